From an optimization exercise on the open Yosys and OpenROAD flow, aimed at small area, a short achievable clock period and few clock cycles; shortcuts taken in it are not production practice.
At most, simulation tests tie the RTL to the original design; equivalence was not proved.
The runs stand in the order in which they began. Some may have run side by side, so a run need not build on the results above it, and the first need not be the original design.
The series may have gaps, and a smaller design here may also do less where the tests do not look.
For runs 3 and 4, only the layout was checked, not whether the RTL still works.

`config.mk`:
```
export PLATFORM = sky130hd
export DESIGN_NAME = arsb_top
export DESIGN_NICKNAME = arsb_top
export VERILOG_FILES = /design/flow/design.v
export SDC_FILE = /design/flow/constraint.sdc
export NUM_CORES = 4
export LEC_CHECK = 0
export CAP_MARGIN = 20
export CORE_MARGIN = 2
export CORE_UTILIZATION = 40
export SLEW_MARGIN = 20
```
`constraint.sdc`:
```
create_clock -name core_clock -period 10.0 [get_ports {clk_i}]
set_input_delay 2.0000 -clock core_clock [delete_from_list [all_inputs] [get_ports {clk_i}]]
set_output_delay 2.0000 -clock core_clock [all_outputs]
set_load 0.01 [all_outputs]
```
`design.v`:
```
package arsb_pkg;
  localparam int unsigned CfgIdxW = 1;
  localparam int unsigned CfgDataW = 6;
  localparam logic [CfgIdxW-1:0] CFG_RANGE_COUNT = 1'd0;
  localparam logic [CfgIdxW-1:0] CFG_BUFFER_LIMIT = 1'd1;
  localparam logic [1:0] CMD_DATA = 2'd0;
  localparam logic [1:0] CMD_END = 2'd1;
  localparam logic [1:0] CMD_LOAD = 2'd2;
  localparam logic [1:0] KIND_SEG = 2'd0;
  localparam logic [1:0] KIND_ACC = 2'd1;
  localparam logic [1:0] KIND_REJ = 2'd2;
  typedef struct packed {
    logic [1:0]  cmd;
    logic [31:0] address;
    logic [7:0]  data_byte;
    logic [2:0]  entry_index;
    logic [31:0] entry_start;
    logic [31:0] entry_length;
    logic        entry_relative;
  } in_item_t;
  typedef struct packed {
    logic [1:0]  kind;
    logic [2:0]  range_slot;
    logic [31:0] segment_address;
    logic [7:0]  data_out;
    logic        last;
  } out_item_t;
  typedef struct packed {
    logic capture;      
    logic search_step;  
    logic search_init;  
    logic open_range;   
    logic close_range;
    logic append;       
    logic load_commit;  
    logic set_bad;
    logic flush_start;  
    logic flush_step;   
  } ctrl_t;
  typedef struct packed {
    logic [1:0] cmd;
    logic       table_bad;
    logic       range_open;
    logic       addr_match;   
    logic       search_done;
    logic       search_hit;
    logic       full_before;  
    logic       hit_limit;    
    logic       range_end;    
    logic       fill_zero;
    logic       flush_last;   
    logic       load_bad;
    logic       load_ignore;
  } stat_t;
endpackage
module arsb_ram #(
  parameter int unsigned Width = 8,
  parameter int unsigned Depth = 32
) (
  input  logic                     clk_i,
  input  logic                     we_i,
  input  logic [$clog2(Depth)-1:0] waddr_i,
  input  logic [Width-1:0]         wdata_i,
  input  logic [$clog2(Depth)-1:0] raddr_i,
  output logic [Width-1:0]         rdata_o
);
  logic [Width-1:0] mem_q [Depth];
  always_ff @(posedge clk_i) begin
    if (we_i) begin
      mem_q[waddr_i] <= wdata_i;
    end
    rdata_o <= mem_q[raddr_i];
  end
endmodule
module arsb_datapath #(
  parameter int unsigned RangeSlots = 8,
  parameter int unsigned BufferBytes = 32
) (
  input  logic      clk_i,
  input  logic      rst_ni,
  input  arsb_pkg::in_item_t  in_i,
  input  logic [3:0] range_count_i,
  input  logic [5:0] buffer_limit_i,
  input  arsb_pkg::ctrl_t     ctrl_i,
  output arsb_pkg::stat_t     stat_o,
  output arsb_pkg::out_item_t out_o
);
  localparam int unsigned SlotW = (RangeSlots > 1) ? $clog2(RangeSlots) : 1;
  localparam int unsigned BufW = (BufferBytes > 1) ? $clog2(BufferBytes) : 1;
  localparam int unsigned CntW = $clog2(BufferBytes + 1);
  arsb_pkg::in_item_t req_q;
  logic [31:0] start_q [RangeSlots];
  logic [31:0] len_q [RangeSlots];
  logic [RangeSlots-1:0] rel_q, wr_q;
  logic table_bad_q, open_q;
  logic [SlotW-1:0] act_q, srch_q;
  logic srch_done_q, srch_hit_q;
  logic [31:0] off_q;
  logic [CntW-1:0] fill_q, rd_q;
  logic [31:0] seg_addr_q;
  logic [SlotW-1:0] ri;
  logic [3:0] eff_cnt;
  logic [CntW-1:0] eff_lim;
  logic [32:0] act_end, srch_end;
  logic prev_bad, next_bad;
  logic [7:0] rdata;
  assign ri = req_q.entry_index[SlotW-1:0];
  assign eff_cnt = (range_count_i > 4'(RangeSlots)) ? 4'(RangeSlots) : range_count_i;
  always_comb begin
    if (buffer_limit_i == '0) eff_lim = CntW'(1);
    else if (7'(buffer_limit_i) > 7'(BufferBytes)) eff_lim = CntW'(BufferBytes);
    else eff_lim = CntW'(buffer_limit_i);
  end
  assign srch_end = {1'b0, start_q[srch_q]} + {1'b0, len_q[srch_q]};
  assign act_end = {1'b0, start_q[act_q]} + {1'b0, off_q};
  always_comb begin
    prev_bad = 1'b0;
    next_bad = 1'b0;
    if (32'(req_q.entry_index) > 0 && 32'(req_q.entry_index) <= RangeSlots) begin
      if (wr_q[ri - 1'b1]) begin
        prev_bad = (start_q[ri - 1'b1] >= req_q.entry_start) ||
          ({1'b0, start_q[ri - 1'b1]} + {1'b0, len_q[ri - 1'b1]} > {1'b0, req_q.entry_start});
      end
    end
    if (32'(req_q.entry_index) + 1 < RangeSlots) begin
      if (wr_q[ri + 1'b1]) begin
        next_bad = (req_q.entry_start >= start_q[ri + 1'b1]) ||
          ({1'b0, req_q.entry_start} + {1'b0, req_q.entry_length} >
           {1'b0, start_q[ri + 1'b1]});
      end
    end
  end
  always_ff @(posedge clk_i or negedge rst_ni) begin
    if (!rst_ni) begin
      wr_q <= '0;
      table_bad_q <= 1'b0;
      open_q <= 1'b0;
      act_q <= '0;
      off_q <= '0;
      fill_q <= '0;
      rd_q <= '0;
      srch_q <= '0;
      srch_done_q <= 1'b0;
      srch_hit_q <= 1'b0;
    end else begin
      if (ctrl_i.search_init) begin
        srch_q <= '0;
        srch_hit_q <= 1'b0;
        srch_done_q <= (eff_cnt == 4'd0);
      end else if (ctrl_i.search_step && !srch_done_q) begin
        if (srch_end > {1'b0, req_q.address}) begin
          srch_done_q <= 1'b1;
          srch_hit_q <= (start_q[srch_q] <= req_q.address);
        end else if (32'(srch_q) + 1 >= 32'(eff_cnt)) begin
          srch_done_q <= 1'b1;
        end else begin
          srch_q <= srch_q + 1'b1;
        end
      end
      if (ctrl_i.open_range) begin
        open_q <= 1'b1;
        act_q <= srch_q;
        off_q <= req_q.address - start_q[srch_q];
        fill_q <= '0;
      end
      if (ctrl_i.append) begin
        fill_q <= fill_q + 1'b1;
        off_q <= off_q + 32'd1;
      end
      if (ctrl_i.flush_start) begin
        rd_q <= '0;
      end
      if (ctrl_i.flush_step) begin
        rd_q <= rd_q + 1'b1;
        if (rd_q + 1'b1 == fill_q) fill_q <= '0;
      end
      if (ctrl_i.close_range) begin
        open_q <= 1'b0;
        act_q <= '0;
        off_q <= '0;
        fill_q <= '0;
      end
      if (ctrl_i.set_bad) table_bad_q <= 1'b1;
      if (ctrl_i.load_commit) begin
        wr_q[ri] <= 1'b1;
      end
    end
  end
  always_ff @(posedge clk_i) begin
    if (ctrl_i.capture) req_q <= in_i;
    if (ctrl_i.flush_start) begin
      seg_addr_q <= (off_q - 32'(fill_q)) + (rel_q[act_q] ? 32'd0 : start_q[act_q]);
    end
    if (ctrl_i.load_commit) begin
      start_q[ri] <= req_q.entry_start;
      len_q[ri] <= req_q.entry_length;
      rel_q[ri] <= req_q.entry_relative;
    end
  end
  arsb_ram #(.Width(8), .Depth(BufferBytes)) u_buf (
    .clk_i   (clk_i),
    .we_i    (ctrl_i.append),
    .waddr_i (fill_q[BufW-1:0]),
    .wdata_i (req_q.data_byte),
    .raddr_i (ctrl_i.flush_start ? BufW'(0) :
              (ctrl_i.flush_step ? BufW'(rd_q + 1'b1) : BufW'(rd_q))),
    .rdata_o (rdata)
  );
  always_comb begin
    stat_o.cmd = req_q.cmd;
    stat_o.table_bad = table_bad_q;
    stat_o.range_open = open_q;
    stat_o.addr_match = (act_end == {1'b0, req_q.address});
    stat_o.search_done = srch_done_q;
    stat_o.search_hit = srch_hit_q;
    stat_o.full_before = (fill_q >= CntW'(BufferBytes));
    stat_o.hit_limit = (fill_q >= eff_lim);
    stat_o.range_end = (off_q == len_q[act_q]);
    stat_o.fill_zero = (fill_q == '0);
    stat_o.flush_last = (rd_q + 1'b1 == fill_q);
    stat_o.load_bad = prev_bad || next_bad;
    stat_o.load_ignore = (32'(req_q.entry_index) >= RangeSlots);
  end
  always_comb begin
    out_o.kind = arsb_pkg::KIND_SEG;
    out_o.range_slot = 3'(act_q);
    out_o.segment_address = seg_addr_q;
    out_o.data_out = rdata;
    out_o.last = (rd_q + 1'b1 == fill_q);
  end
endmodule
module arsb_ctrl (
  input  logic      clk_i,
  input  logic      rst_ni,
  input  logic      in_valid_i,
  output logic      in_ready_o,
  input  logic      out_ready_i,
  output logic      out_valid_o,
  output logic      load_res_o,
  output logic [1:0] load_kind_o,
  input  arsb_pkg::stat_t     stat_i,
  output arsb_pkg::ctrl_t     ctrl_o
);
  typedef enum logic [3:0] {
    S_IDLE, S_DECODE, S_SEARCH, S_APPEND, S_CHECK, S_FLUSHPRE, S_FLUSH,
    S_LOADRES
  } state_e;
  typedef enum logic [1:0] {
    N_DONE, N_CLOSE_SEARCH, N_APPEND, N_CHECK_END
  } next_e;
  state_e state_q;
  next_e nxt_q;
  logic [1:0] lkind_q;
  assign in_ready_o = (state_q == S_IDLE);
  assign out_valid_o = (state_q == S_FLUSH) || (state_q == S_LOADRES);
  assign load_res_o = (state_q == S_LOADRES);
  assign load_kind_o = lkind_q;
  always_comb begin
    ctrl_o = '0;
    ctrl_o.capture = (state_q == S_IDLE) && in_valid_i;
    unique case (state_q)
      S_DECODE: begin
        if (stat_i.cmd == arsb_pkg::CMD_DATA && !stat_i.table_bad && !stat_i.range_open) begin
          ctrl_o.search_init = 1'b1;
        end else if (stat_i.cmd == arsb_pkg::CMD_DATA && !stat_i.table_bad &&
                     !stat_i.addr_match && stat_i.fill_zero) begin
          ctrl_o.close_range = 1'b1;
          ctrl_o.search_init = 1'b1;
        end else if (stat_i.cmd == arsb_pkg::CMD_END && stat_i.fill_zero) begin
          ctrl_o.close_range = 1'b1;
        end else if (stat_i.cmd == arsb_pkg::CMD_LOAD && !stat_i.load_ignore) begin
          ctrl_o.set_bad = stat_i.load_bad;
          ctrl_o.load_commit = !stat_i.load_bad;
        end
      end
      S_SEARCH: begin
        ctrl_o.search_step = 1'b1;
        ctrl_o.open_range = stat_i.search_done && stat_i.search_hit;
      end
      S_APPEND: ctrl_o.append = !stat_i.full_before;
      S_CHECK: begin
        if ((stat_i.hit_limit || stat_i.range_end) && stat_i.fill_zero) begin
          ctrl_o.close_range = stat_i.range_end;
        end
      end
      S_FLUSHPRE: ctrl_o.flush_start = 1'b1;
      S_FLUSH: begin
        ctrl_o.flush_step = out_ready_i;
        ctrl_o.close_range = out_ready_i && stat_i.flush_last &&
          (nxt_q == N_CLOSE_SEARCH || nxt_q == N_DONE && stat_i.cmd == arsb_pkg::CMD_END ||
           nxt_q == N_CHECK_END);
        ctrl_o.search_init = out_ready_i && stat_i.flush_last && nxt_q == N_CLOSE_SEARCH;
      end
      default: ;
    endcase
  end
  always_ff @(posedge clk_i or negedge rst_ni) begin
    if (!rst_ni) begin
      state_q <= S_IDLE;
      nxt_q <= N_DONE;
      lkind_q <= arsb_pkg::KIND_ACC;
    end else begin
      unique case (state_q)
        S_IDLE: if (in_valid_i) state_q <= S_DECODE;
        S_DECODE: begin
          state_q <= S_IDLE;
          if (stat_i.cmd == arsb_pkg::CMD_DATA && !stat_i.table_bad) begin
            if (!stat_i.range_open) state_q <= S_SEARCH;
            else if (stat_i.addr_match) state_q <= S_APPEND;
            else if (stat_i.fill_zero) state_q <= S_SEARCH;
            else begin
              nxt_q <= N_CLOSE_SEARCH;
              state_q <= S_FLUSHPRE;
            end
          end else if (stat_i.cmd == arsb_pkg::CMD_END && !stat_i.fill_zero &&
                       stat_i.range_open) begin
            nxt_q <= N_DONE;
            state_q <= S_FLUSHPRE;
          end else if (stat_i.cmd == arsb_pkg::CMD_LOAD && !stat_i.load_ignore) begin
            lkind_q <= stat_i.load_bad ? arsb_pkg::KIND_REJ : arsb_pkg::KIND_ACC;
            state_q <= S_LOADRES;
          end
        end
        S_SEARCH: if (stat_i.search_done) state_q <= stat_i.search_hit ? S_APPEND : S_IDLE;
        S_APPEND: begin
          if (stat_i.full_before) begin
            nxt_q <= N_APPEND;
            state_q <= S_FLUSHPRE;
          end else begin
            state_q <= S_CHECK;
          end
        end
        S_CHECK: begin
          if ((stat_i.hit_limit || stat_i.range_end) && !stat_i.fill_zero) begin
            nxt_q <= stat_i.range_end ? N_CHECK_END : N_DONE;
            state_q <= S_FLUSHPRE;
          end else begin
            state_q <= S_IDLE;
          end
        end
        S_FLUSHPRE: state_q <= S_FLUSH;
        S_FLUSH: begin
          if (out_ready_i && stat_i.flush_last) begin
            unique case (nxt_q)
              N_CLOSE_SEARCH: state_q <= S_SEARCH;
              N_APPEND: state_q <= S_APPEND;
              default: state_q <= S_IDLE;
            endcase
          end
        end
        S_LOADRES: if (out_ready_i) state_q <= S_IDLE;
        default: state_q <= S_IDLE;
      endcase
    end
  end
endmodule
module address_range_segment_buffer #(
  parameter int unsigned RANGE_SLOTS = 8,
  parameter int unsigned BUFFER_BYTES = 32
) (
  input  logic                clk_i,
  input  logic                rst_ni,
  input  logic                in_valid_i,
  output logic                in_ready_o,
  input  arsb_pkg::in_item_t            in_data_i,
  output logic                out_valid_o,
  input  logic                out_ready_i,
  output arsb_pkg::out_item_t           out_data_o,
  input  logic                cfg_we_i,
  input  logic [arsb_pkg::CfgIdxW-1:0]  cfg_index_i,
  input  logic [arsb_pkg::CfgDataW-1:0] cfg_data_i
);
  logic [3:0] range_count_q;
  logic [5:0] buffer_limit_q;
  arsb_pkg::ctrl_t ctrl;
  arsb_pkg::stat_t stat;
  arsb_pkg::out_item_t seg;
  logic load_res;
  logic [1:0] load_kind;
  arsb_pkg::in_item_t req_view;
  always_ff @(posedge clk_i or negedge rst_ni) begin
    if (!rst_ni) begin
      range_count_q <= 4'd1;
      buffer_limit_q <= 6'd32;
    end else if (cfg_we_i) begin
      case (cfg_index_i)
        arsb_pkg::CFG_RANGE_COUNT: range_count_q <= cfg_data_i[3:0];
        arsb_pkg::CFG_BUFFER_LIMIT: buffer_limit_q <= cfg_data_i;
        default: ;
      endcase
    end
  end
  arsb_ctrl u_ctrl (
    .clk_i       (clk_i),
    .rst_ni      (rst_ni),
    .in_valid_i  (in_valid_i),
    .in_ready_o  (in_ready_o),
    .out_ready_i (out_ready_i),
    .out_valid_o (out_valid_o),
    .load_res_o  (load_res),
    .load_kind_o (load_kind),
    .stat_i      (stat),
    .ctrl_o      (ctrl)
  );
  arsb_datapath #(.RangeSlots(RANGE_SLOTS), .BufferBytes(BUFFER_BYTES)) u_dp (
    .clk_i          (clk_i),
    .rst_ni         (rst_ni),
    .in_i           (in_data_i),
    .range_count_i  (range_count_q),
    .buffer_limit_i (buffer_limit_q),
    .ctrl_i         (ctrl),
    .stat_o         (stat),
    .out_o          (seg)
  );
  always_ff @(posedge clk_i) begin
    if (ctrl.capture) req_view <= in_data_i;
  end
  always_comb begin
    out_data_o = seg;
    if (load_res) begin
      out_data_o.kind = load_kind;
      out_data_o.range_slot = req_view.entry_index;
      out_data_o.segment_address = '0;
      out_data_o.data_out = '0;
      out_data_o.last = 1'b0;
    end
  end
endmodule
module arsb_top (
  input  logic        clk_i,
  input  logic        rst_ni,
  input  logic        in_valid_i,
  output logic        in_ready_o,
  input  logic [1:0]  in_cmd_i,
  input  logic [31:0] in_address_i,
  input  logic [7:0]  in_data_byte_i,
  input  logic [2:0]  in_entry_index_i,
  input  logic [31:0] in_entry_start_i,
  input  logic [31:0] in_entry_length_i,
  input  logic        in_entry_relative_i,
  output logic        out_valid_o,
  input  logic        out_ready_i,
  output logic [1:0]  out_kind_o,
  output logic [2:0]  out_range_slot_o,
  output logic [31:0] out_segment_address_o,
  output logic [7:0]  out_data_o,
  output logic        out_last_o,
  input  logic        cfg_we_i,
  input  logic        cfg_index_i,
  input  logic [5:0]  cfg_data_i
);
  arsb_pkg::in_item_t  in_item;
  arsb_pkg::out_item_t out_item;
  assign in_item.cmd            = in_cmd_i;
  assign in_item.address        = in_address_i;
  assign in_item.data_byte      = in_data_byte_i;
  assign in_item.entry_index    = in_entry_index_i;
  assign in_item.entry_start    = in_entry_start_i;
  assign in_item.entry_length   = in_entry_length_i;
  assign in_item.entry_relative = in_entry_relative_i;
  address_range_segment_buffer #(
    .RANGE_SLOTS (8),
    .BUFFER_BYTES(32)
  ) u_arsb (
    .clk_i       (clk_i),
    .rst_ni      (rst_ni),
    .in_valid_i  (in_valid_i),
    .in_ready_o  (in_ready_o),
    .in_data_i   (in_item),
    .out_valid_o (out_valid_o),
    .out_ready_i (out_ready_i),
    .out_data_o  (out_item),
    .cfg_we_i    (cfg_we_i),
    .cfg_index_i (cfg_index_i),
    .cfg_data_i  (cfg_data_i)
  );
  assign out_kind_o            = out_item.kind;
  assign out_range_slot_o      = out_item.range_slot;
  assign out_segment_address_o = out_item.segment_address;
  assign out_data_o            = out_item.data_out;
  assign out_last_o            = out_item.last;
endmodule
```
`run.sh`:
```
#!/bin/bash
# synth_recipe.tcl (not shown) runs the flow's synth.tcl, then flattens the netlist and writes it again
# the make line also repeats each setting of config.mk as NAME=value (left out here)
make -C /OpenROAD-flow-scripts/flow DESIGN_CONFIG=/design/flow/config.mk WORK_HOME=/design/flow/orfs CLKGATE_MAP_FILE= SYNTH_SCRIPT=/design/flow/synth_recipe.tcl finish
```
==> results of run 1 <==
-- cell families after synthesis --
| logic type | count (synthesis) |
|---|---|
| xor gates and xnor gates | 237 |
| and+or+nand+nor | 1172 |
| muxes | 679 |
| DFF | 1005 |
| buffers and inverters | 521 |
| AOI/OAI and AO/OA | 1005 |
| adders and majority gates | 415 |
-- through the flow --
stage / area [µm²] / util / hold WS, ns / setup slack [ns]
2_1_floorplan: 63900 / - / 0.439 / 0.288
3_3_place_gp: 68200 / 0.431 / 0.457 / 0.974
3_5_place_dp: 68200 / 0.431 / 0.470 / 0.918
4_1_cts: 72100 / 0.456 / 0.483 / 0.883
5_1_grt: 72300 / 0.456 / 0.512 / 0.426
6_report: 72300 / 0.456 / 0.480 / 0.919
-- registers in the layout (all words and copies together) (netlist names), 2 cells and up --
name / count
u_arsb.u_dp.start_q: 256
u_arsb.u_dp.len_q: 256
u_arsb.u_dp.off_q: 32
u_arsb.u_ctrl.lkind_q: 2
u_arsb.u_dp.seg_addr_q: 32
u_arsb.u_ctrl.nxt_q: 2
u_arsb.u_dp.fill_q: 6
u_arsb.u_dp.act_q: 3
u_arsb.req_view: 110
u_arsb.u_ctrl.state_q: 3
u_arsb.u_dp.srch_q: 3
u_arsb.u_dp.u_buf.rdata_o: 8
u_arsb.buffer_limit_q: 6
u_arsb.u_dp.u_buf.mem_q: 256
u_arsb.u_dp.rd_q: 6
u_arsb.u_dp.wr_q: 8
u_arsb.range_count_q: 4
u_arsb.u_dp.rel_q: 8
-- cell usage after synthesis (9+ instances only) --
library cell	count	share of area
nand2b_1	38	0.0037
edfxtp_1	918	0.43
o21a_1	43	0.0051
a221oi_1	9	0.0012
a311oi_1	10	0.0014
nor3_1	67	0.0053
o211ai_1	19	0.0022
a21oi_1	265	0.021
a2111oi_0	10	0.0014
nor4_1	35	0.0034
or3_1	14	0.0014
nand4_1	61	0.0060
dfrtp_1	76	0.030
a211o_1	9	0.0012
fa_1	11	0.0034
mux2i_1	144	0.023
o31ai_1	16	0.0019
o21bai_1	31	0.0036
and4_1	11	0.0015
nand3_1	66	0.0052
xnor2_1	180	0.025
inv_1	275	0.016
mux4_2	450	0.16
ha_1	404	0.079
nand2_1	444	0.026
mux2_2	85	0.015
clkbuf_1	178	0.010
buf_2	13	0.0010
buf_1	51	0.0030
o22ai_1	10	0.00098
a21o_1	124	0.015
and2_1	74	0.0073
nor2b_1	86	0.0084
nor2_1	215	0.013
a31oi_1	52	0.0051
a211oi_1	150	0.018
o21ai_0	148	0.012
and3_1	32	0.0031
xor2_1	57	0.0078
-- layer usage --
| metal | up-vias | global-route usage | share of wire |
|---|---|---|---|
| met5 | - | 0 | 0.000089 |
| met4 | 2 | 0.0933 | 0.039 |
| met3 | 367 | 0.0578 | 0.094 |
| met2 | 2249 | 0.412 | 0.46 |
| met1 | 23000 | 0.344 | 0.41 |
| li1 | 19900 | - | - |
-- layout make-up --
type                            count  area, µm²
Fill cell                       14200      86100
Inverter                          276       1040
Timing Repair Buffer              264       2680
Tap cell                         2072       2590
Clock buffer                      149       3010
Multi-Input combinational cell   3508      32300
Clock inverter                     61        906
Sequential cell                  1005      29700
Antenna cell                        3       7.51
-- worst max-delay path, delay by kind of cell (launching register included) --
kind            cells  cell delay, ns
fa+ha+maj           2            0.71
buf+inv             3            1.14
mux                 2            1.21
flops               1            1.07
simple gates        8            2.11
compound gates      9            2.49
xor+xnor            2            0.17
-- how the worst max path moves through the flow --
stage | start | end | slack (ns) | depth (start not counted)
after CTS | u_arsb.u_dp.srch_q[0]$_DFFE_PN0P_ | u_arsb.u_dp.srch_q[0]$_DFFE_PN0P_ | 0.88 | 26
after detailed placement | u_arsb.u_dp.srch_q[0]$_DFFE_PN0P_ | u_arsb.u_dp.srch_q[0]$_DFFE_PN0P_ | 0.92 | 26
after global routing | u_arsb.u_dp.srch_q[0]$_DFFE_PN0P_ | u_arsb.u_dp.srch_q[0]$_DFFE_PN0P_ | 0.43 | 26
final | u_arsb.u_dp.srch_q[0]$_DFFE_PN0P_ | u_arsb.u_dp.srch_q[0]$_DFFE_PN0P_ | 0.92 | 26
after floorplan | u_arsb.req_view[65]$_DFFE_PP_ | u_arsb.u_dp.len_q[0][0]$_DFFE_PP_ | 0.29 | 33
after global placement | u_arsb.u_dp.srch_q[0]$_DFFE_PN0P_ | u_arsb.u_dp.srch_q[0]$_DFFE_PN0P_ | 0.97 | 26
==> summary.txt, run 1 <==
vias in the first global route=44500; crit start category=register; Net Count, Synth=5571; first-pass iteration count of the detailed router=5; post-synthesis compound-gate area fraction=0.104; area of the core=158000 µm²; Syn Area/Cell=12.7 µm²; Distinct cells, synth=85; DPL Wire Length=153000 µm; arrival time worst endpoint=9.71 ns; # clock sinks=1005; I/O Buffers=169; DRC Markers=0; Reg clk slew, reported paths=0.07 ns; Hold Crit Class=register to register; total number of vias=45600; sequential area share after synthesis=0.465; most common cell after layout, fill and taps aside=edfxtp_1; WHS Path Cells=1; setup tns final=0 ns; fin crit share=0.908; share of layout cells above drive strength 1=0.166; Yosys reg bits=1005; crit-path max FO=44; ys flop type=edfxtp_1; min cycle time layout=9.08 ns; crit path kind=register to register; status=no timing/DRC/antenna violations; Final ANT Viol Nets=0; post-synthesis mux area share=0.196; Synth warnings=5; H-Tree Depth=3; initial core utilization=0.403; clock root buffer=clkbuf_16; Die Y=404 µm; fraction of registers with async set/reset=0.0786; Max Freq=110 MHz; Mapped Area=63900 µm²; post-placement cell count=7117; initial antenna violation count=7; Max clock buf depth=3; Cell Rows=146; Syn Inst Count=5034; max_cap viols=0; synthesis-to-finish area growth=13.2%; CTS tree=built; non-filler cells, final=7338; All-Layer GR Usage=0.257; WP data required=10.63 ns; largest family of logic cells by synthesized area=multiplexers; capture point of the worst reg-to-reg path=u_arsb.u_dp.srch_q[0]$_DFFE_PN0P_; grt total ovfl=0; Crit Reg-Reg Startpoint=u_arsb.u_dp.srch_q[0]$_DFFE_PN0P_; EDFF count, synth=918; post-synthesis adder-cell area fraction=0.0826; setup violators final=0; Post-Route WL=212000 µm; Ports=170; CTS Buf Count=110; nets@finish=5702; XOR/XNOR Fraction of Synth Area=0.0325; Wirelength per Cell=29.0 µm; simple logic cell fraction of the synthesized area=0.0877; end of the worst hold path=u_arsb.u_dp.wr_q[4]$_DFFE_PN0P_; first-pass GRT wire length=309000 µm; worst slew pin tran=1.17 ns; R2R cell count=26; clock latency (worst-skew pair)=0.76 ns; RSZ-0062 raised after global routing=no; Hold Vio Cnt, Final=0; Post-CTS Resized=0; CTS Hold Buffers Added=0; largest net degree at the start of global routing=95; CP endpoint kind=register; Clock Skew=0.0558 ns; postcts setup bufs=0; Die Span X=404 µm; drt initial violations=5054; die area=163000 µm²; GPL Wtd Cong=0.926; Worst Min Path Start=u_arsb.u_dp.wr_q[4]$_DFFE_PN0P_; most frequent cells in the layout=edfxtp_1 (918), mux4_2 (450), nand2_1 (444), ha_1 (402), inv_1 (274); Vias/cell=6.21; relative slew slack=0.201; slowest stage delay, CP=1.07 ns; Reg2Reg Setup Slack=0.92 ns; final-report max-slew violation count=0; slowest CP cell=dfrtp_4
Testbench counts, summed over its fixed seeds: cycles 72,322.
Power of run 1 is not shown: the default activity estimate is doubtful for this run.
==> inputs of run 2 (changes only) <==
==> design.v (replaced) <==
module arsb_top (
  input  logic        clk_i,
  input  logic        rst_ni,
  input  logic        in_valid_i,
  output logic        in_ready_o,
  input  logic [1:0]  in_cmd_i,
  input  logic [31:0] in_address_i,
  input  logic [7:0]  in_data_byte_i,
  input  logic [2:0]  in_entry_index_i,
  input  logic [31:0] in_entry_start_i,
  input  logic [31:0] in_entry_length_i,
  input  logic        in_entry_relative_i,
  output logic        out_valid_o,
  input  logic        out_ready_i,
  output logic [1:0]  out_kind_o,
  output logic [2:0]  out_range_slot_o,
  output logic [31:0] out_segment_address_o,
  output logic [7:0]  out_data_o,
  output logic        out_last_o,
  input  logic        cfg_we_i,
  input  logic        cfg_index_i,
  input  logic [5:0]  cfg_data_i
);
  localparam int QD = 2;                       
  localparam int QW = (QD > 1) ? $clog2(QD) : 1;
  logic        rv, lph;
  logic [1:0]  rcmd;
  logic [31:0] ra;                             
  logic [32:0] rb;                             
  logic [2:0]  ridx;
  logic        rrel;
  logic [31:0] ts [8];
  logic [32:0] te [8];
  logic [7:0]  trel, wr;
  logic [7:0]  cmask;                          
  logic [5:0]  elim;                           
  logic        bad;
  logic        open, chk;
  logic [2:0]  act;
  logic [32:0] nxt;
  logic [5:0]  fill;
  logic [7:0]  mem [32];
  logic [5:0]  wp, rp;
  logic [1:0]  qk [QD];
  logic [2:0]  qs [QD];
  logic [31:0] qa [QD];
  logic [5:0]  ql [QD];
  logic [QW-1:0] qh, qt;
  logic [QW:0] qn;
  logic        ov, olast;
  logic [1:0]  okind;
  logic [2:0]  oslot;
  logic [31:0] oaddr;
  logic [7:0]  odata;
  logic [5:0]  orem;
  logic [7:0] gt, le, cand, first;
  logic       hit;
  logic [2:0] sel;
  always_comb begin
    for (int i = 0; i < 8; i++) begin
      gt[i] = te[i] > {1'b0, ra};
      le[i] = ts[i] <= ra;
    end
    cand = gt & cmask;
    first = cand & (~cand + 8'd1);
    hit = |(first & le);
    sel = '0;
    for (int i = 0; i < 8; i++) if (first[i]) sel = 3'(i);
  end
  logic is_data, is_end, is_load, ddo;
  logic rend, lim, dchk, cend, open1, fnz1, match;
  logic qfull, ffull, r_commit, chk_ok, r_ok, enq_seg, enq_load, app;
  logic [2:0] ip, inx;
  logic pbad, nbad, lbad;
  logic [31:0] segaddr;
  logic [32:0] nfix;
  assign is_data = (rcmd == 2'd0);
  assign is_end  = (rcmd == 2'd1);
  assign is_load = (rcmd == 2'd2);
  assign ddo     = is_data & ~bad;
  assign rend  = (nxt == te[act]);
  assign lim   = (fill >= elim);
  assign dchk  = chk & (lim | rend);
  assign cend  = chk & rend;
  assign open1 = open & ~cend;
  assign fnz1  = ~dchk & (fill != 6'd0);
  assign match = open1 & (nxt == {1'b0, ra});
  assign qfull = (qn == (QW+1)'(QD));
  assign ffull = ((wp - rp) == 6'd32);
  assign r_commit = (ddo & ~match & open1 & fnz1) | (is_end & fnz1);
  assign chk_ok   = ~(dchk & qfull);
  assign r_ok     = rv & chk_ok & ~(r_commit & qfull) & ~(is_data & ffull) &
                    ~(is_load & (~lph | chk | qfull));
  assign in_ready_o = ~rv | r_ok;
  assign enq_seg  = (dchk & chk_ok) | (r_ok & r_commit);
  assign enq_load = r_ok & is_load;
  assign app      = r_ok & ddo & (match | hit);
  assign ip  = ridx - 3'd1;
  assign inx = ridx + 3'd1;
  assign pbad = (ridx != 3'd0) & wr[ip] & ((ts[ip] >= ra) | (te[ip] > {1'b0, ra}));
  assign nbad = (ridx != 3'd7) & wr[inx] & ((ra >= ts[inx]) | (rb > {1'b0, ts[inx]}));
  assign lbad = pbad | nbad;
  assign segaddr = nxt[31:0] - {26'd0, fill} - (trel[act] ? ts[act] : 32'd0);
  assign nfix = nxt + {1'b0, ra} - {1'b0, ts[act]};
  logic adv, more, qe, pop, rd, enq;
  assign qe   = (qn == '0);
  assign adv  = ~ov | out_ready_i;
  assign more = ov & (okind == 2'd0) & (orem != 6'd0);
  assign pop  = adv & ~more & ~qe;
  assign rd   = adv & (more | (pop & (qk[qh] == 2'd0)));
  assign enq  = enq_seg | enq_load;
  assign out_valid_o = ov;
  assign out_kind_o = okind;
  assign out_range_slot_o = oslot;
  assign out_segment_address_o = oaddr;
  assign out_data_o = odata;
  assign out_last_o = olast;
  always_ff @(posedge clk_i or negedge rst_ni) begin
    if (!rst_ni) begin
      rv <= 1'b0;
      lph <= 1'b0;
      cmask <= 8'h01;
      elim <= 6'd32;
      bad <= 1'b0;
      open <= 1'b0;
      chk <= 1'b0;
      fill <= '0;
      wr <= '0;
      wp <= '0;
      rp <= '0;
      qh <= '0;
      qt <= '0;
      qn <= '0;
      ov <= 1'b0;
    end else begin
      if (cfg_we_i) begin
        if (!cfg_index_i) begin
          for (int i = 0; i < 8; i++) cmask[i] <= (4'(i) < cfg_data_i[3:0]);
        end else begin
          if (cfg_data_i == 6'd0) elim <= 6'd1;
          else if (cfg_data_i > 6'd32) elim <= 6'd32;
          else elim <= cfg_data_i;
        end
      end
      if (in_valid_i && in_ready_o) rv <= 1'b1;
      else if (r_ok) rv <= 1'b0;
      if (r_ok) lph <= 1'b0;
      else if (rv && is_load) lph <= 1'b1;
      if (chk_ok) begin
        chk <= 1'b0;
        if (dchk) fill <= '0;
        if (cend) open <= 1'b0;
      end
      if (r_ok) begin
        if (ddo) begin
          if (match) begin
            fill <= (dchk ? 6'd0 : fill) + 6'd1;
            chk <= 1'b1;
          end else if (hit) begin
            open <= 1'b1;
            fill <= 6'd1;
            chk <= 1'b1;
          end else begin
            open <= 1'b0;
            fill <= '0;
          end
        end else if (is_end) begin
          open <= 1'b0;
          fill <= '0;
        end else if (is_load) begin
          if (lbad) bad <= 1'b1;
          else wr[ridx] <= 1'b1;
        end
      end
      if (app) wp <= wp + 6'd1;
      if (rd) rp <= rp + 6'd1;
      if (enq) qt <= (qt == QW'(QD - 1)) ? '0 : qt + 1'b1;
      if (pop) qh <= (qh == QW'(QD - 1)) ? '0 : qh + 1'b1;
      qn <= qn + (QW+1)'(enq) - (QW+1)'(pop);
      if (adv) ov <= more | ~qe;
    end
  end
  always_ff @(posedge clk_i) begin
    if (in_valid_i && in_ready_o) begin
      rcmd <= in_cmd_i;
      ra <= (in_cmd_i == 2'd2) ? in_entry_start_i : in_address_i;
      rb <= {1'b0, in_entry_length_i[31:8],
             (in_cmd_i == 2'd2) ? in_entry_length_i[7:0] : in_data_byte_i};
      ridx <= in_entry_index_i;
      rrel <= in_entry_relative_i;
    end else if (rv && is_load && !lph) begin
      rb <= {1'b0, ra} + {1'b0, rb[31:0]};
    end
    if (app) begin
      mem[wp[4:0]] <= rb[7:0];
      nxt <= {1'b0, ra} + 33'd1;
      if (!match) act <= sel;
    end
    if (r_ok && is_load && !lbad) begin
      ts[ridx] <= ra;
      te[ridx] <= rb;
      trel[ridx] <= rrel;
      if (open && ridx == act) nxt <= nfix;
    end
    if (enq) begin
      qk[qt] <= enq_load ? (lbad ? 2'd2 : 2'd1) : 2'd0;
      qs[qt] <= enq_load ? ridx : act;
      qa[qt] <= enq_load ? 32'd0 : segaddr;
      ql[qt] <= fill;
    end
    if (adv) begin
      if (more) begin
        odata <= mem[rp[4:0]];
        orem <= orem - 6'd1;
        olast <= (orem == 6'd1);
      end else if (!qe) begin
        okind <= qk[qh];
        oslot <= qs[qh];
        oaddr <= qa[qh];
        if (qk[qh] == 2'd0) begin
          odata <= mem[rp[4:0]];
          orem <= ql[qh] - 6'd1;
          olast <= (ql[qh] == 6'd1);
        end else begin
          odata <= '0;
          orem <= '0;
          olast <= 1'b0;
        end
      end
    end
  end
endmodule
==> run 2 against run 1 <==
- die area up 8.8%
- clock skew increased by 0.037 ns
- sequential share of layout area fell by 0.88 points
- synthesized area rose by 8.9%
- still clean
- sequential cell count increased by 74
- synthesized cell count grew 6.7%
- fmax fell by 0.19%
- non-clock buffer count up 43
==> summary.txt, run 2 <==
Top Metal Used=met5; Distinct cells, synth=87 (+2.4%); H-Tree Depth=3 (unchanged); setup violators final=0 (unchanged); min cycle time layout=9.10 ns (+0.0173 ns); Post-Route WL=248000 µm (+16%); Max clock buf depth=3 (unchanged); Die Y=421 µm (+4.3%); fraction of registers with async set/reset=0.0463 (-0.0323); Ports=170 (unchanged); crit start category=register; first-pass iteration count of the detailed router=5 (unchanged); Reg clk slew, reported paths=0.06 ns (about the same); max_cap viols=0 (unchanged); Max Freq=110 MHz (-0.19%); most common library cells after synthesis=edfxtp_1 (995), ha_1 (793), nand2_1 (396); clock root buffer=clkbuf_16; Die Span X=421 µm (+4.3%); count leader, synth=edfxtp_1; Sequential cell area=31800 µm² (+7.0%); top cell type's share of synthesized area=0.430 (-0.00197); crit-path max FO=44 (unchanged); total number of vias=50200 (+10%); most flop-heavy register=te; relative slew slack=0.131 (-0.0706); share of layout cells above drive strength 1=0.159 (-0.00628); worst slew pin tran=1.29 ns (+0.124 ns); Filler cells=15500 (+9.3%); max FFs per register=264; CTS tree=built; # clock sinks=1079 (+7.4%); Final ANT Viol Nets=0 (unchanged); WL met3=24400 µm (+23%); largest net degree at the start of global routing=106 (+12%); RSZ-0062 raised after global routing=no; drt initial violations=6053 (+20%); nets@finish=6584 (+15%); initial antenna violation count=7 (unchanged); area of the core=173000 µm² (+9.4%); Net Count, Synth=6326 (+14%); initial core utilization=0.401 (-0.00186); Multi-input gate area=36100 µm² (+12%); Clock Skew=0.0926 ns (+0.0369 ns); postcts setup bufs=0 (unchanged); met2 routed WL=108000 µm (+10%); I/O Buffers=169 (unchanged); CTS Hold Buffers Added=0 (unchanged); sequential area share after synthesis=0.458 (-0.00767); met1 WL=101000 µm (+17%); synthesis-to-finish area growth=13.7%; area leader, netlist=edfxtp_1; arrival time worst endpoint=9.50 ns (-0.21 ns); most frequent cells in the layout=edfxtp_1 (995), ha_1 (790), nand2_1 (396), mux4_2 (380), a21oi_1 (299); Wirelength per Cell=30.7 µm (+6.0%); DPL Wire Length=184000 µm (+20%); setup tns final=0 ns (unchanged); status=no timing/DRC/antenna violations; final-report max-slew violation count=0 (unchanged); Hold Vio Cnt, Final=0 (unchanged); clock latency (worst-skew pair)=0.84 ns (+0.08 ns); Area contributors post-synth=edfxtp_1 (43%), ha_1 (14%), mux4_2 (12%); first-pass GRT wire length=353000 µm (+14%); Cell Rows=153 (+4.8%); vias in the first global route=49000 (+10%); GPL Wtd Cong=0.990 (+7.0%); Yosys reg bits=1079 (+7.4%); Mapped Area=69500 µm² (+8.9%); CTS Buf Count=120 (+9.1%); Hold Crit Class=register to register; most common cell after layout, fill and taps aside=edfxtp_1; DRC Markers=0 (unchanged); CP endpoint kind=register; Synth warnings=1 (-4); All-Layer GR Usage=0.275 (+0.0170); ys flop type=edfxtp_1; fin crit share=0.910 (+0.00173); crit path kind=register to register; Syn Area/Cell=12.9 µm² (+2.0%); die area=177000 µm² (+8.8%); Vias/cell=6.22 (+0.19%); Post-CTS Resized=0 (unchanged); grt total ovfl=0 (unchanged); EDFF count, synth=995 (+8.4%); Syn Inst Count=5372 (+6.7%); WP data required=10.40 ns (-0.23 ns)
-- run 2: changes by cell type in the layout (fill, tap and decap cells not counted), moves of 48 or more --
cell / before / now
a211oi_1: 150 / 46
nand2_1: 444 / 396
and2_1: 73 / 12
buf_4: 71 / 127
edfxtp_1: 918 / 995
mux2_2: 85 / 141
mux4_2: 450 / 380
ha_1: 402 / 790
nand3_1: 66 / 128
nand4_1: 61 / 111
-- run 2: worst max-delay path: stages, from the launching register on --
cell and delay, ns:
edfxtp_1 0.86, inv_1 0.27, ha_4 0.24, ha_4 0.66
buf_4 0.61, mux4_2 0.39, mux2_2 0.28, ha_1 0.29
nand4_1 0.15, nor4_1 1.10, a31oi_1 0.18, o211ai_1 0.27
a221oi_1 0.17, nor3_1 0.69, nand2_1 0.22, inv_1 0.47
nand2_1 0.46, nor2_4 0.80, buf_12 0.42
-- run 2: worst paths after layout --
path / from / end / slack, ns / cells past startpoint
worst max-delay path: ridx[0]$_DFFE_PP_ / ts[7][0]$_DFFE_PP_ / 0.90 / 18
worst min-delay path: elim[4]$_DFFE_PN0P_ / elim[4]$_DFFE_PN0P_ / 0.49 / 2
worst max register to register: ridx[0]$_DFFE_PP_ / ts[7][0]$_DFFE_PP_ / 0.90 / 18
worst min register to register: elim[4]$_DFFE_PN0P_ / elim[4]$_DFFE_PN0P_ / 0.49 / 2
max in group asynchronous: rst_ni / qh$_DFFE_PN0P_ / 8.14 / 2
min in group asynchronous: rst_ni / rp[0]$_DFFE_PN0P_ / 1.31 / 2
-- run 2: kinds of logic after synthesis --
family          after synthesis  share of synthesized area
fa+ha+maj                   832                      0.154
buf+inv                     446                     0.0254
mux                         631                      0.162
flops                      1079                      0.458
xor+xnor                    193                     0.0243
compound gates              965                     0.0905
simple gates               1226                     0.0865
-- run 2: per-layer routing --
metal / GRT usage / up-vias
met3: 0.0670 / 605
met4: 0.140 / 8
met2: 0.413 / 2712
li1: - / 21700
met1: 0.369 / 25100
met5: 0 / -
-- run 2: final cells by class --
class	count	area share
Antenna cell	5	0.000158
Timing Repair Buffer	307	0.0362
Clock buffer	141	0.0400
Inverter	275	0.0131
Clock inverter	85	0.0139
Sequential cell	1079	0.403
Tap cell	2325	0.0368
Multi-Input combinational cell	3847	0.457
-- run 2: through the flow --
stage	cells	hold slack, ns	cell area [µm²]	utilization	setup slack, ns
after global placement	7833	0.462	74700	0.431	1.34
after global routing	8059	0.495	79000	0.456	0.789
after floorplan	5372	0.439	69500	-	1.52
after CTS	8059	0.486	79000	0.456	1.26
after detailed placement	7833	0.466	74800	0.431	1.34
final	8064	0.487	79000	0.456	0.901
Testbench counts for the RTL of run 2, summed over its fixed seeds: cycles 12,295.
Power of run 2 is not shown: the default activity estimate is doubtful for this run.
==> inputs of run 3 (changes only) <==
--- a/design.v
+++ b/design.v
@@ -54,11 +54,13 @@
   logic [7:0]  odata;
   logic [5:0]  orem;
-  logic [7:0] gt, le, cand, first;
+  logic [7:0] gt, le, cand, first, cin;
   logic       hit;
   logic [2:0] sel;
+  logic [32:0] lsum [8];
   always_comb begin
     for (int i = 0; i < 8; i++) begin
       gt[i] = te[i] > {1'b0, ra};
-      le[i] = ts[i] <= ra;
+      lsum[i] = {1'b0, ra} + {1'b0, ~ts[i]} + 33'(cin[i]);
+      le[i] = lsum[i][32];
     end
     cand = gt & cmask;
@@ -72,7 +74,8 @@
   logic qfull, ffull, r_commit, chk_ok, r_ok, enq_seg, enq_load, app;
   logic [2:0] ip, inx;
-  logic pbad, nbad, lbad;
+  logic pbad, nbad, lbad, lb;
   logic [31:0] segaddr;
-  logic [32:0] nfix;
+  logic [32:0] nfix, dif;
+  logic [32:0] esum;
   assign is_data = (rcmd == 2'd0);
   assign is_end  = (rcmd == 2'd1);
@@ -98,9 +101,18 @@
   assign ip  = ridx - 3'd1;
   assign inx = ridx + 3'd1;
-  assign pbad = (ridx != 3'd0) & wr[ip] & ((ts[ip] >= ra) | (te[ip] > {1'b0, ra}));
-  assign nbad = (ridx != 3'd7) & wr[inx] & ((ra >= ts[inx]) | (rb > {1'b0, ts[inx]}));
-  assign lbad = pbad | nbad;
-  assign segaddr = nxt[31:0] - {26'd0, fill} - (trel[act] ? ts[act] : 32'd0);
-  assign nfix = nxt + {1'b0, ra} - {1'b0, ts[act]};
+  always_comb begin
+    cin = 8'hff;
+    if (rv && is_load) begin
+      if (!lph) cin[ip] = 1'b0;
+      else cin[inx] = 1'b0;
+    end
+  end
+  assign pbad = (ridx != 3'd0) & wr[ip] & (gt[ip] | ~le[ip]);
+  assign nbad = (ridx != 3'd7) & wr[inx] & (lph ? (rb[32] | le[inx]) : le[inx]);
+  assign lbad = lb | nbad;
+  assign esum = {1'b0, ra} + {1'b0, rb[31:0]};
+  assign dif = nxt - {1'b0, ts[act]};
+  assign segaddr = (trel[act] ? dif[31:0] : nxt[31:0]) - {26'd0, fill};
+  assign nfix = dif + {1'b0, rb[31:0]};
   logic adv, more, qe, pop, rd, enq;
   assign qe   = (qn == '0);
@@ -190,5 +202,7 @@
       rrel <= in_entry_relative_i;
     end else if (rv && is_load && !lph) begin
-      rb <= {1'b0, ra} + {1'b0, rb[31:0]};
+      ra <= esum[31:0];
+      rb <= {esum[32], ra};
+      lb <= pbad | nbad;
     end
     if (app) begin
@@ -198,6 +212,6 @@
     end
     if (r_ok && is_load && !lbad) begin
-      ts[ridx] <= ra;
-      te[ridx] <= rb;
+      ts[ridx] <= rb[31:0];
+      te[ridx] <= {rb[32], ra};
       trel[ridx] <= rrel;
       if (open && ridx == act) nxt <= nfix;
--- a/config.mk
+++ b/config.mk
@@ -6,6 +6,8 @@
 export NUM_CORES = 4
 export LEC_CHECK = 0
+export ABC_CLOCK_PERIOD_IN_PS = 4000
 export CAP_MARGIN = 20
 export CORE_MARGIN = 2
 export CORE_UTILIZATION = 40
+export SETUP_SLACK_MARGIN = 5
 export SLEW_MARGIN = 20
==> run 3 against run 2 <==
- still clean
- sequential share of layout area increased by 1.9 points
- final cell count decreased by 6.2%
- register-to-register slack improved by 3.1 ns
- sequential cell count increased by 1
- global-route usage decreased by 0.47 points
- wire length decreased by 10%
- non-clock buffer count increased by 157
- clock skew decreased by 0.027 ns
- via count decreased by 8.8%
- fmax increased by 53%
- synthesized cell count decreased by 7.6%
- synthesized area decreased by 9.4%
- largest cell class is now flip-flops and latches
==> summary.txt, run 3 <==
status=no timing/DRC/antenna violations; CP endpoint kind=output port; WP data required=8.00 ns (-2.40 ns); CP Depth=15 (-3); Max Freq=168 MHz (+53%); largest net degree at the start of global routing=67 (-37%); GR met1 Demand/Resource=0.356 (-0.0123); capture point of the worst reg-to-reg path=nxt[27]$_DFF_P_; first-pass iteration count of the detailed router=6 (+1); crit path to=in_ready_o; CTS Hold Buffers Added=0 (unchanged); EDFF count, synth=996 (+0.10%); R2R cell count=24 (+6); CTS tree=built; crit start category=register; max_cap viols=0 (unchanged); Yosys reg bits=1080 (+0.093%); Worst Path Buf+Inv=7 (+3); crit-path max FO=7 (-84%); Hold Crit Class=register to register; most flop-heavy register=te; Sequential cell area=31900 µm² (about the same); Distinct cells, synth=113 (+30%); Die Span X=401 µm (-4.8%); DPL Wire Length=158000 µm (-14%); Vias/cell=6.05 (-2.7%); min cycle time layout=5.96 ns (-3.14 ns); Syn Inst Count=4963 (-7.6%); CTS Buf Count=114 (-5.0%); top cell type's share of synthesized area=0.475 (+0.0453); Net Count, Synth=5736 (-9.3%); count leader, synth=edfxtp_1; ys flop type=edfxtp_1; most frequent cell on the critical path=buf_12; most common cell after layout, fill and taps aside=edfxtp_1; clock root buffer=clkbuf_16; GPL Wtd Cong=0.967 (-2.3%); Mapped Area=63000 µm² (-9.4%); grt met2 use=0.420 (+0.00689); slowest stage delay, CP=0.41 ns (-0.69 ns); Most Used Layer, Global Route=met2; arrival time worst endpoint=3.96 ns (-5.54 ns); Hold Vio Cnt, Final=0 (unchanged); most common library cells after synthesis=edfxtp_1 (996), ha_1 (647), inv_1 (373); first-pass GRT wire length=315000 µm (-11%); I/O Buffers=169 (unchanged); Wirelength per Cell=29.3 µm (-4.4%); fin crit share=0.596 (-0.314); delay-heaviest family, CP=buffers and inverters; Clock Skew=0.0657 ns (-0.0269 ns); setup tns final=0 ns (unchanged); met3 GRT Util=0.0537 (-0.0133); grt total ovfl=0 (unchanged); Final ANT Viol Nets=0 (unchanged); total number of vias=45700 (-8.8%); final-report max-slew violation count=0 (unchanged); Area contributors post-synth=edfxtp_1 (48%), ha_1 (13%), mux4_2 (6.8%); worst slew pin tran=1.29 ns (-0.00146 ns); Multi-input gate area=31100 µm² (-14%); RSZ-0062 raised after global routing=yes; setup violators final=0 (unchanged); Reg2Reg Setup Slack=4.05 ns (+3.15 ns); die area=161000 µm² (-9.3%); crit path from=act[1]$_SDFFCE_PP1P_; share of layout cells above drive strength 1=0.201 (+0.0417); Crit Reg-Reg Startpoint=act[0]$_SDFFCE_PP1P_; Syn Area/Cell=12.7 µm² (-2.0%); DRC Markers=0 (unchanged); Die Y=401 µm (-4.8%); most frequent cells in the layout=edfxtp_1 (996), ha_1 (622), inv_1 (349), nand2_1 (263), buf_4 (224); Worst Min Path Start=wr[2]$_DFFE_PN0P_; Ports=170 (unchanged); vias in the first global route=44900 (-8.4%); sequential area share after synthesis=0.506 (+0.0482); Post-Route WL=222000 µm (-10%); H-Tree Depth=3 (unchanged); slowest CP cell=edfxtp_1; All-Layer GR Usage=0.270 (-0.00465); area leader, netlist=edfxtp_1; fraction of registers with async set/reset=0.0463 (about the same); drt initial violations=5100 (-16%); relative slew slack=0.138 (+0.00714); crit path kind=register to output port; nets@finish=6179 (-6.2%); max FFs per register=264 (unchanged); clock latency (worst-skew pair)=0.80 ns (-0.04 ns); Filler cells=13600 (-12%); worst-path cell chain=buf_12 -> buf_8 -> buf_16 -> buf_4 -> buf_12 -> mux2i_1 -> a22o_1 -> nor3_1 -> nor4_2 -> nand4_1 -> nor4_4 -> buf_12 -> o31a_4 -> nand2_8 -> buf_6; # clock sinks=1080 (+0.093%); initial core utilization=0.403 (+0.00178); synthesis-to-finish area growth=20.1%; area of the core=156000 µm² (-9.8%); Max clock buf depth=3 (unchanged); Cell Rows=145 (-5.2%); initial antenna violation count=10 (+3); Synth warnings=2 (+1); Reg clk slew, reported paths=0.06 ns (about the same)
==> run 3: cell count changes after synthesis, moves of 26 or more <==
cell      change
mux4_2      -190
ha_1        -146
nand2_1     -125
inv_1       +101
mux2_2       -57
a21oi_1      -55
mux2i_1      +38
fa_1         -35
nor2b_1      -35
o221ai_1     +34
and3_1       -33
buf_1        -31
a21o_1       -26
o21ai_0      +26
==> run 3: logic make-up after synthesis <==
family	count (synthesis)	share of synthesized area
buf+inv	514	0.0333
compound gates	966	0.104
simple gates	1114	0.0903
xor+xnor	214	0.0298
fa+ha+maj	651	0.130
mux	424	0.107
flops	1080	0.506
==> run 3: layout make-up <==
| type | instances | area share |
|---|---|---|
| Clock inverter | 68 | 0.0111 |
| Inverter | 376 | 0.0198 |
| Clock buffer | 142 | 0.0399 |
| Tap cell | 2058 | 0.0341 |
| Antenna cell | 4 | 0.000132 |
| Multi-Input combinational cell | 3370 | 0.411 |
| Timing Repair Buffer | 464 | 0.0624 |
| Sequential cell | 1080 | 0.421 |
==> run 3: repair_timing <==
action | CTS | global route
cloned | 13 | 1
resized for setup | 257 | 193
endpoints found under the setup margin | 1089 | 933
pin swaps | 46 | 80
endpoints found under the hold margin | 0 | 0
setup buffers | 96 | 75
==> run 3: routing by layer <==
metal	vias to the layer above	wire length (µm)
li1	20100	-
met5	-	46
met3	477	20200
met2	2216	99500
met4	6	12700
met1	22900	89400
==> run 3: worst min-delay path by stage <==
stage	to	slack [ns]	cells past startpoint
6_report	wr[2]$_DFFE_PN0P_	0.48	1
5_1_grt	wr[2]$_DFFE_PN0P_	0.51	1
4_1_cts	wr[2]$_DFFE_PN0P_	0.49	1
3_5_place_dp	wr[6]$_DFFE_PN0P_	0.47	1
3_3_place_gp	elim[4]$_DFFE_PN0P_	0.46	2
2_1_floorplan	wr[0]$_DFFE_PN0P_	0.44	1
==> run 3: stage by stage <==
stage	setup WS, ns	hold WS, ns	utilization	instances	area, µm²
finish	4.04	0.485	0.484	7562	75600
global route	3.91	0.505	0.484	7558	75600
CTS	4.08	0.487	0.474	7481	74000
detailed placement	3.06	0.468	0.433	7162	67700
global placement	3.09	0.464	0.433	7161	67700
floorplan	4.22	0.439	-	4963	63300
Power of run 3 is not shown: the default activity estimate is doubtful for this run.
==> inputs of run 4 (changes only) <==
--- a/config.mk
+++ b/config.mk
@@ -6,8 +6,8 @@
 export NUM_CORES = 4
 export LEC_CHECK = 0
-export ABC_CLOCK_PERIOD_IN_PS = 4000
+export ABC_CLOCK_PERIOD_IN_PS = 6000
 export CAP_MARGIN = 20
 export CORE_MARGIN = 2
-export CORE_UTILIZATION = 40
-export SETUP_SLACK_MARGIN = 5
+export CORE_UTILIZATION = 55
+export SETUP_SLACK_MARGIN = 3.5
 export SLEW_MARGIN = 20
==> run 4 against run 3 <==
- still clean on timing, DRC and antenna
- sequential share of layout area rose by 2.2 points
- worst setup slack got worse by 0.50 ns
- via count fell by 0.82%
- final cell count fell by 9.0%
- critical path type unchanged
- highest routed layer unchanged
==> summary.txt, run 4 <==
status=no timing/DRC/antenna violations; clock latency (worst-skew pair)=0.74 ns (-0.06 ns); delay-heaviest family, CP=buffers and inverters; final-report max-slew violation count=0 (unchanged); area leader, netlist=edfxtp_1; CP endpoint kind=output port; Distinct cells, synth=113 (unchanged); first-pass GRT wire length=300000 µm (-4.7%); share of layout cells above drive strength 1=0.136 (-0.0648); Wirelength per Cell=30.4 µm (+3.7%); relative slew slack=0.122 (-0.0161); crit-path max FO=16 (+9); simple logic cell fraction of the synthesized area=0.0903 (unchanged); post-synthesis compound-gate area fraction=0.104 (unchanged); initial antenna violation count=12 (+2); worst-path cell chain=buf_4 -> buf_12 -> mux4_2 -> mux2i_2 -> xnor2_1 -> nor4_1 -> nand3_1 -> nor4_4 -> buf_4 -> o31a_2 -> nand2_4 -> clkdlybuf4s50_1; Area contributors post-synth=edfxtp_1 (48%), ha_1 (13%), mux4_2 (6.8%); total number of vias=45400 (-0.82%); fin crit share=0.646 (+0.0495); Vias/cell=6.60 (+9.0%); crit path from=act[0]$_SDFFCE_PP1P_; Final ANT Viol Nets=0 (unchanged); CTS tree=built; Max Freq=155 MHz (-7.7%); DPL Wire Length=153000 µm (-2.9%); grt total ovfl=0 (unchanged); clock root buffer=clkbuf_16; sequential area share after synthesis=0.506 (unchanged); Crit Reg-Reg Startpoint=act[0]$_SDFFCE_PP1P_; Die Y=342 µm (-15%); most flop-heavy register=te; post-synthesis mux area share=0.107 (unchanged); most common library cells after synthesis=edfxtp_1 (996), ha_1 (647), inv_1 (373); most common cell after layout, fill and taps aside=edfxtp_1; Synth warnings=2 (unchanged); Syn Area/Cell=12.7 µm² (unchanged); CP Depth=12 (-3); most frequent cell on the critical path=buf_4; Reg clk slew, reported paths=0.06 ns (about the same); crit path to=in_ready_o; capture point of the worst reg-to-reg path=nxt[27]$_DFF_P_; R2R cell count=22 (-8.3%); RSZ-0062 raised after global routing=no; WP data required=8.00 ns (about the same); nets@finish=6037 (-2.3%); arrival time worst endpoint=4.46 ns (+0.50 ns); Mapped Area=63000 µm² (unchanged); initial core utilization=0.553 (+0.150); ys flop type=edfxtp_1; XOR/XNOR Fraction of Synth Area=0.0298 (unchanged); Clock Skew=0.0278 ns (-0.0379 ns); Net Count, Synth=5736 (unchanged); Worst Path Buf+Inv=4 (-3); # clock sinks=1080 (unchanged); Syn Inst Count=4963 (unchanged); fraction of registers with async set/reset=0.0463 (unchanged); top cell type's share of synthesized area=0.475 (unchanged); Post-Route WL=209000 µm (-5.6%); Reg2Reg Setup Slack=3.60 ns (-0.45 ns); EDFF count, synth=996 (unchanged); synthesis-to-finish area growth=14.1%; max_cap viols=0 (unchanged); worst slew pin tran=1.31 ns (+0.0151 ns); max FFs per register=264 (unchanged); H-Tree Depth=3 (unchanged); area of the core=114000 µm² (-27%); min cycle time layout=6.46 ns (+0.495 ns); count leader, synth=edfxtp_1; Hold Crit Class=register to register; Yosys reg bits=1080 (unchanged); Hold Vio Cnt, Final=0 (unchanged); Max clock buf depth=3 (unchanged); vias in the first global route=43100 (-4.0%); largest family of logic cells by synthesized area=adder cells; first-pass iteration count of the detailed router=6 (unchanged); post-synthesis adder-cell area fraction=0.130 (unchanged); slowest CP cell=mux4_2; setup tns final=0 ns (unchanged); CTS Buf Count=118 (+3.5%); All-Layer GR Usage=0.355 (+0.0850); largest net degree at the start of global routing=79 (+18%); I/O Buffers=169 (unchanged); DRC Markers=0 (unchanged); die area=117000 µm² (-27%); Cell Rows=124 (-14%); GPL Wtd Cong=1.02 (+5.9%); drt initial violations=5649 (+11%); most frequent cells in the layout=edfxtp_1 (996), ha_1 (645), inv_1 (372), nand2_1 (268), a21oi_1 (242); Die Span X=342 µm (-15%); setup violators final=0 (unchanged); slowest stage delay, CP=0.58 ns (+0.17 ns); crit start category=register; crit path kind=register to output port; Ports=170 (unchanged)
[run 4: layout make-up]
type                            instances  area [µm²]
Inverter                              376        1410
Clock buffer                          138        3100
Tap cell                             1512        1890
Fill cell                            8893       42100
Multi-Input combinational cell       3370       29400
Timing Repair Buffer                  318        3190
Antenna cell                            4        10.0
Clock inverter                         81         945
Sequential cell                      1080       31900
[run 4: worst min-delay path, cell delays in order, from the launching register on]
cell and delay, ns:
dfrtp_1 0.34, nand2_1 0.05, o31ai_1 0.05
[run 4: cell families after synthesis]
group | Yosys count
compound gates | 966
xor+xnor | 214
fa+ha+maj | 651
buf+inv | 514
flops | 1080
mux | 424
simple gates | 1114
[run 4: routing by layer]
layer  vias to the layer above  part of all wire  track usage
li1                      19900                 -            -
met1                     22500              0.41        0.512
met2                      2533              0.42        0.517
met3                       468              0.11       0.0852
met4                        14             0.048        0.144
met5                         -           0.00043            0
[run 4: timing repair]
action,CTS,global route
gates resized for setup,33,40
cloned,7,4
setup buffers,14,23
pin swaps,5,3
hold buffers,0,0
setup endpoints to repair,405,330
[run 4: worst min path at each step]
| stage | start | end | slack (ns) | cells after the start |
|---|---|---|---|---|
| floorplan | wr[0]$_DFFE_PN0P_ | wr[0]$_DFFE_PN0P_ | 0.44 | 1 |
| global placement | wr[2]$_DFFE_PN0P_ | wr[2]$_DFFE_PN0P_ | 0.47 | 1 |
| detailed placement | wr[2]$_DFFE_PN0P_ | wr[2]$_DFFE_PN0P_ | 0.47 | 1 |
| CTS | elim[4]$_DFFE_PN0P_ | elim[4]$_DFFE_PN0P_ | 0.48 | 2 |
| global route | elim[1]$_DFFE_PN0P_ | elim[1]$_DFFE_PN0P_ | 0.51 | 2 |
| finish | elim[4]$_DFFE_PN0P_ | elim[4]$_DFFE_PN0P_ | 0.48 | 2 |
[run 4: stage by stage]
step	cells	worst slack, ns	hold WS [ns]	area (µm²)	util
after floorplan	4963	3.45	0.439	63000	-
after global placement	6607	2.85	0.465	66800	0.587
after detailed placement	6608	2.69	0.466	66800	0.587
after CTS	6848	3.40	0.481	71300	0.626
after global routing	6875	3.50	0.506	71800	0.631
final	6879	3.54	0.481	71800	0.631
Power of run 4 is not shown: the default activity estimate is doubtful for this run.
==> inputs of run 5 (changes only) <==
--- a/design.v
+++ b/design.v
@@ -22,5 +22,5 @@
   input  logic [5:0]  cfg_data_i
 );
-  localparam int QD = 2;                       
+  localparam int QD = 3;                       
   localparam int QW = (QD > 1) ? $clog2(QD) : 1;
   logic        rv, lph;
@@ -76,5 +76,6 @@
   logic pbad, nbad, lbad, lb;
   logic [31:0] segaddr;
-  logic [32:0] nfix, dif;
+  logic [32:0] nadj;
+  logic        fix;
   logic [32:0] esum;
   assign is_data = (rcmd == 2'd0);
@@ -93,6 +94,5 @@
   assign r_commit = (ddo & ~match & open1 & fnz1) | (is_end & fnz1);
   assign chk_ok   = ~(dchk & qfull);
-  assign r_ok     = rv & chk_ok & ~(r_commit & qfull) & ~(is_data & ffull) &
-                    ~(is_load & (~lph | chk | qfull));
+  assign r_ok     = rv & ~fix & ~qfull & ~(is_data & ffull) & ~(is_load & (~lph | chk));
   assign in_ready_o = ~rv | r_ok;
   assign enq_seg  = (dchk & chk_ok) | (r_ok & r_commit);
@@ -112,7 +112,6 @@
   assign lbad = lb | nbad;
   assign esum = {1'b0, ra} + {1'b0, rb[31:0]};
-  assign dif = nxt - {1'b0, ts[act]};
-  assign segaddr = (trel[act] ? dif[31:0] : nxt[31:0]) - {26'd0, fill};
-  assign nfix = dif + {1'b0, rb[31:0]};
+  assign nadj = nxt + (fix ? {1'b0, ts[act]} : ~{1'b0, ts[act]}) + {32'd0, ~fix};
+  assign segaddr = nxt[31:0] - {26'd0, fill} - (trel[act] ? ts[act] : 32'd0);
   logic adv, more, qe, pop, rd, enq;
   assign qe   = (qn == '0);
@@ -137,4 +136,5 @@
       open <= 1'b0;
       chk <= 1'b0;
+      fix <= 1'b0;
       fill <= '0;
       wr <= '0;
@@ -157,4 +157,5 @@
       if (in_valid_i && in_ready_o) rv <= 1'b1;
       else if (r_ok) rv <= 1'b0;
+      fix <= r_ok && is_load && open && ridx == act;
       if (r_ok) lph <= 1'b0;
       else if (rv && is_load) lph <= 1'b1;
@@ -215,6 +216,6 @@
       te[ridx] <= {rb[32], ra};
       trel[ridx] <= rrel;
-      if (open && ridx == act) nxt <= nfix;
-    end
+    end
+    if ((r_ok && is_load && open && ridx == act) || fix) nxt <= nadj;
     if (enq) begin
       qk[qt] <= enq_load ? (lbad ? 2'd2 : 2'd1) : 2'd0;
--- a/config.mk
+++ b/config.mk
@@ -6,8 +6,7 @@
 export NUM_CORES = 4
 export LEC_CHECK = 0
-export ABC_CLOCK_PERIOD_IN_PS = 6000
 export CAP_MARGIN = 20
 export CORE_MARGIN = 2
 export CORE_UTILIZATION = 55
-export SETUP_SLACK_MARGIN = 3.5
+export SETUP_SLACK_MARGIN = 5
 export SLEW_MARGIN = 20
==> run 5 against run 4 <==
- clock skew grew 0.033 ns
- first-iteration DRC count down 18%
- global-route usage down 1.5 points
- synthesized area increased by 1.5%
- still clean
- critical path depth grew 9
- synthesized cell count fell by 1.1%
- sequential share of layout area up 0.82 points
- sequential cell count is 47 higher
==> summary.txt, run 5 <==
status=no timing/DRC/antenna violations; crit start category=register; Syn Inst Count=4910 (-1.1%); grt total ovfl=0 (unchanged); crit path kind=register to register; sequential area share after synthesis=0.525 (+0.0196); final-report max-slew violation count=0 (unchanged); area of the core=116000 µm² (+1.6%); CTS tree=built; relative slew slack=0.249 (+0.127); first-pass iteration count of the detailed router=6 (unchanged); Vias/cell=6.36 (-3.6%); first-pass GRT wire length=292000 µm (-2.7%); Hold Vio Cnt, Final=0 (unchanged); simple logic cell fraction of the synthesized area=0.0772 (-0.0131); Die Span X=345 µm (+0.73%); setup violators final=0 (unchanged); area leader, netlist=edfxtp_1; post-synthesis adder-cell area fraction=0.133 (+0.00359); worst slew pin tran=1.13 ns (-0.179 ns); fraction of registers with async set/reset=0.0479 (+0.00162); EDFF count, synth=1072 (+7.6%); vias in the first global route=43300 (+0.55%); drt initial violations=4614 (-18%); synthesis-to-finish area growth=16.3%; CP endpoint kind=register; Hold Crit Class=register to register; Sequential cell area=33600 µm² (+5.4%); post-synthesis compound-gate area fraction=0.0943 (-0.00968); most frequent cells in the layout=edfxtp_1 (1072), ha_1 (656), inv_1 (426), nand2_1 (264), a21oi_1 (250); Final ANT Viol Nets=0 (unchanged); Max Freq=196 MHz (+26%); CTS Hold Buffers Added=0 (unchanged); GPL Wtd Cong=1.01 (-1.8%); H-Tree Depth=3 (unchanged); most common library cells after synthesis=edfxtp_1 (1072), ha_1 (667), inv_1 (444); XOR/XNOR Fraction of Synth Area=0.0325 (+0.00272); total number of vias=44000 (-3.0%); largest net degree at the start of global routing=85 (+7.6%); largest family of logic cells by synthesized area=adder cells; Net Count, Synth=5708 (-0.49%); post-synthesis mux area share=0.102 (-0.00512); DRC Markers=0 (unchanged); die area=119000 µm² (+1.5%); I/O Buffers=169 (unchanged); clock root buffer=clkbuf_16; Reg clk slew, reported paths=0.06 ns (about the same); # clock sinks=1127 (+4.4%); Clock Skew=0.0611 ns (+0.0333 ns); Multi-input gate area=29100 µm² (-1.0%); Area contributors post-synth=edfxtp_1 (50%), ha_1 (13%), mux4_2 (7.7%); Mapped Area=63900 µm² (+1.5%); Post-Route WL=203000 µm (-3.1%); top cell type's share of synthesized area=0.504 (+0.0288); arrival time worst endpoint=5.57 ns (+1.11 ns); count leader, synth=edfxtp_1; most flop-heavy register=te; Synth warnings=2 (unchanged); share of layout cells above drive strength 1=0.156 (+0.0196); worst-path cell chain=buf_6 -> buf_12 -> mux4_2 -> mux2i_4 -> buf_12 -> or2_4 -> fa_1 -> inv_1 -> ha_2 -> or2_4 -> fa_2 -> a21o_1 -> a21o_1 -> a2111oi_4 -> nor4_4 -> o2111ai_2 -> a21oi_2 -> or3_1 -> a31o_2 -> xnor2_1 -> nor2_1; initial antenna violation count=4 (-8); clock latency (worst-skew pair)=0.76 ns (+0.02 ns); WP data required=10.46 ns (+2.46 ns); slowest CP cell=fa_1; Syn Area/Cell=13.0 µm² (+2.6%); Ports=170 (unchanged); slowest stage delay, CP=0.51 ns (-0.07 ns); DPL Wire Length=143000 µm (-6.5%); Die Y=345 µm (+0.73%); min cycle time layout=5.11 ns (-1.35 ns); fin crit share=0.511 (-0.135); Cell Rows=125 (+0.81%); max FFs per register=264 (unchanged); most common cell after layout, fill and taps aside=edfxtp_1; Wirelength per Cell=29.3 µm (-3.8%); CTS Buf Count=121 (+2.5%); initial core utilization=0.552 (-0.000827); Filler cells=8908 (+0.17%); ys flop type=edfxtp_1; Max clock buf depth=3 (unchanged); Distinct cells, synth=87 (-23%); crit-path max FO=3 (-13); Yosys reg bits=1127 (+4.4%); All-Layer GR Usage=0.340 (-0.0149); setup tns final=0 ns (unchanged); nets@finish=6103 (+1.1%); RSZ-0062 raised after global routing=yes; max_cap viols=0 (unchanged)
-- run 5: changes by cell type after synthesis, moves of 20 or more --
cell      before   now
edfxtp_1     996  1072
mux2_2        84     9
inv_1        373   444
a21o_1       112   180
nand3_1      147    86
nor3_1        90    46
nor2_1       223   180
o221ai_1      39     5
dfxtp_1       34     1
mux4_2       190   218
o21ai_0      192   219
and3_1        25    48
nand3b_1      22     1
ha_1         647   667
-- run 5: logic make-up (layout without fill, tap and decap cells) --
kind of cell | count (synthesis) | after routing
buffers and inverters | 583 | 1067
xor gates and xnor gates | 237 | 237
and+or+nand+nor | 970 | 976
muxes | 376 | 377
AOI/OAI and AO/OA | 941 | 941
adders and majority gates | 676 | 676
other | 0 | 1
DFF | 1127 | 1127
-- run 5: path summary, 6_finish.rpt --
kind,startpoint,endpoint,slack (ns),depth (start not counted)
max reg2reg,act[0]$_SDFFCE_PP1P_,qa[0][26]$_DFFE_PP_,4.89,21
max,act[0]$_SDFFCE_PP1P_,qa[0][26]$_DFFE_PP_,4.89,21
min reg2reg,elim[1]$_DFFE_PN0P_,elim[1]$_DFFE_PN0P_,0.48,2
max in group asynchronous,rst_ni,rp[3]$_DFFE_PN0P_,8.04,2
min in group asynchronous,rst_ni,rp[0]$_DFFE_PN0P_,1.39,2
min,elim[1]$_DFFE_PN0P_,elim[1]$_DFFE_PN0P_,0.48,2
-- run 5: stage by stage --
step,instance area (µm²),instances,setup slack (ns),hold slack [ns],utilization
2_1_floorplan,64100,4910,4.48,0.439,-
4_1_cts,73300,6867,4.94,0.487,0.634
3_3_place_gp,67900,6564,3.62,0.465,0.587
5_1_grt,74300,6925,4.77,0.503,0.642
6_report,74300,6926,4.89,0.480,0.642
3_5_place_dp,67900,6564,3.41,0.474,0.587
-- run 5: final cells by class --
type | instances | share of cell area
Antenna cell | 1 | 0.0000337
Clock buffer | 157 | 0.0436
Clock inverter | 62 | 0.0105
Inverter | 449 | 0.0237
Multi-Input combinational cell | 3207 | 0.392
Sequential cell | 1127 | 0.452
Tap cell | 1524 | 0.0257
Timing Repair Buffer | 399 | 0.0531
-- run 5: worst max-delay path, delay by kind of cell (launching register included) --
kind | cells | cell delay [ns]
xor gates and xnor gates | 1 | 0.14
and+or+nand+nor | 5 | 0.96
muxes | 2 | 0.47
adders and majority gates | 3 | 1.02
DFF | 1 | 0.42
buffers and inverters | 4 | 0.46
AOI/OAI and AO/OA | 6 | 1.37
-- run 5: what timing repair did --
action,CTS,global route
pin swaps,18,25
gates resized for setup,160,112
setup endpoints to repair,1172,878
gates cloned,11,5
setup buffers,73,53
-- run 5: layer usage --
metal,routed length (µm),vias to the layer above,global-route usage,share of wire
met3,19800,339,0.0666,0.098
li1,-,19600,-,-
met5,21,-,0,0.00010
met2,90600,2055,0.528,0.45
met4,9290,4,0.131,0.046
met1,83000,22000,0.475,0.41
Testbench counts for the RTL of run 5, summed over its fixed seeds: cycles 12,289.
Power of run 5 is not shown: the default activity estimate is doubtful for this run.
==> inputs of run 6 (changes only) <==
--- a/config.mk
+++ b/config.mk
@@ -6,4 +6,5 @@
 export NUM_CORES = 4
 export LEC_CHECK = 0
+export ABC_AREA = 1
 export CAP_MARGIN = 20
 export CORE_MARGIN = 2
==> run 6 against run 5 <==
- still clean
- first-iteration DRC count is 34% higher
- worst setup slack better by 0.24 ns
- utilization decreased by 0.055 points
- synthesized cell count increased by 37%
- synthesized area is 2.1% higher
- non-clock buffer count increased by 18
- critical endpoint is now qa[2][22]$_DFFE_PP_
- die area is 2.1% higher
- critical path depth rose by 12
- fmax increased by 4.9%
- final area grew 1.8%
- clock skew is 0.022 ns lower
- sequential cell count unchanged
==> summary.txt, run 6 <==
ys flop type=edfxtp_1; DRC Markers=0 (unchanged); H-Tree Depth=4 (+1); initial antenna violation count=6 (+2); Syn Inst Count=6724 (+37%); max_cap viols=0 (unchanged); first-pass GRT wire length=322000 µm (+10%); WP data required=10.52 ns (+0.06 ns); pre-CTS setup slack=3.13 ns (-0.282 ns); Worst Path Buf+Inv=10 (+6); fin area=75700 µm² (+1.8%); slowest CP cell=fa_1; CTS Buf Count=130 (+7.4%); most frequent cells in the layout=nand2_1 (1092), edfxtp_1 (1072), inv_1 (736), ha_1 (662), o21ai_0 (566); Cell Rows=126 (+0.80%); Die Y=348 µm (+1.1%); EDFF count, synth=1072 (unchanged); area leader, netlist=edfxtp_1; Synth warnings=2 (unchanged); arrival time worst endpoint=5.39 ns (-0.18 ns); GPL Wtd Cong=0.969 (-3.7%); # clock sinks=1127 (unchanged); Die Span X=348 µm (+1.1%); Wirelength per Cell=25.6 µm (-12%); most common cell after layout, fill and taps aside=nand2_1; Hold Crit Class=register to register; Reg clk slew, reported paths=0.07 ns (about the same); Syn Area/Cell=9.71 µm² (-25%); Ports=170 (unchanged); nets@finish=7857 (+29%); die area=121000 µm² (+2.1%); setup violators final=0 (unchanged); grt total ovfl=0 (unchanged); Max clock buf depth=3 (unchanged); clock root buffer=clkbuf_16; I/O Buffers=169 (unchanged); most frequent cell on the critical path=inv_1; total number of vias=53300 (+21%); CTS Hold Buffers Added=0 (unchanged); crit start category=register; fin crit share=0.487 (-0.0241); Yosys reg bits=1127 (unchanged); first-pass iteration count of the detailed router=8 (+2); Area contributors post-synth=edfxtp_1 (49%), ha_1 (13%), nand2_1 (6.4%); final-report max-slew violation count=0 (unchanged); Vias/cell=6.12 (-3.6%); Mapped Area=65300 µm² (+2.1%); share of layout cells above drive strength 1=0.0850 (-0.0709); worst setup margin=5.13 ns (+0.241 ns); CTS tree=built; DP Area=68900 µm² (+1.5%); Clock Skew=0.0393 ns (-0.0219 ns); Net Count, Synth=7522 (+32%); slowest stage delay, CP=0.53 ns (+0.02 ns); sequential area share after synthesis=0.514 (-0.0110); setup tns final=0 ns (unchanged); min cycle time layout=4.87 ns (-0.241 ns); max FFs per register=264 (unchanged); Hold Vio Cnt, Final=0 (unchanged); clock latency (worst-skew pair)=0.79 ns (+0.03 ns); All-Layer GR Usage=0.359 (+0.0192); status=no timing/DRC/antenna violations; DPL Wire Length=151000 µm (+5.3%); Post-Route WL=223000 µm (+9.9%); crit path kind=register to register; delay-heaviest family, CP=simple AND/OR/NAND/NOR gates; CP endpoint kind=register; initial core utilization=0.553 (+0.00135); Max Freq=205 MHz (+4.9%); Final ANT Viol Nets=0 (unchanged); crit-path max FO=18 (+15); vias in the first global route=50300 (+16%); area of the core=118000 µm² (+1.9%); RSZ-0062 raised after global routing=yes; most common library cells after synthesis=nand2_1 (1111), edfxtp_1 (1072), inv_1 (759); fraction of registers with async set/reset=0.0479 (unchanged); count leader, synth=nand2_1; Distinct cells, synth=63 (-28%); most flop-heavy register=te; synthesis-to-finish area growth=16.0%; largest net degree at the start of global routing=111 (+31%); worst slew pin tran=1.15 ns (+0.0264 ns); drt initial violations=6167 (+34%); relative slew slack=0.226 (-0.0222); top cell type's share of synthesized area=0.493 (-0.0105)
## run 6: worst min-delay path, delay by kind of cell (launching register included)
kind          cells  cell delay [ns]
flops             1             0.32
simple gates      1             0.06
buf+inv           1             0.04
## run 6: stage by stage
step / instances / utilization / hold slack, ns
finish: 8697 / 0.642 / 0.448
global route: 8693 / 0.642 / 0.467
CTS: 8605 / 0.630 / 0.451
detailed placement: 8322 / 0.585 / 0.438
global placement: 8321 / 0.584 / 0.436
floorplan: 6724 / - / 0.419
## run 6: cells by family (layout without fill, tap and decap cells)
group / count (synthesis) / count (layout) / share of synthesized area
and+or+nand+nor: 2277 / 2279 / 0.147
AOI/OAI and AO/OA: 1492 / 1492 / 0.128
adders and majority gates: 676 / 676 / 0.131
muxes: 3 / 3 / 0.000479
DFF: 1127 / 1127 / 0.514
buffers and inverters: 988 / 1419 / 0.0585
xor gates and xnor gates: 161 / 161 / 0.0216
other: 0 / 4 / 0
## run 6: area by class of cell
cell class / instances / area (µm²)
fill: 9691 / 42300
sequential: 1127 / 33600
multi-input combinational: 4611 / 28600
timing repair buffer: 417 / 4320
clock buffer: 168 / 3430
inverter: 767 / 3010
tap: 1536 / 1920
clock inverter: 62 / 796
timing repair inverter: 5 / 42.5
antenna: 4 / 10.0
## run 6: per-layer routing
layer	vias to the layer above	wire length, µm	global-route usage	share of wire
met3	538	25300	0.0871	0.11
met4	0	10800	0.162	0.049
li1	24400	-	-	-
met5	-	0	0	0
met1	25500	89800	0.490	0.40
met2	2826	96900	0.545	0.43
## run 6: final timing paths
check	from	to	slack, ns	cells after the start
max in group asynchronous	rst_ni	rp[0]$_DFFE_PN0P_	8.07	2
hold / removal	wr[7]$_DFFE_PN0P_	wr[7]$_DFFE_PN0P_	0.45	2
setup / recovery	act[0]$_SDFFCE_PP1P_	qa[2][22]$_DFFE_PP_	5.13	33
setup reg to reg	act[0]$_SDFFCE_PP1P_	qa[2][22]$_DFFE_PP_	5.13	33
min in group asynchronous	rst_ni	ov$_DFFE_PN0P_	1.37	2
hold reg to reg	wr[7]$_DFFE_PN0P_	wr[7]$_DFFE_PN0P_	0.45	2
## run 6: what timing repair did
action / 4_1_cts / 5_1_grt
gates cloned: 15 / 8
pin swaps: 18 / 26
resized for setup: 150 / 106
setup buffers: 38 / 80
endpoints found under the setup margin: 1145 / 1038
Power of run 6 is not shown: the default activity estimate is doubtful for this run.
==> inputs of run 7 (changes only) <==
--- a/design.v
+++ b/design.v
@@ -71,4 +71,5 @@
   end
   logic is_data, is_end, is_load, ddo;
+  logic lim_q;
   logic rend, lim, dchk, cend, open1, fnz1, match;
   logic qfull, ffull, r_commit, chk_ok, r_ok, enq_seg, enq_load, app;
@@ -84,5 +85,5 @@
   assign ddo     = is_data & ~bad;
   assign rend  = (nxt == te[act]);
-  assign lim   = (fill >= elim);
+  assign lim   = lim_q;
   assign dchk  = chk & (lim | rend);
   assign cend  = chk & rend;
@@ -208,4 +209,5 @@
     end
     if (app) begin
+      lim_q <= (match && !dchk) ? ({1'b0, fill} + 7'd1 >= {1'b0, elim}) : (elim == 6'd1);
       mem[wp[4:0]] <= rb[7:0];
       nxt <= {1'b0, ra} + 33'd1;
==> run 7 against run 6 <==
- sequential cell count increased by 1
- critical path depth decreased by 18
- synthesized area increased by 0.61%
==> summary.txt, run 7 <==
status=no timing/DRC/antenna violations; CTS tree=built; die area=122000 µm² (+0.60%); XOR/XNOR Fraction of Synth Area=0.0207 (-0.000931); most flop-heavy register=te; Ports=170 (unchanged); ys flop type=edfxtp_1; post-synthesis adder-cell area fraction=0.130 (-0.000411); vias in the first global route=51400 (+2.1%); worst setup margin=5.07 ns (-0.0565 ns); DPL Wire Length=155000 µm (+2.5%); Final ANT Viol Nets=0 (unchanged); most frequent cell on the critical path=inv_2; min cycle time layout=4.93 ns (+0.0565 ns); first-pass iteration count of the detailed router=6 (-2); Die Y=350 µm (+0.30%); Hold Vio Cnt, Final=0 (unchanged); max FFs per register=264 (unchanged); setup violators final=0 (unchanged); count leader, synth=nand2_1; GPL Wtd Cong=1.03 (+5.8%); R2R cell count=21 (-36%); Mapped Area=65700 µm² (+0.61%); fraction of registers with async set/reset=0.0479 (about the same); first-pass GRT wire length=328000 µm (+1.8%); arrival time worst endpoint=2.93 ns (-2.46 ns); Die Span X=350 µm (+0.30%); pre-CTS setup slack=3.10 ns (-0.0245 ns); total number of vias=53500 (+0.54%); simple logic cell fraction of the synthesized area=0.150 (+0.00334); Synth warnings=2 (unchanged); Yosys reg bits=1128 (+0.089%); setup tns final=0 ns (unchanged); slowest CP cell=dfrtp_2; delay-heaviest family, CP=compound AO/OA/AOI/OAI gates; Syn Inst Count=6768 (+0.65%); fin crit share=0.493 (+0.00565); drt initial violations=6202 (+0.57%); Crit Reg-Reg Startpoint=ra[28]$_DFFE_PP_; CTS Hold Buffers Added=0 (unchanged); sequential area share after synthesis=0.512 (-0.00266); Net Count, Synth=7568 (+0.61%); max_cap viols=0 (unchanged); Vias/cell=6.12 (about the same); initial antenna violation count=6 (unchanged); CP Depth=15 (-55%); clock root buffer=clkbuf_16; Syn Area/Cell=9.70 µm² (about the same); # clock sinks=1128 (+0.089%); Cell Rows=126 (unchanged); post-synthesis compound-gate area fraction=0.127 (-0.000508); H-Tree Depth=4 (unchanged); nets@finish=7907 (+0.64%); grt total ovfl=0 (unchanged); area of the core=118000 µm² (+0.27%); slowest stage delay, CP=0.42 ns (-0.11 ns); worst slew pin tran=1.06 ns (-0.0963 ns); Reg clk slew, reported paths=0.06 ns (about the same); I/O Buffers=169 (unchanged); most frequent cells in the layout=nand2_1 (1103), edfxtp_1 (1073), inv_1 (733), ha_1 (662), nor2_1 (593); crit start category=register; largest net degree at the start of global routing=96 (-14%); DRC Markers=0 (unchanged); Worst Path Buf+Inv=6 (-4); Clock Skew=0.0458 ns (+0.00653 ns); Reg2Reg Setup Slack=5.14 ns (about the same); crit path kind=register to output port; most common library cells after synthesis=nand2_1 (1121), edfxtp_1 (1073), inv_1 (759); RSZ-0062 raised after global routing=yes; initial core utilization=0.555 (+0.00189); largest family of logic cells by synthesized area=simple AND/OR/NAND/NOR gates; EDFF count, synth=1073 (+0.093%); Wirelength per Cell=25.8 µm (+0.57%); WP data required=8.00 ns (-2.52 ns); Max clock buf depth=3 (unchanged); crit path from=rp[1]$_DFFE_PN0P_; most common cell after layout, fill and taps aside=nand2_1; area leader, netlist=edfxtp_1; capture point of the worst reg-to-reg path=mem[31][3]$_DFFE_PP_; CP endpoint kind=output port; Distinct cells, synth=76 (+21%); crit path to=in_ready_o; All-Layer GR Usage=0.364 (+0.00456); clock latency (worst-skew pair)=0.78 ns (about the same); crit-path max FO=2 (-16); top cell type's share of synthesized area=0.491 (-0.00253); Post-Route WL=225000 µm (+1.2%); share of layout cells above drive strength 1=0.0928 (+0.00784); post-synthesis mux area share=0.000343 (-0.000136); Hold Crit Class=register to register; Max Freq=203 MHz (-1.1%); synthesis-to-finish area growth=16.2%; final-report max-slew violation count=0 (unchanged); Area contributors post-synth=edfxtp_1 (49%), ha_1 (13%), nand2_1 (6.4%); CTS Buf Count=130 (unchanged); relative slew slack=0.285 (+0.0589); worst-path cell chain=buf_12 -> inv_6 -> ha_4 -> a21oi_4 -> inv_2 -> a21oi_4 -> o21bai_4 -> a21o_1 -> a21oi_1 -> o2111ai_1 -> nand2_1 -> inv_2 -> nor2_4 -> inv_2 -> buf_6
run 7: cell types whose count changed in the layout (fill, tap and decap cells not counted), sizes merged, moves of 17 or more:
cell   delta
nor2     +45
o21ai    +27
a21oi    -21
inv      +18
o22ai    -18
xor2     -18
nor3     +17
run 7: logic make-up (layout without fill, tap and decap cells):
kind of cell / Yosys count / in the layout
adder cells (fa/ha/maj): 678 / 678
XOR/XNOR: 155 / 155
AO/OA/AOI/OAI: 1488 / 1488
buffers and inverters: 996 / 1435
other: 0 / 2
AND/OR/NAND/NOR: 2321 / 2324
flip-flops: 1128 / 1128
multiplexers: 2 / 2
run 7: layout make-up:
class / count / area, µm²
clock buffer: 161 / 3390
tap: 1536 / 1920
clock inverter: 74 / 897
antenna: 2 / 5.00
timing repair buffer: 417 / 4460
sequential: 1128 / 33600
multi-input combinational: 4647 / 29000
inverter: 779 / 3060
timing repair inverter: 4 / 37.5
fill: 9616 / 41900
run 7: how the worst min path moves through the flow:
stage	from	endpoint	cells after the start
after floorplan	wr[3]$_DFFE_PN0P_	wr[3]$_DFFE_PN0P_	2
after CTS	wr[0]$_DFFE_PN0P_	wr[0]$_DFFE_PN0P_	2
after global routing	wr[3]$_DFFE_PN0P_	wr[3]$_DFFE_PN0P_	2
after global placement	bad$_DFFE_PN0P_	bad$_DFFE_PN0P_	2
after detailed placement	wr[0]$_DFFE_PN0P_	wr[0]$_DFFE_PN0P_	2
final	wr[0]$_DFFE_PN0P_	wr[0]$_DFFE_PN0P_	2
run 7: through the flow:
step	utilization	area, µm²	std cells	hold slack [ns]
after floorplan	-	65700	6768	0.419
after global placement	0.586	69200	8365	0.436
after detailed placement	0.586	69300	8366	0.444
after CTS	0.636	75200	8686	0.456
after global routing	0.645	76300	8746	0.479
final	0.646	76300	8748	0.455
run 7: repair_timing:
action	CTS	global route
pin swaps	20	35
endpoints found under the setup margin	1036	1057
setup buffers	69	56
cloned	16	4
gates resized for setup	166	118
run 7: worst register-to-register path: stages, from the launching register on:
cell,delay [ns]
edfxtp_1,0.33
buf_4,0.21
buf_8,0.26
clkinvlp_4,0.19
buf_4,0.20
buf_4,0.17
ha_1,0.30
a21oi_1,0.11
o21ai_0,0.09
a21oi_1,0.14
nor2_1,0.06
o21ai_0,0.44
nand4_1,0.37
nand3_1,0.22
nand3_1,0.09
nor2_1,0.18
nand2_1,0.07
nand2_1,0.07
nor2_1,0.06
nand3_4,0.09
nand4_1,0.10
nor2_1,0.74
run 7: layer usage:
| layer | GRT usage | up-vias | share of wire |
|---|---|---|---|
| li1 | - | 24500 | - |
| met1 | 0.489 | 25600 | 0.40 |
| met2 | 0.547 | 2866 | 0.43 |
| met3 | 0.101 | 560 | 0.12 |
| met4 | 0.171 | 2 | 0.053 |
| met5 | 0 | - | 0.000058 |
Testbench counts for the RTL of run 7, summed over its fixed seeds: cycles 12,289.
Power of run 7 is not shown: the default activity estimate is doubtful for this run.
==> inputs of run 8 (changes only) <==
--- a/design.v
+++ b/design.v
@@ -73,5 +73,5 @@
   logic lim_q;
   logic rend, lim, dchk, cend, open1, fnz1, match;
-  logic qfull, ffull, r_commit, chk_ok, r_ok, enq_seg, enq_load, app;
+  logic lres, qfull, ffull, r_commit, chk_ok, r_ok, enq_seg, enq_load, app;
   logic [2:0] ip, inx;
   logic pbad, nbad, lbad, lb;
@@ -92,5 +92,5 @@
   assign match = open1 & (nxt == {1'b0, ra});
   assign qfull = (qn == (QW+1)'(QD));
-  assign ffull = ((wp - rp) == 6'd32);
+  assign ffull = ((wp ^ rp) == 6'b100000);
   assign r_commit = (ddo & ~match & open1 & fnz1) | (is_end & fnz1);
   assign chk_ok   = ~(dchk & qfull);
@@ -99,4 +99,5 @@
   assign enq_seg  = (dchk & chk_ok) | (r_ok & r_commit);
   assign enq_load = r_ok & is_load;
+  assign lres     = rv & is_load & lph;
   assign app      = r_ok & ddo & (match | hit);
   assign ip  = ridx - 3'd1;
@@ -208,7 +209,7 @@
       lb <= pbad | nbad;
     end
+    if (rv && is_data && !ffull) mem[wp[4:0]] <= rb[7:0];
     if (app) begin
       lim_q <= (match && !dchk) ? ({1'b0, fill} + 7'd1 >= {1'b0, elim}) : (elim == 6'd1);
-      mem[wp[4:0]] <= rb[7:0];
       nxt <= {1'b0, ra} + 33'd1;
       if (!match) act <= sel;
@@ -220,8 +221,8 @@
     end
     if ((r_ok && is_load && open && ridx == act) || fix) nxt <= nadj;
-    if (enq) begin
-      qk[qt] <= enq_load ? (lbad ? 2'd2 : 2'd1) : 2'd0;
-      qs[qt] <= enq_load ? ridx : act;
-      qa[qt] <= enq_load ? 32'd0 : segaddr;
+    if (!qfull) begin
+      qk[qt] <= lres ? (lbad ? 2'd2 : 2'd1) : 2'd0;
+      qs[qt] <= lres ? ridx : act;
+      qa[qt] <= lres ? 32'd0 : segaddr;
       ql[qt] <= fill;
     end
==> run 8 against run 7 <==
- synthesized area down 0.49%
- final area decreased by 1.3%
- wire length is 0.51% lower
- final cell count fell by 1.0%
- synthesized cell count down 0.74%
- sequential share of layout area up 0.59 points
- hold slack better by 0.0014 ns
- critical path depth up 7
- die area shrank 0.48%
==> summary.txt, run 8 <==
Yosys reg bits=1128 (unchanged); Syn Inst Count=6718 (-0.74%); relative slew slack=0.266 (-0.0197); non-filler cells, final=8659 (-1.0%); status=no timing/DRC/antenna violations; Reg clk slew, reported paths=0.06 ns (about the same); worst-path cell chain=buf_4 -> clkinvlp_4 -> buf_4 -> ha_1 -> nand2_1 -> inv_1 -> o21ai_0 -> a21oi_1 -> nor3_1 -> nor2_1 -> o21ai_0 -> o211ai_1 -> nand3_1 -> nand2_1 -> inv_1 -> nand3_1 -> a21oi_1 -> nor2_1 -> nand3b_4 -> nand2_4 -> nand2_1 -> buf_12; nets@finish=7811 (-1.2%); Die Span X=349 µm (-0.24%); max FFs per register=264 (unchanged); most common library cells after synthesis=edfxtp_1 (1073), nand2_1 (1071), inv_1 (727); Synth warnings=2 (unchanged); fraction of registers with async set/reset=0.0479 (unchanged); largest net degree at the start of global routing=148 (+54%); H-Tree Depth=3 (-1); Syn Area/Cell=9.73 µm² (+0.25%); slowest CP cell=edfxtp_1; Hold Vio Cnt, Final=0 (unchanged); EDFF count, synth=1073 (unchanged); Vias/cell=6.16 (+0.69%); arrival time worst endpoint=5.35 ns (+2.42 ns); crit-path max FO=33 (+31); Area contributors post-synth=edfxtp_1 (49%), ha_1 (13%), nand2_1 (6.2%); die area=122000 µm² (-0.48%); Mapped Area=65300 µm² (-0.49%); WP data required=10.43 ns (+2.43 ns); Die Y=349 µm (-0.24%); ys flop type=edfxtp_1; clock latency (worst-skew pair)=0.78 ns (about the same); # clock sinks=1128 (unchanged); Post-Route WL=224000 µm (-0.51%); first-pass GRT wire length=321000 µm (-2.1%); DRC Markers=0 (unchanged); most common cell after layout, fill and taps aside=edfxtp_1; sequential area share after synthesis=0.514 (+0.00251); first-pass iteration count of the detailed router=8 (+2); min cycle time layout=4.92 ns (-0.0105 ns); top cell type's share of synthesized area=0.493 (+0.00241); most frequent cells in the layout=edfxtp_1 (1073), nand2_1 (1061), inv_1 (706), ha_1 (663), nor2_1 (627); Cell Rows=126 (unchanged); post-placement cell count=8304 (-0.74%); area leader, netlist=edfxtp_1; setup violators final=0 (unchanged); Net Count, Synth=7513 (-0.73%); crit start category=register; setup tns final=0 ns (unchanged); crit path kind=register to register; DPL Wire Length=153000 µm (-1.4%); final-report max-slew violation count=0 (unchanged); synthesis-to-finish area growth=15.3%; slowest stage delay, CP=0.62 ns (+0.20 ns); vias in the first global route=50400 (-2.0%); RSZ-0062 raised after global routing=yes; share of layout cells above drive strength 1=0.0826 (-0.0102); CTS Hold Buffers Added=0 (unchanged); Max Freq=203 MHz (+0.21%); count leader, synth=edfxtp_1; total number of vias=53400 (-0.33%); grt total ovfl=0 (unchanged); most frequent cell on the critical path=nand2_1; worst slew pin tran=1.10 ns (+0.0430 ns); CTS tree=built; GPL Wtd Cong=0.992 (-3.3%); clock root buffer=clkbuf_16; All-Layer GR Usage=0.357 (-0.00663); max_cap viols=0 (unchanged); Wirelength per Cell=25.9 µm (+0.52%); I/O Buffers=169 (unchanged); initial antenna violation count=7 (+1); CP endpoint kind=register; fin crit share=0.492 (-0.00105); Ports=170 (unchanged); area of the core=118000 µm² (-0.27%); Hold Crit Class=register to register; drt initial violations=6860 (+11%); Clock Skew=0.0446 ns (-0.00124 ns); Distinct cells, synth=64 (-16%); Max clock buf depth=3 (unchanged); CTS Buf Count=121 (-6.9%); initial core utilization=0.554 (-0.00123); most flop-heavy register=te; Final ANT Viol Nets=0 (unchanged)
[run 8: changes by cell type after synthesis, sizes merged, moves of 9 or more]
| cell | delta |
|---|---|
| xor2 | +9 |
| o221ai | -17 |
| o211ai | -10 |
| o21ai | +18 |
| nand2 | -55 |
| buf | -12 |
| inv | -41 |
| nand3 | +16 |
| clkbuf | +11 |
| mux2 | +18 |
| a21oi | +29 |
[run 8: worst paths after layout]
check                      slack [ns]              start  cells past startpoint                 to
setup reg to reg                 5.08    ra[4]$_DFFE_PP_                     22  nxt[20]$_DFFE_PP_
hold / removal                   0.46  wr[7]$_DFFE_PN0P_                      2  wr[7]$_DFFE_PN0P_
max in group asynchronous        8.02             rst_ni                      2  rp[0]$_DFFE_PN0P_
min in group asynchronous        1.39             rst_ni                      2    qn[0]$_DFF_PN0_
setup / recovery                 5.08    ra[4]$_DFFE_PP_                     22  nxt[20]$_DFFE_PP_
hold reg to reg                  0.46  wr[7]$_DFFE_PN0P_                      2  wr[7]$_DFFE_PN0P_
[run 8: kinds of logic after synthesis]
group / after synthesis / share of synthesized area
muxes: 20 / 0.00345
xor gates and xnor gates: 156 / 0.0209
AOI/OAI and AO/OA: 1520 / 0.129
buffers and inverters: 953 / 0.0567
adders and majority gates: 673 / 0.130
DFF: 1128 / 0.514
and+or+nand+nor: 2268 / 0.146
[run 8: final cells by class]
cell class              count  area [µm²]
well taps                1536        1920
diodes                      1        2.50
repair buffers            387        3980
multi-input cells        4637       28500
repair inverters            3        26.3
fillers                  9667       42600
flip-flops and latches   1128       33600
clock buffers             132        3090
inverters                 738        2920
clock inverters            97        1310
[run 8: critical path, delay by kind of cell, from the launching register on]
kind / cells / cell delay [ns]
AND/OR/NAND/NOR: 10 / 1.36
buffers and inverters: 6 / 1.34
AO/OA/AOI/OAI: 5 / 0.88
flip-flops: 1 / 0.62
adder cells (fa/ha/maj): 1 / 0.31
[run 8: what timing repair did]
item / 4_1_cts / 5_1_grt
gates cloned: 5 / 12
endpoints found under the setup margin: 669 / 590
setup buffers: 55 / 52
gates resized for setup: 90 / 96
pin swaps: 7 / 24
[run 8: per-layer routing]
metal / wire, µm / share of wire / global-route usage
met5: 14 / 0.000062 / 0
met4: 10400 / 0.046 / 0.149
met3: 24600 / 0.11 / 0.0754
met2: 99800 / 0.45 / 0.555
met1: 89500 / 0.40 / 0.487
[run 8: metrics by stage]
step | worst slack [ns] | hold WS (ns) | area, µm² | util
5_1_grt | 4.96 | 0.481 | 75300 | 0.639
4_1_cts | 5.02 | 0.454 | 74300 | 0.630
6_report | 5.08 | 0.456 | 75300 | 0.639
2_1_floorplan | 4.79 | 0.419 | 65400 | -
3_3_place_gp | 3.46 | 0.439 | 68900 | 0.584
3_5_place_dp | 3.34 | 0.438 | 68900 | 0.584
Testbench counts for the RTL of run 8, summed over its fixed seeds: cycles 12,289.
Power of run 8 is not shown: the default activity estimate is doubtful for this run.
==> inputs of run 9 (changes only) <==
--- a/config.mk
+++ b/config.mk
@@ -9,5 +9,5 @@
 export CAP_MARGIN = 20
 export CORE_MARGIN = 2
-export CORE_UTILIZATION = 55
+export CORE_UTILIZATION = 65
 export SETUP_SLACK_MARGIN = 5
 export SLEW_MARGIN = 20
==> run 9 against run 8 <==
- register-to-register slack barely moved
- global-route usage rose by 6.0 points
- synthesized cell count did not move
- fmax fell by 0.20%
- synthesized area did not move
- via count rose by 2.7%
- sequential share of layout area rose by 0.67 points
- critical endpoint is now nxt[28]$_DFFE_PP_
==> summary.txt, run 9 <==
arrival time worst endpoint=5.32 ns (-0.03 ns); EDFF count, synth=1073 (unchanged); first-pass GRT wire length=320000 µm (-0.39%); H-Tree Depth=3 (unchanged); fin crit share=0.493 (+0.000983); clock latency (worst-skew pair)=0.76 ns (-0.02 ns); WL met3=29900 µm (+22%); WP data required=10.39 ns (-0.04 ns); ys flop type=edfxtp_1; Final ANT Viol Nets=0 (unchanged); CTS tree=built; setup tns final=0 ns (unchanged); Reg clk slew, reported paths=0.06 ns (about the same); Post-Route WL=219000 µm (-2.6%); synthesis-to-finish area growth=13.5%; clock root buffer=clkbuf_16; initial antenna violation count=10 (+3); vias in the first global route=52200 (+3.6%); simple logic cell fraction of the synthesized area=0.146 (unchanged); RSZ-0062 raised after global routing=yes; die area=103000 µm² (-15%); min cycle time layout=4.93 ns (+0.00983 ns); Ports=170 (unchanged); sequential area share after synthesis=0.514 (unchanged); final-report max-slew violation count=0 (unchanged); first-pass iteration count of the detailed router=6 (-2); Reg2Reg Setup Slack=5.07 ns (about the same); max FFs per register=264 (unchanged); area of the core=99900 µm² (-15%); Clock Skew=0.0368 ns (-0.00778 ns); Max Freq=203 MHz (-0.20%); GPL Wtd Cong=1.01 (+1.6%); count leader, synth=edfxtp_1; grt total ovfl=0 (unchanged); post-synthesis adder-cell area fraction=0.130 (unchanged); Vias/cell=6.52 (+5.8%); Die Y=321 µm (-7.9%); CP endpoint kind=register; # clock sinks=1128 (unchanged); nets@finish=7798 (-0.17%); drt initial violations=7881 (+15%); met1 WL=79000 µm (-12%); Hold Crit Class=register to register; crit path kind=register to register; All-Layer GR Usage=0.417 (+0.0599); post-synthesis compound-gate area fraction=0.129 (unchanged); max_cap viols=0 (unchanged); crit start category=register; met2 routed WL=95300 µm (-4.6%); top cell type's share of synthesized area=0.493 (unchanged); most flop-heavy register=te; Synth warnings=2 (unchanged); total number of vias=54800 (+2.7%); CTS Buf Count=116 (-4.1%); Wirelength per Cell=26.0 µm (+0.36%); Max clock buf depth=3 (unchanged); DRC Markers=0 (unchanged); relative slew slack=0.177 (-0.0884); most frequent cells in the layout=edfxtp_1 (1073), nand2_1 (1068), inv_1 (701), ha_1 (662), nor2_1 (626); fraction of registers with async set/reset=0.0479 (unchanged); setup violators final=0 (unchanged); share of layout cells above drive strength 1=0.0764 (-0.00614); XOR/XNOR Fraction of Synth Area=0.0209 (unchanged); status=no timing/DRC/antenna violations; DPL Wire Length=148000 µm (-3.1%); most common cell after layout, fill and taps aside=edfxtp_1; Die Span X=321 µm (-7.9%); Top Metal Used=met5; crit-path max FO=33 (unchanged); Yosys reg bits=1128 (unchanged); Hold Vio Cnt, Final=0 (unchanged); I/O Buffers=169 (unchanged); initial core utilization=0.654 (+0.100); Syn Inst Count=6718 (unchanged); Mapped Area=65300 µm² (unchanged); Area contributors post-synth=edfxtp_1 (49%), ha_1 (13%), nand2_1 (6.2%); Distinct cells, synth=64 (unchanged); area leader, netlist=edfxtp_1; Syn Area/Cell=9.73 µm² (unchanged); Cell Rows=116 (-7.9%); largest net degree at the start of global routing=99 (-33%); CTS Hold Buffers Added=0 (unchanged); largest family of logic cells by synthesized area=simple AND/OR/NAND/NOR gates; worst slew pin tran=1.23 ns (+0.132 ns); Net Count, Synth=7513 (unchanged); post-synthesis mux area share=0.00345 (unchanged); most common library cells after synthesis=edfxtp_1 (1073), nand2_1 (1071), inv_1 (727)
[run 9: cell type report]
type / instances / area [µm²]
fill: 7091 / 25700
inverter: 738 / 2920
sequential: 1128 / 33600
timing repair inverter: 1 / 8.76
timing repair buffer: 378 / 3750
tap: 1298 / 1620
multi-input combinational: 4640 / 28400
antenna: 3 / 7.51
clock buffer: 139 / 3050
clock inverter: 81 / 803
[run 9: kinds of logic (layout without fill, tap and decap cells)]
group,after synthesis,count (layout)
simple gates,2268,2271
compound gates,1520,1520
flops,1128,1128
buf+inv,953,1337
fa+ha+maj,673,673
xor+xnor,156,156
mux,20,20
other cells,0,3
[run 9: final timing paths]
kind / depth (start not counted) / endpoint / startpoint
max in group asynchronous: 2 / rp[0]$_DFFE_PN0P_ / rst_ni
setup / recovery: 23 / nxt[28]$_DFFE_PP_ / ra[5]$_DFFE_PP_
hold / removal: 2 / wr[7]$_DFFE_PN0P_ / wr[7]$_DFFE_PN0P_
setup reg to reg: 23 / nxt[28]$_DFFE_PP_ / ra[5]$_DFFE_PP_
min in group asynchronous: 2 / qn[1]$_DFF_PN0_ / rst_ni
hold reg to reg: 2 / wr[7]$_DFFE_PN0P_ / wr[7]$_DFFE_PN0P_
[run 9: layer usage]
layer / up-vias / global-route usage
met5: - / 0
met4: 6 / 0.232
met3: 814 / 0.113
li1: 24400 / -
met2: 3703 / 0.633
met1: 25900 / 0.545
[run 9: timing repair]
action / in CTS / in global routing
gates resized for setup: 84 / 78
pin swaps: 9 / 12
gates cloned: 8 / 4
endpoints found under the setup margin: 677 / 631
setup buffers: 44 / 67
[run 9: worst max-delay path: stages, from the launching register on]
cell	delay, ns
edfxtp_1	0.42
buf_4	0.40
inv_1	0.45
ha_1	0.35
a21oi_1	0.15
o21ai_0	0.27
o21ai_0	0.25
nand2_1	0.08
nand2_1	0.07
nand3_1	0.06
nand2_1	0.19
inv_1	0.16
nand2_1	0.19
nand2_1	0.09
nor2_1	0.20
inv_1	0.09
nor2_1	0.17
nand2_1	0.07
nand2_1	0.06
nor2_1	0.06
nand3b_4	0.18
nand2_4	0.15
nand2_1	0.12
buf_6	0.30
[run 9: through the flow]
| stage | instance area [µm²] | setup WS [ns] | hold WS [ns] | util | instances |
|---|---|---|---|---|---|
| global route | 74200 | 4.97 | 0.478 | 0.743 | 8403 |
| floorplan | 65400 | 4.79 | 0.419 | - | 6718 |
| CTS | 73300 | 5.00 | 0.455 | 0.734 | 8332 |
| global placement | 68600 | 3.41 | 0.436 | 0.687 | 8060 |
| detailed placement | 68600 | 3.25 | 0.439 | 0.687 | 8060 |
| finish | 74200 | 5.07 | 0.453 | 0.743 | 8406 |
Power of run 9 is not shown: the default activity estimate is doubtful for this run.

## afterwards: timing with drivers on the ports
In the flow no input, the clock included, has a driving cell. The finished layouts below were timed again as built, in two steps.
Step 1 assumes that a clkbuf_16 drives the clock port and a buf_2 every other input.
Step 2 also shifts input and output timing later by t, the mid clock arrival at the registers, as if the neighbouring blocks saw the same clock.
Three values: no drivers, after step 1, after step 2; two values: the first two.
run	t, ns	setup slack, ns	cell pins on the clock port's net
run 1	0.811	0.919 / 0.919 / 0.919	1
run 2	0.871	0.901 / 0.901 / 0.901	1
run 3	0.849	4.037 / 3.951 / 4.052	1
run 4	0.802	3.542 / 3.468 / 3.598	1
run 5	0.808	4.889 / 4.889 / 4.447	1
run 6	0.847	5.129 / 5.089 / 5.050	1
run 7	0.838	5.073 / 4.990 / 5.143	1
run 8	0.837	5.084 / 5.084 / 5.084	1
run 9	0.815	5.074 / 5.074 / 5.074	1
After both steps every run listed still meets setup and hold. The setup slack of run 5, which loses most, moves by 0.000 ns with the drivers and by -0.442 ns with both steps.
